Source: an optimization exercise on an open RTL-to-GDS flow (aim: a short achievable clock period and few clock cycles). Production flows keep margins and buffers that such runs may drop. RTL that was checked went through simulation tests only; none was proved equivalent to the original. Runs are listed by start time; runs that overlapped did not see each other's results, and the first one shown may already differ from the original design. Some runs may be left out. An edit can pass the tests and still lose a function that they never use. For runs 2, 3, 5, 6 and 10 to 12, only the layout was checked, not whether the RTL still works. No activity file was given, so power comes from the tool's default toggle rates.

`design/flow/design.v`:
```
package psram_cache_pkg;
  localparam int ADDR_W = 23;
  typedef enum logic [2:0] {
    ST_IDLE,
    ST_LOOKUP,
    ST_MEM_REQ,
    ST_RELEASE,
    ST_RESP
  } state_t;
endpackage
module cache_data_ram #(
  parameter int LINES = 64,
  parameter int IDX_W = $clog2(LINES)
) (
  input  logic             clk,
  input  logic             rd_en,
  input  logic [IDX_W-1:0] rd_idx,
  output logic [31:0]      rd_data,
  input  logic [3:0]       wr_be,
  input  logic [IDX_W-1:0] wr_idx,
  input  logic [31:0]      wr_data
);
  for (genvar gi = 0; gi < 4; gi++) begin : g_lane
    logic [7:0] lane_mem [LINES];
    logic [7:0] lane_rd;
    always_ff @(posedge clk) begin
      if (wr_be[gi]) lane_mem[wr_idx] <= wr_data[8*gi +: 8];
      if (rd_en) lane_rd <= lane_mem[rd_idx];
    end
    assign rd_data[8*gi +: 8] = lane_rd;
  end
endmodule
import psram_cache_pkg::*;
module psram_cache #(
  parameter int LINES = 64
) (
  input  logic              clk,
  input  logic              resetn,
  input  logic              cpu_valid,
  input  logic [ADDR_W-1:0] cpu_addr,
  input  logic [31:0]       cpu_wdata,
  input  logic [3:0]        cpu_wstrb,
  output logic [31:0]       cpu_rdata,
  output logic              cpu_ready,
  input  logic              flush,
  output logic              mem_valid,
  output logic [ADDR_W-1:0] mem_addr,
  output logic [31:0]       mem_wdata,
  output logic [3:0]        mem_wstrb,
  input  logic [31:0]       mem_rdata,
  input  logic              mem_ready,
  output logic [31:0]       stat_hits,
  output logic [31:0]       stat_misses
);
  localparam int IDX_W = $clog2(LINES);
  localparam int TAG_W = ADDR_W - IDX_W;
  psram_cache_pkg::state_t state_reg;
  psram_cache_pkg::state_t state_next;
  logic [ADDR_W-1:0] addr_reg;
  logic [31:0]       wdata_reg;
  logic [3:0]        wstrb_reg;
  logic              hit_reg;
  logic              flush_pend_reg;
  logic [LINES-1:0]  valid_reg;
  logic [TAG_W-1:0]  tag_mem [LINES];
  logic [TAG_W-1:0]  tag_rd;
  logic [31:0]       line_rd;
  logic [IDX_W-1:0]  cur_idx;
  logic [TAG_W-1:0]  cur_tag;
  logic              is_write;
  logic              lookup_hit;
  logic              flush_now;
  logic              accept;
  logic              clear_all;
  logic              fill;
  logic [3:0]        ram_be;
  logic [31:0]       ram_wdata;
  logic              cpu_ready_next;
  logic              mem_valid_next;
  logic [31:0]       cpu_rdata_next;
  logic [31:0]       hits_next;
  logic [31:0]       misses_next;
  assign cur_idx    = addr_reg[IDX_W-1:0];
  assign cur_tag    = addr_reg[ADDR_W-1:IDX_W];
  assign is_write   = |wstrb_reg;
  assign lookup_hit = valid_reg[cur_idx] && (tag_rd == cur_tag);
  assign flush_now  = flush | flush_pend_reg;
  cache_data_ram #(
    .LINES (LINES),
    .IDX_W (IDX_W)
  ) u_data_ram (
    .clk     (clk),
    .rd_en   (accept),
    .rd_idx  (cpu_addr[IDX_W-1:0]),
    .rd_data (line_rd),
    .wr_be   (ram_be),
    .wr_idx  (cur_idx),
    .wr_data (ram_wdata)
  );
  always_ff @(posedge clk) begin
    if (fill) tag_mem[cur_idx] <= cur_tag;
    if (accept) tag_rd <= tag_mem[cpu_addr[IDX_W-1:0]];
  end
  always_comb begin
    state_next     = state_reg;
    cpu_ready_next = 1'b0;
    cpu_rdata_next = cpu_rdata;
    mem_valid_next = mem_valid;
    hits_next      = stat_hits;
    misses_next    = stat_misses;
    accept         = 1'b0;
    clear_all      = 1'b0;
    fill           = 1'b0;
    ram_be         = 4'b0000;
    ram_wdata      = mem_rdata;
    case (state_reg)
      ST_IDLE: begin
        if (flush_now) begin
          clear_all = 1'b1;
        end else if (cpu_valid) begin
          accept     = 1'b1;
          state_next = ST_LOOKUP;
        end
      end
      ST_LOOKUP: begin
        if (!is_write && lookup_hit) begin
          cpu_rdata_next = line_rd;
          cpu_ready_next = 1'b1;
          hits_next      = stat_hits + 32'd1;
          state_next     = ST_RESP;
        end else begin
          if (!is_write) misses_next = stat_misses + 32'd1;
          mem_valid_next = 1'b1;
          state_next     = ST_MEM_REQ;
        end
      end
      ST_MEM_REQ: begin
        if (mem_ready) begin
          mem_valid_next = 1'b0;
          cpu_ready_next = 1'b1;
          state_next     = ST_RELEASE;
          if (!is_write) begin
            fill           = 1'b1;
            ram_be         = 4'b1111;
            cpu_rdata_next = mem_rdata;
          end else if (hit_reg) begin
            ram_be    = wstrb_reg;
            ram_wdata = wdata_reg;
          end
        end
      end
      ST_RELEASE: begin
        if (!mem_ready) state_next = ST_IDLE;
      end
      ST_RESP: begin
        state_next = ST_IDLE;
      end
      default: begin
        state_next = ST_IDLE;
      end
    endcase
  end
  always_ff @(posedge clk or posedge resetn) begin
    if (resetn) begin
      state_reg      <= ST_IDLE;
      addr_reg       <= '0;
      wdata_reg      <= '0;
      wstrb_reg      <= '0;
      hit_reg        <= 1'b0;
      flush_pend_reg <= 1'b0;
      valid_reg      <= '0;
      cpu_ready      <= 1'b0;
      cpu_rdata      <= '0;
      mem_valid      <= 1'b0;
      mem_addr       <= '0;
      mem_wdata      <= '0;
      mem_wstrb      <= '0;
      stat_hits      <= '0;
      stat_misses    <= '0;
    end else begin
      state_reg   <= state_next;
      cpu_ready   <= cpu_ready_next;
      cpu_rdata   <= cpu_rdata_next;
      mem_valid   <= mem_valid_next;
      stat_hits   <= hits_next;
      stat_misses <= misses_next;
      flush_pend_reg <= clear_all ? 1'b0 : (flush_pend_reg | flush);
      if (clear_all) valid_reg <= '0;
      else if (fill) valid_reg[cur_idx] <= 1'b1;
      if (accept) begin
        addr_reg  <= cpu_addr;
        wdata_reg <= cpu_wdata;
        wstrb_reg <= cpu_wstrb;
      end
      if (state_reg == ST_LOOKUP) begin
        hit_reg   <= lookup_hit;
        mem_addr  <= addr_reg;
        mem_wdata <= wdata_reg;
        mem_wstrb <= wstrb_reg;
      end
    end
  end
endmodule
```
`design/flow/run.sh`:
```
#!/bin/bash
# synth_recipe.tcl (not shown) runs the flow's synth.tcl, then flattens the netlist and writes it again
# the make line also repeats each setting of config.mk as NAME=value (left out here)
make -C /OpenROAD-flow-scripts/flow DESIGN_CONFIG=/design/flow/config.mk WORK_HOME=/design/flow/orfs CLKGATE_MAP_FILE= SYNTH_SCRIPT=/design/flow/synth_recipe.tcl finish
```
`design/flow/config.mk`:
```
export PLATFORM = sky130hd
export DESIGN_NAME = psram_cache
export DESIGN_NICKNAME = psram_cache
export VERILOG_FILES = /design/flow/design.v
export SDC_FILE = /design/flow/constraint.sdc
export NUM_CORES = 4
export LEC_CHECK = 0
export CAP_MARGIN = 20
export CORE_MARGIN = 2
export CORE_UTILIZATION = 40
export SLEW_MARGIN = 20
```
`design/flow/constraint.sdc`:
```
create_clock -name core_clock -period 6.0 [get_ports {clk}]
set_input_delay 1.2000 -clock core_clock [delete_from_list [all_inputs] [get_ports {clk}]]
set_output_delay 1.2000 -clock core_clock [all_outputs]
set_load 0.01 [all_outputs]
```
==> qor.csv, run 1 <==
metric;value;unit
Avg Synthesized Cell Area;21.5;µm²
placer congestion estimate;0.831;
area occupied by multi-input gates;30800;µm²
Synth area leaders;edfxtp_1, mux4_2, dfrtp_1;
CP max FO;31;
total CTS buffers;331;
Worst EP required;6.48;ns
share of post-route cells with drive strength above 1;28.0;%
CTS sink cnt;3470;
Skew-Pair Late Insertion Delay;0.90;ns
status;timing/DRC/antenna clean;
CTS Root Cell;clkbuf_16;
reg-to-reg slack, setup;1.48;ns
Routed Antenna Nets;0;
CTS tree;done;
GRT met3 Usage;3.72;%
fillers;27328;
Vias/cell;5.80;
io pins;253;
largest net degree at the start of global routing;145;
Layout area overhead;15.1;%
hpwl dp;223000;µm
Reg clk slew, reported paths;0.06;ns
Final period util;75.4;%
CP max stage delay;1.15;ns
GR Layer Usage met1;29.2;%
Fmax;221;MHz
Cell Chain, Critical Path;buf_4 -> clkinv_1 -> nor3_1 -> nand2_1 -> nor2_2;
reg2reg end;tag_mem[38][2];
clk_skew;0.0479;ns
Setup TNS Final;0;ns
Worst Setup EP;tag_mem[38][2];
htree depth;5;
post-route minimum period;4.52;ns
initial core utilization;40.3;%
initial antenna violation count;44;
max reg flops;2048;
FF+latch area;103000;µm²
Setup crit start kind;register;
row cnt;212;
most frequent cell after synthesis;edfxtp_1;
number of flops mapped to enable cells by yosys;3185;
Syn. warnings;2;
Hold Buf Count CTS;0;
Final Util;46.3;%
Die X;584;µm
measured slew at the worst slew-check pin;1.29;ns
Final Hold Vio Count;0;
PD cells;367;nW/µm²
Post-Synthesis Cell Area;135000;µm²
Synth top cells by count;edfxtp_1, mux4_2, nand2_1, nor2_1, dfrtp_1;
synth unique cells;62;
busiest metal layer after global routing;met2;
Pre-antenna DRT Iters;6;
Synth area leader;edfxtp_1;
core area;334000;µm²
Worst path slowest cell;nor2_2;
post-cts sizing count;0;
GR Overflow Total;0;
Crit Path Class;register to register;
Crit. Startpoint;addr_reg[2];
Seq/Total Area, Yosys;76.4;%
Pleak;49.7;nW
post-CTS setup buffer count;0;
synthesized flop and latch total;3470;
maximum vdd drop;0.000272;V
clk buf depth;4;
Synth Flop Type;edfxtp_1;
final number of setup-violating endpoints;0;
max-cap viol count;0;
met2 Use GR;34.0;%
critical path arrival;5.00;ns
global-route wire length before repair;509000;µm
final net count;6805;
die height;584;µm
via count;65957;
CP Capture Type;register;
Post-Syn Nets;6349;
Synth top area share;71.1;%
PortBufs;252;
vias in the first global route;65826;
Crit Reg-Reg Startpoint;addr_reg[2];
residual DRC count;0;
Slew headroom;13.6;%
routed len/inst;31.8;µm
total die area;341000;µm²
Post-Synthesis Cells;6247;
Async S/R FF share, synth;8.21;%
First DRT Iteration DRCs;8559;
Min-Delay Path Class;register to register;
GRT Util Overall;20.9;%
Register-to-Register Path Depth;5;
fin. max-slew vios;0;
RSZ-0062 raised after global routing;false;
drt total wl;361000;µm
-- worst min path at each step --
| stage | from | to | slack, ns | depth (start not counted) |
|---|---|---|---|---|
| finish | stat_hits[31] | stat_hits[31] | 0.47 | 1 |
| global route | mem_wdata[19] | mem_wdata[19] | 0.49 | 2 |
| CTS | stat_hits[31] | stat_hits[31] | 0.47 | 1 |
| detailed placement | mem_wdata[24] | mem_wdata[24] | 0.46 | 2 |
| global placement | mem_wdata[15] | mem_wdata[15] | 0.46 | 2 |
| floorplan | hit_reg | hit_reg | 0.44 | 2 |
-- cells by family after synthesis --
group / count (synthesis) / share of synthesized area [%]
DFF: 3470 / 76.4
adders and majority gates: 6 / 0.0558
xor gates and xnor gates: 85 / 0.553
muxes: 1148 / 18.1
buffers and inverters: 353 / 1.04
and+or+nand+nor: 1058 / 3.28
AOI/OAI and AO/OA: 127 / 0.577
-- worst max-delay path: cells and delay by family (launching register included) --
kind	cells	cell delay, ns
flops	1	0.33
simple gates	3	3.01
buf+inv	2	0.76
-- routing by layer --
metal	wire length [µm]	up-vias
met3	29900	460
met5	68	-
met4	9200	10
li1	-	26598
met1	146000	35740
met2	176000	3149
-- placed cells by master (no fill, tap or decap), types with 7 or more instances in the layout --
master           count
mux2_2              81
dfrtp_2             17
bufinv_16           44
clkbuf_1            53
nand2_1            427
and3_1              20
a31oi_1             23
buf_4              180
inv_6                9
mux2i_1             19
clkinv_4             7
diode_2             26
nand2_2             22
clkinvlp_4          13
clkinv_2            57
nor2_1             362
mux2_1              10
xnor2_1             20
edfxtp_1          3185
xor2_1              65
nor2_2              62
mux2_4              18
clkbuf_16          344
nor4_1              22
clkinv_1            61
nand3_1             39
dfrtp_1            268
nand4_1             17
clkdlybuf4s50_1    246
buf_12              31
a21oi_1             47
mux4_2            1020
nor3_1              30
o21ai_0             23
-- through the flow --
stage / instance area (µm²) / hold WS (ns) / std cells / total power [mW] / setup slack, ns
global placement: 144000 / 0.457 / 10752 / 35.8 / 0.523
CTS: 155000 / 0.474 / 11350 / 57.2 / 1.55
floorplan: 135000 / 0.442 / 6247 / 32.5 / 1.02
global route: 155000 / 0.494 / 11354 / 58.5 / 1.36
finish: 155000 / 0.470 / 11376 / 56.9 / 1.48
detailed placement: 144000 / 0.462 / 10757 / 36.0 / 1.21
-- final cells by class --
cell class	instances	share of cell area, %
clock buffer	403	5.74
antenna	26	0.0420
tap	4387	3.54
clock inverter	190	1.35
sequential	3470	66.4
timing repair buffer	467	3.01
inverter	9	0.0275
multi-input combinational	2424	19.9
-- power breakdown --
group          switching (mW)  total [mW]  internal (mW)
logic                    4.51        6.66           2.15
registers               0.683        28.8           28.2
clock network            8.94        21.4           12.4
total                    14.1        56.9           42.7
Testbench counts, summed over its fixed seeds: cycles 243,234.
==> inputs of run 2 (changes only) <==
==> design/flow/design.v (replaced) <==
package psram_cache_pkg;
  localparam int ADDR_W = 23;
endpackage
module cache_data_ram #(
  parameter int LINES = 64
) (
  input  logic             clk,
  input  logic [LINES-1:0] sel,        
  output logic [31:0]      rd_data,
  input  logic             fill,       
  input  logic [31:0]      fill_data,
  input  logic [3:0]       wr_be,      
  input  logic [31:0]      wr_data
);
  logic [31:0] mem [LINES];
  for (genvar li = 0; li < LINES; li++) begin : g_line
    for (genvar bi = 0; bi < 4; bi++) begin : g_byte
      always_ff @(posedge clk) begin
        if (sel[li] && (fill || wr_be[bi]))
          mem[li][8*bi +: 8] <= fill ? fill_data[8*bi +: 8] : wr_data[8*bi +: 8];
      end
    end
  end
  always_comb begin
    rd_data = '0;
    for (int i = 0; i < LINES; i++) rd_data |= mem[i] & {32{sel[i]}};
  end
endmodule
import psram_cache_pkg::*;
module psram_cache #(
  parameter int LINES = 64
) (
  input  logic              clk,
  input  logic              resetn,
  input  logic              cpu_valid,
  input  logic [ADDR_W-1:0] cpu_addr,
  input  logic [31:0]       cpu_wdata,
  input  logic [3:0]        cpu_wstrb,
  output logic [31:0]       cpu_rdata,
  output logic              cpu_ready,
  input  logic              flush,
  output logic              mem_valid,
  output logic [ADDR_W-1:0] mem_addr,
  output logic [31:0]       mem_wdata,
  output logic [3:0]        mem_wstrb,
  input  logic [31:0]       mem_rdata,
  input  logic              mem_ready,
  output logic [31:0]       stat_hits,
  output logic [31:0]       stat_misses
);
  localparam int IDX_W = $clog2(LINES);
  localparam int TAG_W = ADDR_W - IDX_W;
  logic [LINES-1:0] line_v;
  logic [TAG_W-1:0] line_tag [LINES];
  logic              rd_wait;     
  logic              fill_q;      
  logic              wr_q;        
  logic              ov;          
  logic              bv;          
  logic [ADDR_W-1:0] b_addr;
  logic [31:0]       b_wdata;
  logic [3:0]        b_wstrb;
  logic [31:0]       hits_p1;
  logic [31:0]       misses_p1;
  wire [IDX_W-1:0] in_idx = cpu_addr[IDX_W-1:0];
  wire [TAG_W-1:0] in_tag = cpu_addr[ADDR_W-1:IDX_W];
  wire             in_wr  = |cpu_wstrb;
  logic [LINES-1:0] sel;
  logic [LINES-1:0] match;
  logic [31:0]      line_rd;
  always_comb begin
    for (int i = 0; i < LINES; i++) begin
      sel[i]   = (in_idx == IDX_W'(i));
      match[i] = sel[i] && line_v[i] && (line_tag[i] == in_tag);
    end
  end
  wire lookup_hit = |match;
  cache_data_ram #(
    .LINES (LINES)
  ) u_data_ram (
    .clk       (clk),
    .sel       (sel),
    .rd_data   (line_rd),
    .fill      (fill_q),
    .fill_data (cpu_rdata),
    .wr_be     (wr_q ? cpu_wstrb : 4'b0000),
    .wr_data   (cpu_wdata)
  );
  wire hs       = mem_valid && mem_ready;         
  wire rd_done  = hs && rd_wait && (mem_wstrb == 4'b0000);
  wire out_free = !ov || hs;
  wire room     = !(ov && bv);
  wire can_take = cpu_valid && !cpu_ready && !rd_wait;
  wire take_hit = can_take && !in_wr && lookup_hit;
  wire take_mem = can_take && (in_wr || !lookup_hit) && room;
  wire take_rd  = take_mem && !in_wr;
  wire take_wr  = take_mem && in_wr;
  wire ov_next  = out_free ? (bv || take_mem) : 1'b1;
  always_ff @(posedge clk or posedge resetn) begin
    if (resetn) begin
      line_v      <= '0;
      rd_wait     <= 1'b0;
      fill_q      <= 1'b0;
      wr_q        <= 1'b0;
      ov          <= 1'b0;
      bv          <= 1'b0;
      cpu_ready   <= 1'b0;
      mem_valid   <= 1'b0;
      stat_hits   <= '0;
      stat_misses <= '0;
    end else begin
      for (int i = 0; i < LINES; i++)
        line_v[i] <= (fill_q && sel[i]) || (line_v[i] && !flush);
      rd_wait   <= rd_wait ? !rd_done : take_rd;
      fill_q    <= rd_done;
      wr_q      <= take_wr && lookup_hit;
      cpu_ready <= take_hit || take_wr || rd_done;
      ov        <= ov_next;
      bv        <= out_free ? (bv && take_mem) : (bv || take_mem);
      mem_valid <= hs ? 1'b0 : (mem_valid || (ov_next && !mem_ready));
      if (take_hit) stat_hits <= hits_p1;
      if (take_rd)  stat_misses <= misses_p1;
    end
  end
  always_ff @(posedge clk) begin
    hits_p1   <= stat_hits + 32'd1;
    misses_p1 <= stat_misses + 32'd1;
    cpu_rdata <= rd_wait ? mem_rdata : line_rd;
    for (int i = 0; i < LINES; i++)
      if (fill_q && sel[i]) line_tag[i] <= in_tag;
    if (!bv || out_free) begin
      b_addr  <= cpu_addr;
      b_wdata <= cpu_wdata;
      b_wstrb <= cpu_wstrb;
    end
    if (out_free) begin
      mem_addr  <= bv ? b_addr  : cpu_addr;
      mem_wdata <= bv ? b_wdata : cpu_wdata;
      mem_wstrb <= bv ? b_wstrb : cpu_wstrb;
    end
  end
endmodule
--- a/design/flow/config.mk
+++ b/design/flow/config.mk
@@ -6,6 +6,8 @@
 export NUM_CORES = 4
 export LEC_CHECK = 0
+export ABC_CLOCK_PERIOD_IN_PS = 2400
 export CAP_MARGIN = 20
 export CORE_MARGIN = 2
-export CORE_UTILIZATION = 40
+export CORE_UTILIZATION = 50
+export SETUP_SLACK_MARGIN = 3.6
 export SLEW_MARGIN = 20
==> qor.csv, run 2 <==
metric;value;unit;change
status;timing/DRC/antenna clean;;
CTS sink cnt;3485;;+0.43%
htree depth;5;;unchanged
die height;521;µm;-11%
final number of setup-violating endpoints;0;;unchanged
commonest non-fill, non-tap cell in the layout;edfxtp_1;;
post-route minimum period;3.29;ns;-1.23 ns
Worst EP required;6.82;ns;+0.34 ns
most frequent cells in the layout;edfxtp_1, xnor2_1, buf_4, a22oi_1, nand4_1;;
Biggest register;u_data_ram.mem;;
Syn. warnings;4;;+2
Final period util;54.8;%;-21 points
RSZ-0062 raised after global routing;true;;
synthesized flop and latch total;3485;;+0.43%
Synth top area share;73.1;%;+2.0 points
CP most frequent cell;buf_12;;
row cnt;189;;-11%
GRT Util Overall;38.7;%;+18 points
Synth area leader;edfxtp_1;;
Layout area overhead;26.5;%;
Hold Crit Depth;1;;unchanged
global-route wire length before repair;710000;µm;+39%
Setup TNS Final;0;ns;unchanged
area occupied by multi-input gates;33400;µm²;+8.5%
pre-CTS setup slack;0.533;ns;-0.682 ns
CTS Root Cell;clkbuf_16;;
Final Hold Vio Count;0;;unchanged
Synth Flop Type;edfxtp_1;;
PortBufs;252;;unchanged
share of post-route cells with drive strength above 1;29.2;%;+1.2 points
largest net degree at the start of global routing;105;;-28%
crit-path leading delay family;simple AND/OR/NAND/NOR gates;;
Synth area leaders;edfxtp_1, xnor2_1, a22oi_1;;
vias in the first global route;82567;;+25%
clk buf depth;4;;unchanged
Buf/Inv on CP;6;;+4
final hold slack;0.439;ns;-0.0312 ns
fillers;18663;;-32%
Skew-Pair Late Insertion Delay;1.02;ns;+0.12 ns
total CTS buffers;360;;+8.8%
Crit Reg-Reg Startpoint;rd_wait;;
Register-to-Register Path Depth;7;;+2
Min-Delay Path Class;register to register;;
Fmax;304;MHz;+37%
GR Overflow Total;0;;unchanged
Slew headroom;27.7;%;+14 points
measured slew at the worst slew-check pin;1.08;ns;-0.211 ns
Crit Path Class;input pin to register;;
setup ws final;2.71;ns;+1.23 ns
CP Capture Type;register;;
Avg Synthesized Cell Area;17.0;µm²;-21%
total die area;272000;µm²;-20%
Routed Antenna Nets;0;;unchanged
maximum vdd drop;0.000279;V;+2.5%
CP max FO;18;;-42%
hpwl dp;315000;µm;+41%
via count;88222;;+34%
number of flops mapped to enable cells by yosys;3254;;+2.2%
io pins;253;;unchanged
Async S/R FF share, synth;3.87;%;-4.3 points
Power, Total;54.0;mW;-5.1%
max-cap viol count;0;;unchanged
initial antenna violation count;21;;-52%
Pleak;55.9;nW;+12%
FF+latch area;103000;µm²;+0.33%
routed len/inst;40.9;µm;+29%
PD cells;319;nW/µm²;-13%
clk_skew;0.0808;ns;+0.0329 ns
placer congestion estimate;0.999;;+20%
Seq/Total Area, Yosys;77.0;%;+0.67 points
Reg clk slew, reported paths;0.06;ns;about the same
Post-Synthesis Cells;7879;;+26%
WP depth;15;;+10
synth unique cells;49;;-21%
Pre-antenna DRT Iters;9;;+3
core area;266000;µm²;-21%
First DRT Iteration DRCs;15692;;+83%
Worst path slowest cell;nor4_4;;
drt total wl;538000;µm;+49%
CP max stage delay;0.37;ns;-0.78 ns
Crit. Startpoint;cpu_addr[21];;
Die X;521;µm;-11%
Post-Syn Nets;7977;;+26%
CTS tree;done;;
Vias/cell;6.70;;+16%
final net count;9406;;+38%
critical path arrival;4.11;ns;-0.89 ns
most frequent cell after synthesis;edfxtp_1;;
residual DRC count;0;;unchanged
Hold Buf Count CTS;0;;unchanged
Post-DP Area;146000;µm²;+1.3%
final non-filler cell area;169000;µm²;+9.2%
initial core utilization;50.3;%;+10 points
hold_sp;hits_p1[12];;
Cell Chain, Critical Path;buf_16 -> buf_4 -> buf_12 -> xnor2_1 -> nand4_1 -> nor3_1 -> a22oi_2 -> nand4_1 -> nor4_4 -> nand2_4 -> nor3_4 -> buf_12 -> buf_12 -> buf_16 -> mux2_4;;
Synth top cells by count;edfxtp_1, xnor2_1, a22oi_1, nand4_1, nor2_1;;
max reg flops;2048;;unchanged
fin. max-slew vios;0;;unchanged
Setup crit start kind;input pin;;
Post-Synthesis Cell Area;134000;µm²;-0.64%
-- run 2: worst paths after layout --
kind / to / slack, ns
worst min register to register: stat_hits[12] / 0.44
worst max-delay path: stat_misses[19] / 2.71
worst max register to register: stat_misses[19] / 2.77
max in group asynchronous: stat_misses[17] / 3.86
worst min-delay path: stat_hits[12] / 0.44
min in group asynchronous: stat_hits[11] / 0.73
-- run 2: power by group --
group | leakage (nW) | internal, mW | switching [mW]
registers | 32.0 | 27.1 | 0.372
clock network | 5.57 | 12.2 | 9.75
logic | 18.4 | 1.83 | 2.72
-- run 2: routing by layer --
| metal | wire, µm | part of all wire, % | track usage [%] |
|---|---|---|---|
| met5 | 765 | 0.14 | 0.544 |
| met4 | 40700 | 7.6 | 22.8 |
| met3 | 71800 | 13 | 12.5 |
| met2 | 240000 | 45 | 58.9 |
| met1 | 184000 | 34 | 48.5 |
-- run 2: area by class of cell --
type | instances | area share (%)
clock inverters | 224 | 1.19
inverters | 17 | 0.0429
clock buffers | 441 | 5.57
flip-flops and latches | 3485 | 61.0
multi-input cells | 3979 | 19.8
diodes | 15 | 0.0222
repair buffers | 1464 | 9.83
repair inverters | 1 | 0.00444
well taps | 3533 | 2.61
-- run 2: repair_timing --
action                                  4_1_cts  5_1_grt
resized for setup                          1427      214
gates cloned                                 74        3
pin swaps                                   218      164
setup buffers                               475      118
endpoints found under the setup margin     4287      499
-- run 2: cell families (layout without fill, tap and decap cells) --
| kind of cell | count (synthesis) | in the layout | share of synthesized area, % |
|---|---|---|---|
| flops | 3485 | 3485 | 77.0 |
| simple gates | 1473 | 1481 | 5.70 |
| compound gates | 1192 | 1192 | 6.97 |
| xor+xnor | 1148 | 1148 | 7.52 |
| buf+inv | 423 | 2147 | 1.44 |
| mux | 155 | 155 | 1.31 |
| fa+ha+maj | 3 | 3 | 0.0262 |
| other cells | 0 | 15 | 0 |
-- run 2: per-stage QoR --
stage | util [%] | instances
floorplan | - | 7879
global placement | 54.7 | 11796
detailed placement | 54.9 | 11809
CTS | 62.8 | 13023
global route | 63.7 | 13146
finish | 63.7 | 13159
==> inputs of run 3 (changes only) <==
==> design/flow/design.v (replaced) <==
package psram_cache_pkg;
  localparam int ADDR_W = 23;
endpackage
module cache_data_ram #(
  parameter int LINES = 64
) (
  input  logic        clk,
  input  logic [7:0]  lo,         
  input  logic [7:0]  hi,         
  output logic [31:0] rd_data,
  input  logic        fill,       
  input  logic [31:0] fill_data,
  input  logic [3:0]  wr_be,      
  input  logic [31:0] wr_data
);
  logic [31:0] mem [64];
  logic [31:0] grp [8];
  for (genvar li = 0; li < 64; li++) begin : g_line
    for (genvar bi = 0; bi < 4; bi++) begin : g_byte
      always_ff @(posedge clk) begin
        if (lo[li % 8] && hi[li / 8] && (fill || wr_be[bi]))
          mem[li][8*bi +: 8] <= fill ? fill_data[8*bi +: 8] : wr_data[8*bi +: 8];
      end
    end
  end
  always_comb begin
    for (int h = 0; h < 8; h++) begin
      grp[h] = '0;
      for (int l = 0; l < 8; l++) grp[h] |= mem[8*h + l] & {32{lo[l]}};
    end
    rd_data = '0;
    for (int h = 0; h < 8; h++) rd_data |= grp[h] & {32{hi[h]}};
  end
endmodule
import psram_cache_pkg::*;
module psram_cache #(
  parameter int LINES = 64
) (
  input  logic              clk,
  input  logic              resetn,
  input  logic              cpu_valid,
  input  logic [ADDR_W-1:0] cpu_addr,
  input  logic [31:0]       cpu_wdata,
  input  logic [3:0]        cpu_wstrb,
  output logic [31:0]       cpu_rdata,
  output logic              cpu_ready,
  input  logic              flush,
  output logic              mem_valid,
  output logic [ADDR_W-1:0] mem_addr,
  output logic [31:0]       mem_wdata,
  output logic [3:0]        mem_wstrb,
  input  logic [31:0]       mem_rdata,
  input  logic              mem_ready,
  output logic [31:0]       stat_hits,
  output logic [31:0]       stat_misses
);
  localparam int IDX_W = 6;
  localparam int TAG_W = ADDR_W - IDX_W;
  logic [63:0]      line_v;
  logic [TAG_W-1:0] line_tag [64];
  logic              rd_wait;     
  logic              rd_q;        
  logic              miss_q;      
  logic              fill_q;      
  logic              wr_q;        
  logic              ov;          
  logic              bv;          
  logic [ADDR_W-1:0] b_addr;
  logic [31:0]       b_wdata;
  logic [3:0]        b_wstrb;
  logic [ADDR_W-1:0] o_addr;      
  logic [31:0]       o_wdata;     
  logic [3:0]        o_wstrb;     
  logic [31:0]       hits_p1;
  logic [31:0]       hits_bak;
  logic [31:0]       misses_p1;
  wire [TAG_W-1:0] in_tag = cpu_addr[ADDR_W-1:IDX_W];
  wire             in_wr  = |cpu_wstrb;
  logic [7:0]  lo, hi;
  logic [63:0] match;
  logic [31:0] line_rd;
  always_comb begin
    for (int i = 0; i < 8; i++) begin
      lo[i] = (cpu_addr[2:0] == 3'(i));
      hi[i] = (cpu_addr[5:3] == 3'(i));
    end
    for (int i = 0; i < 64; i++)
      match[i] = lo[i % 8] && hi[i / 8] && line_v[i] && (line_tag[i] == in_tag);
  end
  wire hit = |match;
  cache_data_ram #(
    .LINES (64)
  ) u_data_ram (
    .clk       (clk),
    .lo        (lo),
    .hi        (hi),
    .rd_data   (line_rd),
    .fill      (fill_q),
    .fill_data (cpu_rdata),
    .wr_be     (wr_q ? cpu_wstrb : 4'b0000),
    .wr_data   (cpu_wdata)
  );
  wire hs       = mem_valid && mem_ready;         
  wire rd_done  = hs && rd_wait && (o_wstrb == 4'b0000);
  wire out_free = !ov || hs;
  wire room     = !(ov && bv);
  wire can_take = cpu_valid && !cpu_ready && !rd_wait;
  wire take_rd  = can_take && !in_wr;
  wire take_wr  = can_take && in_wr && room;
  wire enq_nh   = room && (take_wr || (rd_wait && !rd_q));    
  wire enq_m    = room && take_rd;                             
  wire enq      = enq_nh || (enq_m && !hit);
  wire ov_next  = out_free ? (bv || enq) : 1'b1;
  always_ff @(posedge clk or posedge resetn) begin
    if (resetn) begin
      line_v      <= '0;
      rd_wait     <= 1'b0;
      rd_q        <= 1'b0;
      miss_q      <= 1'b0;
      fill_q      <= 1'b0;
      wr_q        <= 1'b0;
      ov          <= 1'b0;
      bv          <= 1'b0;
      cpu_ready   <= 1'b0;
      mem_valid   <= 1'b0;
      stat_hits   <= '0;
      stat_misses <= '0;
    end else begin
      for (int i = 0; i < 64; i++)
        line_v[i] <= (fill_q && lo[i % 8] && hi[i / 8]) || (line_v[i] && !flush);
      rd_wait   <= (rd_wait && !rd_done) || (take_rd && !hit);
      rd_q      <= (rd_wait && !rd_done && (rd_q || room)) || (enq_m && !hit);
      miss_q    <= take_rd && !hit;
      fill_q    <= rd_done;
      wr_q      <= take_wr && hit;
      cpu_ready <= take_wr || rd_done || (take_rd && hit);
      ov        <= ov_next;
      bv        <= out_free ? (bv && enq) : (bv || enq);
      mem_valid <= !hs && (mem_valid || (ov_next && !mem_ready));
      if (take_rd)     stat_hits <= hits_p1;
      else if (miss_q) stat_hits <= hits_bak;
      if (miss_q)      stat_misses <= misses_p1;
    end
  end
  always_ff @(posedge clk) begin
    hits_p1   <= stat_hits + 32'd1;
    hits_bak  <= stat_hits;
    misses_p1 <= stat_misses + 32'd1;
    cpu_rdata <= rd_wait ? mem_rdata : line_rd;
    for (int i = 0; i < 64; i++)
      if (fill_q && lo[i % 8] && hi[i / 8]) line_tag[i] <= in_tag;
    if (!bv || out_free) begin
      b_addr  <= cpu_addr;
      b_wdata <= cpu_wdata;
      b_wstrb <= cpu_wstrb;
    end
    o_addr    <= out_free ? (bv ? b_addr  : cpu_addr)  : mem_addr;
    o_wdata   <= out_free ? (bv ? b_wdata : cpu_wdata) : mem_wdata;
    o_wstrb   <= out_free ? (bv ? b_wstrb : cpu_wstrb) : mem_wstrb;
    mem_addr  <= out_free ? (bv ? b_addr  : cpu_addr)  : o_addr;
    mem_wdata <= out_free ? (bv ? b_wdata : cpu_wdata) : o_wdata;
    mem_wstrb <= out_free ? (bv ? b_wstrb : cpu_wstrb) : o_wstrb;
  end
endmodule
--- a/design/flow/config.mk
+++ b/design/flow/config.mk
@@ -6,8 +6,8 @@
 export NUM_CORES = 4
 export LEC_CHECK = 0
-export ABC_CLOCK_PERIOD_IN_PS = 2400
+export ABC_CLOCK_PERIOD_IN_PS = 2200
 export CAP_MARGIN = 20
 export CORE_MARGIN = 2
-export CORE_UTILIZATION = 50
-export SETUP_SLACK_MARGIN = 3.6
+export CORE_UTILIZATION = 45
+export SETUP_SLACK_MARGIN = 3.8
 export SLEW_MARGIN = 20
==> qor.csv, run 3 <==
metric;value;unit;change
total CTS buffers;366;;+1.7%
global-route wire length before repair;684000;µm;-3.7%
number of flops mapped to enable cells by yosys;3195;;-1.8%
Crit Path Class;input pin to register;;
residual DRC count;0;;unchanged
PD cells;331;nW/µm²;+3.7%
htree depth;5;;unchanged
post-route minimum period;3.05;ns;-0.237 ns
CP max FO;7;;-11
RSZ-0062 raised after global routing;true;;
Setup TNS Final;0;ns;unchanged
hpwl dp;264000;µm;-16%
PortBufs;252;;unchanged
clk_skew;0.0788;ns;-0.00196 ns
Post-Syn Nets;8471;;+6.2%
largest net degree at the start of global routing;87;;-17%
setup ws final;2.95;ns;+0.237 ns
share of post-route cells with drive strength above 1;28.9;%;-0.35 points
status;timing/DRC/antenna clean;;
routed len/inst;36.2;µm;-11%
Cell Chain, Critical Path;buf_16 -> buf_16 -> nor3_4 -> buf_4 -> buf_6 -> nand2_2 -> buf_6 -> nor2_1 -> nand4_1 -> nand4_1 -> nor4_4 -> nand4_1 -> buf_6 -> o211ai_1 -> a22o_1;;
drt total wl;510000;µm;-5.2%
Final Util;58.4;%;-5.3 points
Synth Flop Type;edfxtp_1;;
most frequent cell after synthesis;edfxtp_1;;
core area;305000;µm²;+15%
Avg Synthesized Cell Area;16.4;µm²;-3.1%
Crit Reg-Reg Startpoint;line_tag[6][9];;
final hold slack;0.439;ns;+0.000181 ns
GRT Util Overall;31.8;%;-6.9 points
Async S/R FF share, synth;3.83;%;-0.045 points
total die area;310000;µm²;+14%
Worst path slowest cell;nor4_4;;
Synth area leaders;edfxtp_1, xnor2_1, dfxtp_1;;
commonest non-fill, non-tap cell in the layout;edfxtp_1;;
Synth top area share;69.7;%;-3.4 points
maximum vdd drop;0.000288;V;+3.3%
CTS Root Cell;clkbuf_16;;
Layout area overhead;29.5;%;
max reg flops;2048;;unchanged
synthesized flop and latch total;3578;;+2.7%
First DRT Iteration DRCs;13761;;-12%
Seq/Total Area, Yosys;75.8;%;-1.3 points
Skew-Pair Late Insertion Delay;0.98;ns;-0.04 ns
Synth top cells by count;edfxtp_1, xnor2_1, a22oi_1, nor2_1, nand4_1;;
Slew headroom;26.7;%;-0.96 points
Synth area leader;edfxtp_1;;
row cnt;203;;+7.4%
synth unique cells;66;;+35%
final number of setup-violating endpoints;0;;unchanged
post-route non-filler standard cell count;14089;;+7.1%
Vias/cell;6.27;;-6.5%
Pre-antenna DRT Iters;10;;+1
Fmax;328;MHz;+7.8%
initial core utilization;45.1;%;-5.2 points
Post-Synthesis Cell Area;138000;µm²;+3.0%
via count;88335;;+0.13%
Hold Buf Count CTS;0;;unchanged
placer congestion estimate;0.893;;-11%
Worst EP required;6.91;ns;+0.09 ns
Reg clk slew, reported paths;0.06;ns;about the same
CTS tree;done;;
measured slew at the worst slew-check pin;1.10;ns;+0.0167 ns
Syn. warnings;5;;+1
initial antenna violation count;20;;-4.8%
Crit. Startpoint;cpu_addr[2];;
pre-CTS setup slack;0.0206;ns;-0.512 ns
Final period util;50.9;%;-4.0 points
Final Hold Vio Count;0;;unchanged
Biggest register;u_data_ram.mem;;
hold_sp;o_wdata[24];;
Pleak;57.9;nW;+3.5%
fin. max-slew vios;0;;unchanged
critical path arrival;3.97;ns;-0.14 ns
die height;557;µm;+6.9%
Post-Synthesis Cells;8373;;+6.3%
Min-Delay Path Class;register to register;;
placed insts;12524;;+6.1%
clk buf depth;4;;unchanged
max-cap viol count;0;;unchanged
most frequent cells in the layout;edfxtp_1, xnor2_1, buf_4, a22oi_1, nand4_1;;
CP max stage delay;0.48;ns;+0.11 ns
Setup crit start kind;input pin;;
Routed Antenna Nets;0;;unchanged
vias in the first global route;83859;;+1.6%
Die X;557;µm;+6.9%
final net count;9773;;+3.9%
GR Overflow Total;0;;unchanged
io pins;253;;unchanged
CP Capture Type;register;;
CTS sink cnt;3578;;+2.7%
run 3: changes by cell type after synthesis, moves of 91 or more:
cell | previous run | this run
mux2i_1 | 0 | 133
buf_2 | 79 | 222
o21a_1 | 1 | 120
nor2_1 | 342 | 504
clkbuf_1 | 236 | 143
dfxtp_1 | 96 | 246
nor3_1 | 225 | 71
a22oi_1 | 660 | 569
run 3: per-stage QoR:
stage	total power [mW]	area, µm²
2_1_floorplan	31.9	141000
3_3_place_gp	34.5	148000
3_5_place_dp	34.6	149000
4_1_cts	58.6	175000
5_1_grt	60.4	178000
6_report	59.0	178000
run 3: power breakdown:
part           internal (mW)  switching (mW)
Clock                   13.0            9.95
Combinational           3.15            3.99
Sequential              28.2           0.646
Total                   44.4            14.6
run 3: critical path, delay by kind of cell:
family	cells	cell delay [ns]
compound gates	2	0.52
buf+inv	6	1.05
simple gates	7	1.14
run 3: cell type report:
| class | count | area (µm²) |
|---|---|---|
| clock buffer | 467 | 9780 |
| inverter | 24 | 118 |
| timing repair buffer | 1419 | 19900 |
| sequential | 3578 | 105000 |
| fill | 22299 | 127000 |
| tap | 4100 | 5130 |
| clock inverter | 201 | 2250 |
| multi-input combinational | 4286 | 36500 |
| antenna | 14 | 35.0 |
run 3: cells by family (layout without fill, tap and decap cells):
kind of cell,count (synthesis),in the layout,share of synthesized area [%]
flops,3578,3578,75.8
compound gates,1493,1493,8.01
simple gates,1374,1385,4.95
xor+xnor,1148,1148,7.30
buf+inv,521,2111,1.85
mux,257,258,2.11
fa+ha+maj,2,2,0.0182
other cells,0,14,0
run 3: worst paths after layout:
kind	end	slack, ns	cells after the start
setup / recovery	bv	2.95	15
hold / removal	mem_wdata[24]	0.44	1
setup reg to reg	bv	3.16	11
hold reg to reg	mem_wdata[24]	0.44	1
max in group asynchronous	stat_misses[10]	4.07	3
min in group asynchronous	stat_hits[21]	0.78	2
run 3: layer usage:
layer,track usage (%),up-vias,part of all wire [%]
li1,-,35435,-
met1,40.7,45270,36
met2,49.0,6225,45
met3,8.56,1393,12
met4,17.8,12,6.8
met5,0.293,-,0.020
run 3: what timing repair did:
item	in CTS	in global routing
setup endpoints to repair	4533	1907
pin swaps	370	200
cloned	127	20
setup buffers	577	158
resized for setup	1829	236
==> inputs of run 4 (changes only) <==
==> design/flow/design.v (replaced) <==
package psram_cache_pkg;
  localparam int ADDR_W = 23;
endpackage
module cache_data_ram #(
  parameter int LINES = 64
) (
  input  logic             clk,
  input  logic [LINES-1:0] sel,        
  output logic [31:0]      rd_data,
  input  logic             fill,       
  input  logic [31:0]      fill_data,
  input  logic [3:0]       wr_be,      
  input  logic [31:0]      wr_data
);
  logic [31:0] mem [LINES];
  for (genvar li = 0; li < LINES; li++) begin : g_line
    for (genvar bi = 0; bi < 4; bi++) begin : g_byte
      always_ff @(posedge clk) begin
        if (sel[li] && (fill || wr_be[bi]))
          mem[li][8*bi +: 8] <= fill ? fill_data[8*bi +: 8] : wr_data[8*bi +: 8];
      end
    end
  end
  always_comb begin
    rd_data = '0;
    for (int i = 0; i < LINES; i++) rd_data |= mem[i] & {32{sel[i]}};
  end
endmodule
import psram_cache_pkg::*;
module psram_cache #(
  parameter int LINES = 64
) (
  input  logic              clk,
  input  logic              resetn,
  input  logic              cpu_valid,
  input  logic [ADDR_W-1:0] cpu_addr,
  input  logic [31:0]       cpu_wdata,
  input  logic [3:0]        cpu_wstrb,
  output logic [31:0]       cpu_rdata,
  output logic              cpu_ready,
  input  logic              flush,
  output logic              mem_valid,
  output logic [ADDR_W-1:0] mem_addr,
  output logic [31:0]       mem_wdata,
  output logic [3:0]        mem_wstrb,
  input  logic [31:0]       mem_rdata,
  input  logic              mem_ready,
  output logic [31:0]       stat_hits,
  output logic [31:0]       stat_misses
);
  localparam int IDX_W = $clog2(LINES);
  localparam int TAG_W = ADDR_W - IDX_W;
  logic [LINES-1:0] line_v;
  logic [TAG_W-1:0] line_tag [LINES];
  logic              rd_wait;     
  logic              rd_q;        
  logic              miss_q;      
  logic              fill_q;      
  logic              wr_q;        
  logic              ov;          
  logic              bv;          
  logic [ADDR_W-1:0] b_addr;
  logic [31:0]       b_wdata;
  logic [3:0]        b_wstrb;
  logic [ADDR_W-1:0] o_addr;      
  logic [31:0]       o_wdata;     
  logic [3:0]        o_wstrb;
  logic [31:0]       hits_p1;
  logic [31:0]       hits_bak;
  logic [31:0]       misses_p1;
  wire [IDX_W-1:0] in_idx = cpu_addr[IDX_W-1:0];
  wire [TAG_W-1:0] in_tag = cpu_addr[ADDR_W-1:IDX_W];
  wire             in_wr  = |cpu_wstrb;
  logic [LINES-1:0] sel;
  logic [LINES-1:0] match;
  logic [31:0]      line_rd;
  always_comb begin
    for (int i = 0; i < LINES; i++) begin
      sel[i]   = (in_idx == IDX_W'(i));
      match[i] = sel[i] && line_v[i] && (line_tag[i] == in_tag);
    end
  end
  wire lookup_hit = |match;
  cache_data_ram #(
    .LINES (LINES)
  ) u_data_ram (
    .clk       (clk),
    .sel       (sel),
    .rd_data   (line_rd),
    .fill      (fill_q),
    .fill_data (cpu_rdata),
    .wr_be     (wr_q ? cpu_wstrb : 4'b0000),
    .wr_data   (cpu_wdata)
  );
  wire hs       = mem_valid && mem_ready;         
  wire rd_done  = hs && rd_wait && (o_wstrb == 4'b0000);
  wire out_free = !ov || hs;
  wire room     = !(ov && bv);
  wire can_take = cpu_valid && !cpu_ready && !rd_wait;
  wire take_rd  = can_take && !in_wr;
  wire take_hit = take_rd && lookup_hit;
  wire take_wr  = can_take && in_wr && room;
  wire enq      = room && (take_wr || (take_rd && !lookup_hit) || (rd_wait && !rd_q));
  wire ov_next  = out_free ? (bv || enq) : 1'b1;
  always_ff @(posedge clk or posedge resetn) begin
    if (resetn) begin
      line_v      <= '0;
      rd_wait     <= 1'b0;
      rd_q        <= 1'b0;
      miss_q      <= 1'b0;
      fill_q      <= 1'b0;
      wr_q        <= 1'b0;
      ov          <= 1'b0;
      bv          <= 1'b0;
      cpu_ready   <= 1'b0;
      mem_valid   <= 1'b0;
      stat_hits   <= '0;
      stat_misses <= '0;
    end else begin
      for (int i = 0; i < LINES; i++)
        line_v[i] <= (fill_q && sel[i]) || (line_v[i] && !flush);
      rd_wait   <= rd_wait ? !rd_done : (take_rd && !lookup_hit);
      rd_q      <= rd_wait ? (!rd_done && (rd_q || room)) : (take_rd && !lookup_hit && room);
      miss_q    <= take_rd && !lookup_hit;
      fill_q    <= rd_done;
      wr_q      <= take_wr && lookup_hit;
      cpu_ready <= take_hit || take_wr || rd_done;
      ov        <= ov_next;
      bv        <= out_free ? (bv && enq) : (bv || enq);
      mem_valid <= hs ? 1'b0 : (mem_valid || (ov_next && !mem_ready));
      if (take_rd)     stat_hits <= hits_p1;
      else if (miss_q) stat_hits <= hits_bak;
      if (miss_q)      stat_misses <= misses_p1;
    end
  end
  always_ff @(posedge clk) begin
    hits_p1   <= stat_hits + 32'd1;
    hits_bak  <= stat_hits;
    misses_p1 <= stat_misses + 32'd1;
    cpu_rdata <= rd_wait ? mem_rdata : line_rd;
    for (int i = 0; i < LINES; i++)
      if (fill_q && sel[i]) line_tag[i] <= in_tag;
    if (!bv || out_free) begin
      b_addr  <= cpu_addr;
      b_wdata <= cpu_wdata;
      b_wstrb <= cpu_wstrb;
    end
    if (out_free) begin
      o_addr  <= bv ? b_addr  : cpu_addr;
      o_wdata <= bv ? b_wdata : cpu_wdata;
      o_wstrb <= bv ? b_wstrb : cpu_wstrb;
    end
    mem_addr  <= out_free ? (bv ? b_addr  : cpu_addr)  : o_addr;
    mem_wdata <= out_free ? (bv ? b_wdata : cpu_wdata) : o_wdata;
    mem_wstrb <= out_free ? (bv ? b_wstrb : cpu_wstrb) : o_wstrb;
  end
endmodule
--- a/design/flow/config.mk
+++ b/design/flow/config.mk
@@ -9,5 +9,5 @@
 export CAP_MARGIN = 20
 export CORE_MARGIN = 2
-export CORE_UTILIZATION = 45
+export CORE_UTILIZATION = 60
 export SETUP_SLACK_MARGIN = 3.8
 export SLEW_MARGIN = 20
==> qor.csv, run 4 <==
metric;value;unit;change
Cell Chain, Critical Path;buf_16 -> buf_8 -> buf_6 -> nor4b_4 -> buf_4 -> and2_4 -> buf_12 -> buf_4 -> a22o_1 -> a221oi_1 -> nand4_1 -> nor3_4 -> a21oi_1;;
initial antenna violation count;45;;+130%
critical path arrival;3.90;ns;-0.07 ns
fin. max-slew vios;0;;unchanged
via count;93833;;+6.2%
Logic pwr share;10.1;%;-2.0 points
commonest non-fill, non-tap cell in the layout;edfxtp_1;;
Worst path slowest cell;nand4_1;;
hpwl dp;299000;µm;+13%
core area;222000;µm²;-27%
Hold Buf Count CTS;0;;unchanged
total CTS buffers;358;;-2.2%
measured slew at the worst slew-check pin;1.05;ns;-0.0455 ns
CTS sink cnt;3519;;-1.6%
Slew headroom;29.5;%;+2.8 points
Post-Synthesis Cell Area;134000;µm²;-2.5%
Synth Flop Type;edfxtp_1;;
Crit Reg-Reg Startpoint;line_tag[13][9];;
Crit. Startpoint;cpu_addr[3];;
maximum vdd drop;0.000332;V;+15%
Biggest register;u_data_ram.mem;;
area occupied by multi-input gates;35600;µm²;-2.5%
RSZ-0062 raised after global routing;true;;
Final period util;50.9;%;about the same
CP most frequent cell;buf_4;;
Fmax;328;MHz;about the same
max-cap viol count;0;;unchanged
Post-DP Area;145000;µm²;-2.2%
CP max stage delay;0.56;ns;+0.08 ns
max reg flops;2048;;unchanged
vias in the first global route;84435;;+0.69%
switching share of power;23.9;%;-0.85 points
WP depth;13;;-2
row cnt;173;;-15%
drt total wl;568000;µm;+11%
Register-to-Register Path Depth;10;;-1
Syn. warnings;4;;-1
Layout area overhead;30.4;%;
total die area;227000;µm²;-27%
CTS Root Cell;clkbuf_16;;
clock power share;39.6;%;+0.7 points
sequential power share;50.3;%;+1.4 points
Buf/Inv on CP;6;;unchanged
Worst EP required;6.85;ns;-0.06 ns
synth unique cells;48;;-27%
GRT Util Overall;47.6;%;+16 points
post-route minimum period;3.05;ns;-0.00139 ns
PortBufs;252;;unchanged
Power, Total;55.6;mW;-5.7%
Seq/Total Area, Yosys;77.3;%;+1.5 points
Post-Synthesis Cells;7857;;-6.2%
Min-Delay Path Class;register to register;;
Avg Synthesized Cell Area;17.1;µm²;+3.9%
FF+latch area;104000;µm²;-0.65%
Synth area leaders;edfxtp_1, xor2_1, a22oi_1;;
Vias/cell;7.46;;+19%
status;timing/DRC/antenna clean;;
share of post-route cells with drive strength above 1;33.3;%;+4.4 points
clk_skew;0.0830;ns;+0.00421 ns
CTS tree;done;;
largest net degree at the start of global routing;74;;-15%
most frequent cell after synthesis;edfxtp_1;;
Final Hold Vio Count;0;;unchanged
Synth area leader;edfxtp_1;;
residual DRC count;0;;unchanged
number of flops mapped to enable cells by yosys;3254;;+1.8%
initial core utilization;60.3;%;+15 points
routed len/inst;45.2;µm;+25%
Routed Antenna Nets;0;;unchanged
First DRT Iteration DRCs;19431;;+41%
CP Capture Type;register;;
synthesized flop and latch total;3519;;-1.6%
Reg clk slew, reported paths;0.06;ns;about the same
crit-path leading delay family;simple AND/OR/NAND/NOR gates;;
Die X;477;µm;-14%
hold_sp;misses_p1[15];;
CP max FO;8;;+1
Synth top cells by count;edfxtp_1, xor2_1, a22oi_1, nor2_1, nor4_1;;
global-route wire length before repair;727000;µm;+6.3%
final non-filler cell area;175000;µm²;-1.8%
Setup crit start kind;input pin;;
final number of setup-violating endpoints;0;;unchanged
clk buf depth;4;;unchanged
Psw;13.3;mW;-9.0%
htree depth;5;;unchanged
final hold slack;0.456;ns;+0.0169 ns
Setup TNS Final;0;ns;unchanged
Post-Syn Nets;7955;;-6.1%
Pre-antenna DRT Iters;15;;+5
io pins;253;;unchanged
PD cells;318;nW/µm²;-4.0%
most frequent cells in the layout;edfxtp_1, xor2_1, buf_4, a22oi_1;;
Async S/R FF share, synth;3.89;%;+0.064 points
Internal;42.3;mW;-4.6%
GR Overflow Total;0;;unchanged
Pleak;59.3;nW;+2.5%
Synth top area share;72.8;%;+3.1 points
final net count;9373;;-4.1%
Crit Path Class;input pin to register;;
Hold Crit Depth;1;;unchanged
fillers;11673;;-48%
Skew-Pair Late Insertion Delay;1.04;ns;+0.06 ns
die height;477;µm;-14%
placed insts;10937;;-13%
post-route non-filler standard cell count;12584;;-11%
placer congestion estimate;0.994;;+11%
-- run 4: power by group through the flow --
stage               logic [mW]  clock network (mW)  registers (mW)
finish                    5.63                22.0            28.0
global route              5.75                22.8            28.0
CTS                       5.23                21.7            28.0
detailed placement        4.01                   0            28.6
global placement          3.94                   0            28.5
floorplan                 1.99                   0            28.4
-- run 4: area by class of cell --
| class | instances | share of cell area (%) |
|---|---|---|
| Antenna cell | 55 | 0.0786 |
| Clock buffer | 491 | 5.63 |
| Clock inverter | 148 | 0.786 |
| Inverter | 30 | 0.0736 |
| Multi-Input combinational cell | 3840 | 20.3 |
| Sequential cell | 3519 | 59.3 |
| Tap cell | 2975 | 2.13 |
| Timing Repair Buffer | 1526 | 11.6 |
-- run 4: worst reg2reg max path: cells and delay by family, from the launching register on --
kind            cells  cell delay, ns
compound gates      2            0.36
simple gates        6            1.64
buf+inv             1            0.14
flops               1            0.37
xor+xnor            1            0.15
-- run 4: through the flow --
step	setup slack, ns	util, %
detailed placement	0.393	65.3
finish	2.95	78.7
CTS	3.08	77.1
floorplan	2.86	-
global placement	0.374	65.3
global route	2.68	78.7
-- run 4: routing by layer --
metal	vias to the layer above	global-route usage, %	wire length [µm]
met5	-	1.13	1380
met4	44	35.3	58500
met3	3285	19.1	92700
met2	10215	68.0	237000
met1	46379	58.6	179000
li1	33910	-	-
-- run 4: logic make-up after synthesis --
| family | synth area share (%) |
|---|---|
| compound gates | 6.91 |
| xor+xnor | 7.49 |
| fa+ha+maj | 0.0187 |
| buf+inv | 1.70 |
| flops | 77.3 |
| mux | 1.26 |
| simple gates | 5.31 |
-- run 4: worst paths after layout --
kind                                   endpoint  slack [ns]
worst max-delay path              cpu_rdata[21]        2.95
worst min-delay path            stat_misses[15]        0.46
worst max register to register               bv        3.20
worst min register to register  stat_misses[15]        0.46
max in group asynchronous         stat_hits[12]        4.22
min in group asynchronous       stat_misses[10]        0.76
-- run 4: timing repair --
action,in CTS,in global routing
endpoints found under the setup margin,4586,971
cloned,87,18
setup buffers,683,165
gates resized for setup,1813,242
pin swaps,512,206
Testbench counts for the RTL of run 4, summed over its fixed seeds: cycles 177,422.
==> inputs of run 5 (changes only) <==
==> design/flow/design.v (replaced) <==
package psram_cache_pkg;
  localparam int ADDR_W = 23;
endpackage
module cache_data_ram #(
  parameter int LINES = 64
) (
  input  logic        clk,
  input  logic [7:0]  lo,         
  input  logic [7:0]  hi,         
  output logic [31:0] rd_data,
  input  logic        fill,       
  input  logic [31:0] fill_data,
  input  logic [3:0]  wr_be,      
  input  logic [31:0] wr_data
);
  logic [31:0] mem [64];
  logic [31:0] grp [8];
  for (genvar li = 0; li < 64; li++) begin : g_line
    for (genvar bi = 0; bi < 4; bi++) begin : g_byte
      always_ff @(posedge clk) begin
        if (lo[li % 8] && hi[li / 8] && (fill || wr_be[bi]))
          mem[li][8*bi +: 8] <= fill ? fill_data[8*bi +: 8] : wr_data[8*bi +: 8];
      end
    end
  end
  always_comb begin
    for (int h = 0; h < 8; h++) begin
      grp[h] = '0;
      for (int l = 0; l < 8; l++) grp[h] |= mem[8*h + l] & {32{lo[l]}};
    end
    rd_data = '0;
    for (int h = 0; h < 8; h++) rd_data |= grp[h] & {32{hi[h]}};
  end
endmodule
import psram_cache_pkg::*;
module psram_cache #(
  parameter int LINES = 64
) (
  input  logic              clk,
  input  logic              resetn,
  input  logic              cpu_valid,
  input  logic [ADDR_W-1:0] cpu_addr,
  input  logic [31:0]       cpu_wdata,
  input  logic [3:0]        cpu_wstrb,
  output logic [31:0]       cpu_rdata,
  output logic              cpu_ready,
  input  logic              flush,
  output logic              mem_valid,
  output logic [ADDR_W-1:0] mem_addr,
  output logic [31:0]       mem_wdata,
  output logic [3:0]        mem_wstrb,
  input  logic [31:0]       mem_rdata,
  input  logic              mem_ready,
  output logic [31:0]       stat_hits,
  output logic [31:0]       stat_misses
);
  localparam int IDX_W = 6;
  localparam int TAG_W = ADDR_W - IDX_W;
  logic [63:0]      line_v;
  logic [TAG_W-1:0] line_tag [64];
  logic              rd_wait;     
  logic              rd_q;        
  logic              miss_q;      
  logic              wr_q;        
  logic              ov;          
  logic              o_isrd;      
  logic              mv_q;        
  logic              rdy_q;       
  logic [31:0]       rdata_q;     
  logic              bv;          
  logic [ADDR_W-1:0] b_addr;
  logic [31:0]       b_wdata;
  logic [3:0]        b_wstrb;
  logic [ADDR_W-1:0] o_addr;      
  logic [31:0]       o_wdata;     
  logic [3:0]        o_wstrb;     
  logic [31:0]       hits_p1;
  logic [31:0]       hits_bak;
  logic [31:0]       misses_p1;
  wire [TAG_W-1:0] in_tag = cpu_addr[ADDR_W-1:IDX_W];
  wire             in_wr  = |cpu_wstrb;
  logic [7:0]  lo, hi;
  logic [63:0] match;
  logic [31:0] line_rd;
  always_comb begin
    for (int i = 0; i < 8; i++) begin
      lo[i] = (cpu_addr[2:0] == 3'(i));
      hi[i] = (cpu_addr[5:3] == 3'(i));
    end
    for (int i = 0; i < 64; i++)
      match[i] = lo[i % 8] && hi[i / 8] && line_v[i] && (line_tag[i] == in_tag);
  end
  wire hit = |match;
  cache_data_ram #(
    .LINES (64)
  ) u_data_ram (
    .clk       (clk),
    .lo        (lo),
    .hi        (hi),
    .rd_data   (line_rd),
    .fill      (rd_done),
    .fill_data (mem_rdata),
    .wr_be     (wr_q ? cpu_wstrb : 4'b0000),
    .wr_data   (cpu_wdata)
  );
  wire hs       = mv_q && mem_ready;              
  wire rd_done  = hs && o_isrd;
  wire out_free = !ov || hs;
  wire room     = !(ov && bv);
  wire can_take = cpu_valid && !rdy_q && !rd_wait;
  wire take_rd  = can_take && !in_wr;
  wire take_wr  = can_take && in_wr && room;
  wire enq_nh   = room && (take_wr || (rd_wait && !rd_q));    
  wire enq_m    = room && take_rd;                             
  wire enq      = enq_nh || (enq_m && !hit);
  wire ov_next  = out_free ? (bv || enq) : 1'b1;
  assign mem_valid = mv_q || (ov && !mem_ready);
  assign cpu_ready = rdy_q || rd_done;
  assign cpu_rdata = rd_wait ? mem_rdata : rdata_q;
  always_ff @(posedge clk or posedge resetn) begin
    if (resetn) begin
      line_v      <= '0;
      rd_wait     <= 1'b0;
      rd_q        <= 1'b0;
      miss_q      <= 1'b0;
      wr_q        <= 1'b0;
      ov          <= 1'b0;
      o_isrd      <= 1'b0;
      bv          <= 1'b0;
      rdy_q       <= 1'b0;
      mv_q        <= 1'b0;
      stat_hits   <= '0;
      stat_misses <= '0;
    end else begin
      for (int i = 0; i < 64; i++)
        line_v[i] <= (rd_done && lo[i % 8] && hi[i / 8]) || (line_v[i] && !flush);
      rd_wait   <= (rd_wait && !rd_done) || (take_rd && !hit);
      rd_q      <= (rd_wait && !rd_done && (rd_q || room)) || (enq_m && !hit);
      miss_q    <= take_rd && !hit;
      wr_q      <= take_wr && hit;
      rdy_q     <= take_wr || (take_rd && hit);
      ov        <= ov_next;
      if (out_free) o_isrd <= bv ? (b_wstrb == 4'b0000) : (cpu_wstrb == 4'b0000);
      bv        <= out_free ? (bv && enq) : (bv || enq);
      mv_q      <= mem_valid && !mem_ready;
      if (take_rd)     stat_hits <= hits_p1;
      else if (miss_q) stat_hits <= hits_bak;
      if (miss_q)      stat_misses <= misses_p1;
    end
  end
  always_ff @(posedge clk) begin
    hits_p1   <= stat_hits + 32'd1;
    hits_bak  <= stat_hits;
    misses_p1 <= stat_misses + 32'd1;
    rdata_q   <= line_rd;
    for (int i = 0; i < 64; i++)
      if (rd_done && lo[i % 8] && hi[i / 8]) line_tag[i] <= in_tag;
    if (!bv || out_free) begin
      b_addr  <= cpu_addr;
      b_wdata <= cpu_wdata;
      b_wstrb <= cpu_wstrb;
    end
    o_addr    <= out_free ? (bv ? b_addr  : cpu_addr)  : mem_addr;
    o_wdata   <= out_free ? (bv ? b_wdata : cpu_wdata) : mem_wdata;
    o_wstrb   <= out_free ? (bv ? b_wstrb : cpu_wstrb) : mem_wstrb;
    mem_addr  <= out_free ? (bv ? b_addr  : cpu_addr)  : o_addr;
    mem_wdata <= out_free ? (bv ? b_wdata : cpu_wdata) : o_wdata;
    mem_wstrb <= out_free ? (bv ? b_wstrb : cpu_wstrb) : o_wstrb;
  end
endmodule
--- a/design/flow/config.mk
+++ b/design/flow/config.mk
@@ -9,5 +9,5 @@
 export CAP_MARGIN = 20
 export CORE_MARGIN = 2
-export CORE_UTILIZATION = 60
+export CORE_UTILIZATION = 45
 export SETUP_SLACK_MARGIN = 3.8
 export SLEW_MARGIN = 20
==> qor.csv, run 5 <==
metric;value;unit;change
Synth Flop Type;edfxtp_1;;
Syn. warnings;5;;+1
share of post-route cells with drive strength above 1;28.6;%;-4.8 points
Internal;44.8;mW;+5.9%
clk_skew;0.0502;ns;-0.0328 ns
Synth area leaders;edfxtp_1, xnor2_1, dfxtp_1;;
row cnt;206;;+19%
Die X;565;µm;+18%
Post-Synthesis Cells;9096;;+16%
maximum vdd drop;0.000243;V;-27%
vias in the first global route;87927;;+4.1%
Final period util;59.6;%;+8.7 points
htree depth;5;;unchanged
GRT Util Overall;32.1;%;-16 points
residual DRC count;0;;unchanged
Setup crit start kind;register;;
Final Util;58.1;%;-21 points
Pre-antenna DRT Iters;6;;-9
final net count;10385;;+11%
drt total wl;546000;µm;-3.9%
io pins;253;;unchanged
post-synthesis mux area share;3.04;%;+1.8 points
Fmax;280;MHz;-15%
post-route minimum period;3.57;ns;+0.522 ns
pre-CTS setup slack;0.749;ns;+0.356 ns
final hold slack;0.421;ns;-0.0341 ns
final number of setup-violating endpoints;0;;unchanged
Min-Delay Path Class;register to register;;
final non-filler cell area;183000;µm²;+4.4%
via count;94641;;+0.86%
Post-Syn Nets;9194;;+16%
synthesized flop and latch total;3578;;+1.7%
Worst EP required;4.80;ns;-2.05 ns
CTS sink cnt;3578;;+1.7%
Reg clk slew, reported paths;0.06;ns;about the same
placer congestion estimate;0.896;;-9.8%
Slew headroom;31.4;%;+1.9 points
Setup TNS Final;0;ns;unchanged
fin. max-slew vios;0;;unchanged
Synth top area share;67.7;%;-5.1 points
Seq/Total Area, Yosys;73.6;%;-3.7 points
Post-Synthesis Cell Area;142000;µm²;+5.6%
Synth top cells by count;edfxtp_1, xnor2_1, nand4_1, nor2_1, a22oi_1;;
Final Hold Vio Count;0;;unchanged
critical path arrival;2.37;ns;-1.53 ns
initial antenna violation count;27;;-40%
Adder-Cell Fraction of Synth Area;0.0177;%;-0.00099 points
global-route wire length before repair;714000;µm;-1.7%
most frequent cell after synthesis;edfxtp_1;;
CP max FO;5;;-3
routed len/inst;37.0;µm;-18%
GR Overflow Total;0;;unchanged
clk buf depth;4;;unchanged
commonest non-fill, non-tap cell in the layout;edfxtp_1;;
clock power share;37.9;%;-1.7 points
compound-gate portion of the synthesized area;7.36;%;+0.45 points
Biggest register;u_data_ram.mem;;
total die area;319000;µm²;+40%
CTS tree;done;;
sequential power share;48.4;%;-1.9 points
most frequent cells in the layout;edfxtp_1, xnor2_1, nand4_1, buf_4, a22oi_1;;
CTS Root Cell;clkbuf_16;;
Psw;15.4;mW;+16%
Async S/R FF share, synth;3.83;%;-0.064 points
PD cells;330;nW/µm²;+3.8%
Avg Synthesized Cell Area;15.6;µm²;-8.8%
measured slew at the worst slew-check pin;1.03;ns;-0.0251 ns
PortBufs;252;;unchanged
Pleak;58.0;nW;-2.1%
core area;314000;µm²;+41%
Synth area leader;edfxtp_1;;
max reg flops;2048;;unchanged
Post-DP Area;154000;µm²;+6.0%
status;timing/DRC/antenna clean;;
hpwl dp;281000;µm;-5.8%
Logic pwr share;13.7;%;+3.6 points
CP Capture Type;output port;;
RSZ-0062 raised after global routing;true;;
Layout area overhead;29.0;%;
initial core utilization;45.1;%;-15 points
Simple-Gate Fraction of Synth Area;6.82;%;+1.5 points
Routed Antenna Nets;0;;unchanged
die height;565;µm;+18%
First DRT Iteration DRCs;14857;;-24%
synth unique cells;72;;+50%
setup ws final;2.43;ns;-0.522 ns
Hold Buf Count CTS;0;;unchanged
number of flops mapped to enable cells by yosys;3195;;-1.8%
Vias/cell;6.40;;-14%
largest family of logic cells by synthesized area;compound AO/OA/AOI/OAI gates;;
max-cap viol count;0;;unchanged
largest net degree at the start of global routing;111;;+50%
total CTS buffers;362;;+1.1%
Crit Path Class;register to output port;;
XOR/XNOR share of the synthesized area;7.10;%;-0.40 points
switching share of power;25.6;%;+1.7 points
Skew-Pair Late Insertion Delay;0.95;ns;-0.09 ns
[run 5: power groups by stage]
| stage | Combinational [mW] | Clock [mW] | Sequential [mW] |
|---|---|---|---|
| CTS | 7.60 | 22.8 | 29.2 |
| floorplan | 3.41 | 0 | 29.5 |
| finish | 8.23 | 22.8 | 29.2 |
| global route | 8.45 | 23.8 | 29.2 |
| detailed placement | 6.11 | 0 | 29.7 |
| global placement | 6.01 | 0 | 29.6 |
[run 5: worst paths after layout]
| kind | from | end | slack [ns] | depth (start not counted) |
|---|---|---|---|---|
| min in group asynchronous | resetn | line_v[45] | 0.77 | 2 |
| max in group asynchronous | resetn | stat_misses[12] | 4.19 | 3 |
| worst max-delay path | rd_wait | cpu_rdata[9] | 2.43 | 4 |
| worst max register to register | bv | ov | 3.40 | 6 |
| worst min-delay path | hits_p1[14] | stat_hits[14] | 0.42 | 2 |
| worst min register to register | hits_p1[14] | stat_hits[14] | 0.42 | 2 |
[run 5: cells by family (layout without fill, tap and decap cells)]
logic type | Yosys count | count (layout)
AOI/OAI and AO/OA | 1450 | 1450
xor gates and xnor gates | 1148 | 1148
adders and majority gates | 2 | 2
buffers and inverters | 582 | 2035
DFF | 3578 | 3578
muxes | 398 | 398
other | 0 | 30
and+or+nand+nor | 1938 | 1976
[run 5: what timing repair did]
action / CTS / global route
resized for setup: 1921 / 301
cloned: 103 / 39
pin swaps: 357 / 279
endpoints found under the setup margin: 5611 / 2367
setup buffers: 508 / 193
[run 5: area by class of cell]
| class | count | area (µm²) |
|---|---|---|
| Clock inverter | 185 | 1840 |
| Multi-Input combinational cell | 4974 | 43000 |
| Fill cell | 23352 | 132000 |
| Timing Repair Buffer | 1289 | 17800 |
| Sequential cell | 3578 | 104000 |
| Antenna cell | 30 | 75.1 |
| Inverter | 82 | 323 |
| Tap cell | 4160 | 5200 |
| Clock buffer | 479 | 9930 |
[run 5: per-stage QoR]
step	std cells	total power, mW
after CTS	14515	59.5
after global placement	13239	35.6
final	14777	60.2
after detailed placement	13240	35.8
after floorplan	9096	32.9
after global routing	14753	61.5
[run 5: critical path: stages (launching register included)]
cell     delay (ns)
dfrtp_4        0.59
buf_12         0.19
buf_12         0.15
mux2_4         0.38
buf_6          0.15
[run 5: per-layer routing]
metal	up-vias	track usage, %	share of wire, %
met2	6869	48.1	44
li1	38044	-	-
met3	1563	8.66	12
met1	48155	41.8	36
met4	10	19.3	7.8
met5	-	0.551	0.029
==> inputs of run 6 (changes only) <==
--- a/design/flow/design.v
+++ b/design/flow/design.v
@@ -59,14 +59,15 @@
   logic [63:0]      line_v;
   logic [TAG_W-1:0] line_tag [64];
-  logic              rd_wait;     
-  logic              rd_q;        
+  logic              rw_a;        
   logic              miss_q;      
+  logic              rq_a, rq_b;  
+  logic              ov_a, ov_b;
+  logic              bv_a, bv_b;
+  logic              rdy_a, rdy_b;
   logic              wr_q;        
-  logic              ov;          
   logic              o_isrd;      
   logic              mv_q;        
-  logic              rdy_q;       
   logic [31:0]       rdata_q;     
-  logic              bv;          
+  logic              sel_mem;     
   logic [ADDR_W-1:0] b_addr;
   logic [31:0]       b_wdata;
@@ -104,4 +105,9 @@
     .wr_data   (cpu_wdata)
   );
+  wire rd_wait  = rw_a || miss_q;                
+  wire rd_q     = rq_a || rq_b;
+  wire ov       = ov_a || ov_b;                   
+  wire bv       = bv_a || bv_b;                   
+  wire rdy_q    = rdy_a || rdy_b;                 
   wire hs       = mv_q && mem_ready;              
   wire rd_done  = hs && o_isrd;
@@ -113,20 +119,25 @@
   wire enq_nh   = room && (take_wr || (rd_wait && !rd_q));    
   wire enq_m    = room && take_rd;                             
-  wire enq      = enq_nh || (enq_m && !hit);
-  wire ov_next  = out_free ? (bv || enq) : 1'b1;
+  wire ov_nh    = !out_free || bv || enq_nh;
+  wire bv_nh    = out_free ? (bv && enq_nh) : (bv || enq_nh);
+  wire bv_m     = (bv || !out_free) && enq_m;
   assign mem_valid = mv_q || (ov && !mem_ready);
   assign cpu_ready = rdy_q || rd_done;
-  assign cpu_rdata = rd_wait ? mem_rdata : rdata_q;
+  assign cpu_rdata = sel_mem ? mem_rdata : rdata_q;
   always_ff @(posedge clk or posedge resetn) begin
     if (resetn) begin
       line_v      <= '0;
-      rd_wait     <= 1'b0;
-      rd_q        <= 1'b0;
+      rw_a        <= 1'b0;
       miss_q      <= 1'b0;
+      rq_a        <= 1'b0;
+      rq_b        <= 1'b0;
       wr_q        <= 1'b0;
-      ov          <= 1'b0;
+      ov_a        <= 1'b0;
+      ov_b        <= 1'b0;
       o_isrd      <= 1'b0;
-      bv          <= 1'b0;
-      rdy_q       <= 1'b0;
+      bv_a        <= 1'b0;
+      bv_b        <= 1'b0;
+      rdy_a       <= 1'b0;
+      rdy_b       <= 1'b0;
       mv_q        <= 1'b0;
       stat_hits   <= '0;
@@ -135,12 +146,16 @@
       for (int i = 0; i < 64; i++)
         line_v[i] <= (rd_done && lo[i % 8] && hi[i / 8]) || (line_v[i] && !flush);
-      rd_wait   <= (rd_wait && !rd_done) || (take_rd && !hit);
-      rd_q      <= (rd_wait && !rd_done && (rd_q || room)) || (enq_m && !hit);
+      rw_a      <= rd_wait && !rd_done;
       miss_q    <= take_rd && !hit;
+      rq_a      <= rd_wait && !rd_done && (rd_q || room);
+      rq_b      <= enq_m && !hit;
       wr_q      <= take_wr && hit;
-      rdy_q     <= take_wr || (take_rd && hit);
-      ov        <= ov_next;
+      rdy_a     <= take_wr;
+      rdy_b     <= take_rd && hit;
+      ov_a      <= ov_nh;
+      ov_b      <= out_free && enq_m && !hit;
       if (out_free) o_isrd <= bv ? (b_wstrb == 4'b0000) : (cpu_wstrb == 4'b0000);
-      bv        <= out_free ? (bv && enq) : (bv || enq);
+      bv_a      <= bv_nh;
+      bv_b      <= bv_m && !hit;
       mv_q      <= mem_valid && !mem_ready;
       if (take_rd)     stat_hits <= hits_p1;
@@ -154,4 +169,5 @@
     misses_p1 <= stat_misses + 32'd1;
     rdata_q   <= line_rd;
+    sel_mem   <= rd_wait && !rd_done;
     for (int i = 0; i < 64; i++)
       if (rd_done && lo[i % 8] && hi[i / 8]) line_tag[i] <= in_tag;
--- a/design/flow/config.mk
+++ b/design/flow/config.mk
@@ -10,4 +10,4 @@
 export CORE_MARGIN = 2
 export CORE_UTILIZATION = 45
-export SETUP_SLACK_MARGIN = 3.8
+export SETUP_SLACK_MARGIN = 3.5
 export SLEW_MARGIN = 20
==> qor.csv, run 6 <==
metric;value;unit;change
max reg flops;2048;;unchanged
Final period util;57.9;%;-1.6 points
CTS tree;done;;
Setup TNS Final;0;ns;unchanged
pre-CTS setup slack;1.15;ns;+0.404 ns
post-route non-filler standard cell count;13942;;-5.7%
drt total wl;505000;µm;-7.5%
core area;306000;µm²;-2.7%
Synth area leader;edfxtp_1;;
Pre-antenna DRT Iters;10;;+4
Reg clk slew, reported paths;0.06;ns;about the same
clk_skew;0.0785;ns;+0.0283 ns
synthesized flop and latch total;3583;;+0.14%
reg2reg end;ov_b;;
Seq/Total Area, Yosys;75.5;%;+1.9 points
CP max FO;6;;+1
GRT Util Overall;31.6;%;-0.53 points
Hold Crit Depth;1;;-1
setup ws final;2.52;ns;+0.0977 ns
Routed Antenna Nets;0;;unchanged
Synth Flop Type;edfxtp_1;;
hold_sp;o_wstrb[2];;
row cnt;203;;-1.5%
placer congestion estimate;0.912;;+1.8%
Die X;558;µm;-1.2%
Min-Delay Path Class;register to register;;
measured slew at the worst slew-check pin;1.30;ns;+0.270 ns
Crit Path Class;register to output port;;
share of post-route cells with drive strength above 1;26.7;%;-1.9 points
initial antenna violation count;18;;-33%
final number of setup-violating endpoints;0;;unchanged
Post-Synthesis Cell Area;138000;µm²;-2.4%
Pleak;57.9;nW;-0.32%
Synth top cells by count;edfxtp_1, xor2_1, a22oi_1, nor2_1, nand2_1;;
Skew-Pair Late Insertion Delay;1.01;ns;+0.06 ns
Synth top area share;69.4;%;+1.6 points
Worst EP required;4.80;ns;about the same
largest net degree at the start of global routing;87;;-22%
clk buf depth;4;;unchanged
hpwl dp;270000;µm;-4.2%
Post-Synthesis Cells;8567;;-5.8%
final net count;9625;;-7.3%
CTS Root Cell;clkbuf_16;;
most frequent cells in the layout;edfxtp_1, xor2_1, buf_4, a22oi_1, clkbuf_16;;
Fmax;288;MHz;+2.8%
RSZ-0062 raised after global routing;true;;
residual DRC count;0;;unchanged
Final Hold Vio Count;0;;unchanged
Register-to-Register Path Depth;7;;+1
final hold slack;0.408;ns;-0.0135 ns
die height;558;µm;-1.2%
Synth area leaders;edfxtp_1, xor2_1, dfxtp_1;;
Biggest register;u_data_ram.mem;;
max-cap viol count;0;;unchanged
global-route wire length before repair;682000;µm;-4.5%
post-route minimum period;3.48;ns;-0.0977 ns
vias in the first global route;83077;;-5.5%
reg-to-reg slack, setup;3.38;ns;-0.02 ns
Syn. warnings;5;;unchanged
io pins;253;;unchanged
Post-Syn Nets;8665;;-5.8%
status;timing/DRC/antenna clean;;
commonest non-fill, non-tap cell in the layout;edfxtp_1;;
Async S/R FF share, synth;3.94;%;+0.11 points
most frequent cell after synthesis;edfxtp_1;;
total CTS buffers;371;;+2.5%
number of flops mapped to enable cells by yosys;3195;;unchanged
Setup crit start kind;register;;
via count;86891;;-8.2%
PD cells;340;nW/µm²;+3.1%
GR Overflow Total;0;;unchanged
maximum vdd drop;0.000282;V;+16%
Vias/cell;6.23;;-2.7%
fin. max-slew vios;0;;unchanged
CP Capture Type;output port;;
critical path arrival;2.28;ns;-0.09 ns
Avg Synthesized Cell Area;16.1;µm²;+3.7%
synth unique cells;76;;+5.6%
Hold Buf Count CTS;0;;unchanged
First DRT Iteration DRCs;12578;;-15%
Slew headroom;13.4;%;-18 points
Crit Reg-Reg Startpoint;line_tag[40][8];;
total die area;312000;µm²;-2.3%
htree depth;5;;unchanged
initial core utilization;45.2;%;+0.15 points
Layout area overhead;26.0;%;
WHS Endpoint;mem_wstrb[2];;
routed len/inst;36.2;µm;-1.9%
PortBufs;252;;unchanged
placed insts;12680;;-4.2%
CTS sink cnt;3583;;+0.14%
[run 6: what timing repair did]
| item | 4_1_cts | 5_1_grt |
|---|---|---|
| pin swaps | 177 | 164 |
| gates resized for setup | 1632 | 239 |
| setup buffers | 353 | 93 |
| cloned | 111 | 17 |
| setup endpoints to repair | 5372 | 1117 |
[run 6: layout make-up]
type,count,area [µm²]
antenna,9,22.5
clock buffer,492,10200
clock inverter,187,2120
fill,23288,131000
inverter,73,290
multi-input combinational,4389,37100
sequential,3583,105000
tap,4100,5130
timing repair buffer,1109,14900
[run 6: layer usage]
metal,vias up,GRT usage (%),share of wire (%)
met5,-,0,0.027
met2,5440,48.5,45
li1,35277,-,-
met1,44902,40.2,37
met4,16,18.8,7.1
met3,1256,8.38,11
[run 6: power by group]
group	internal [mW]	switching [mW]	total, mW	leakage (nW)
clock network	13.2	10.1	23.3	6.01
logic	2.81	4.42	7.23	19.1
registers	28.4	0.359	28.7	32.7
[run 6: how the worst max path moves through the flow]
| stage | from | endpoint | slack, ns | depth (start not counted) |
|---|---|---|---|---|
| after detailed placement | cpu_addr[1] | rdata_q[31] | 1.15 | 9 |
| after global routing | sel_mem | cpu_rdata[31] | 2.46 | 5 |
| after CTS | sel_mem | cpu_rdata[31] | 2.46 | 5 |
| after floorplan | cpu_addr[10] | ov_b | 2.67 | 10 |
| after global placement | cpu_addr[1] | rdata_q[31] | 1.22 | 9 |
| final | sel_mem | cpu_rdata[28] | 2.52 | 3 |
[run 6: logic make-up (layout without fill, tap and decap cells)]
family,Yosys count,after routing,synth area share (%)
DFF,3583,3583,75.5
AOI/OAI and AO/OA,1470,1470,7.89
and+or+nand+nor,1527,1540,5.37
adders and majority gates,2,2,0.0181
xor gates and xnor gates,1148,1148,7.27
muxes,229,229,1.84
other,0,9,0
buffers and inverters,608,1861,2.12
[run 6: critical path, cell delays in order (launching register included)]
cell and delay [ns]:
dfxtp_4 0.40, buf_12 0.19, mux2_4 0.44, clkdlybuf4s15_1 0.28
[run 6: through the flow]
| stage | power [mW] | cell area [µm²] | utilization, % |
|---|---|---|---|
| finish | 59.2 | 174000 | 57.0 |
| floorplan | 32.1 | 143000 | - |
| detailed placement | 34.7 | 150000 | 48.9 |
| CTS | 59.0 | 172000 | 56.2 |
| global route | 60.6 | 174000 | 57.0 |
| global placement | 34.6 | 149000 | 48.9 |
==> inputs of run 7 (changes only) <==
--- a/design/flow/design.v
+++ b/design/flow/design.v
@@ -8,4 +8,6 @@
   input  logic [7:0]  lo,         
   input  logic [7:0]  hi,         
+  input  logic        rd_sel_mem,
+  input  logic [31:0] mem_data,
   output logic [31:0] rd_data,
   input  logic        fill,       
@@ -29,6 +31,6 @@
       for (int l = 0; l < 8; l++) grp[h] |= mem[8*h + l] & {32{lo[l]}};
     end
-    rd_data = '0;
-    for (int h = 0; h < 8; h++) rd_data |= grp[h] & {32{hi[h]}};
+    rd_data = mem_data & {32{rd_sel_mem}};
+    for (int h = 0; h < 8; h++) rd_data |= grp[h] & {32{hi[h] && !rd_sel_mem}};
   end
 endmodule
@@ -68,6 +70,4 @@
   logic              o_isrd;      
   logic              mv_q;        
-  logic [31:0]       rdata_q;     
-  logic              sel_mem;     
   logic [ADDR_W-1:0] b_addr;
   logic [31:0]       b_wdata;
@@ -99,4 +99,6 @@
     .lo        (lo),
     .hi        (hi),
+    .rd_sel_mem (rd_wait),
+    .mem_data  (mem_rdata),
     .rd_data   (line_rd),
     .fill      (rd_done),
@@ -123,6 +125,5 @@
   wire bv_m     = (bv || !out_free) && enq_m;
   assign mem_valid = mv_q || (ov && !mem_ready);
-  assign cpu_ready = rdy_q || rd_done;
-  assign cpu_rdata = sel_mem ? mem_rdata : rdata_q;
+  assign cpu_ready = rdy_q;
   always_ff @(posedge clk or posedge resetn) begin
     if (resetn) begin
@@ -151,5 +152,5 @@
       rq_b      <= enq_m && !hit;
       wr_q      <= take_wr && hit;
-      rdy_a     <= take_wr;
+      rdy_a     <= take_wr || rd_done;
       rdy_b     <= take_rd && hit;
       ov_a      <= ov_nh;
@@ -168,6 +169,5 @@
     hits_bak  <= stat_hits;
     misses_p1 <= stat_misses + 32'd1;
-    rdata_q   <= line_rd;
-    sel_mem   <= rd_wait && !rd_done;
+    cpu_rdata <= line_rd;
     for (int i = 0; i < 64; i++)
       if (rd_done && lo[i % 8] && hi[i / 8]) line_tag[i] <= in_tag;
==> qor.csv, run 7 <==
metric;value;unit;change
status;timing/DRC/antenna clean;;
initial core utilization;45.2;%;-0.048 points
CP max FO;2;;-4
GR Overflow Total;0;;unchanged
io pins;253;;unchanged
CTS tree;done;;
Hold Crit Depth;1;;unchanged
Min-Delay Path Class;register to register;;
commonest non-fill, non-tap cell in the layout;edfxtp_1;;
most frequent cells in the layout;edfxtp_1, xor2_1, buf_4, a22oi_1, clkbuf_16;;
Synth area leader;edfxtp_1;;
Avg Synthesized Cell Area;16.2;µm²;+0.50%
Skew-Pair Late Insertion Delay;0.97;ns;-0.04 ns
Worst EP required;4.80;ns;about the same
global-route wire length before repair;664000;µm;-2.7%
number of flops mapped to enable cells by yosys;3195;;unchanged
Synth area leaders;edfxtp_1, xor2_1, dfxtp_1;;
Reg clk slew, reported paths;0.06;ns;about the same
Synth top cells by count;edfxtp_1, xor2_1, a22oi_1, nor2_1, nand2_1;;
final net count;9630;;+0.052%
PD cells;335;nW/µm²;-1.3%
synthesized flop and latch total;3582;;-0.028%
hpwl dp;268000;µm;-0.75%
met2 Use GR;48.0;%;-0.51 points
measured slew at the worst slew-check pin;1.05;ns;-0.251 ns
CP Capture Type;output port;;
Setup crit start kind;register;;
htree depth;5;;unchanged
First DRT Iteration DRCs;11807;;-6.1%
RSZ-0062 raised after global routing;true;;
initial antenna violation count;17;;-1
Synth top area share;69.5;%;+0.13 points
routed len/inst;36.0;µm;-0.68%
placer congestion estimate;0.913;;+0.15%
Pre-antenna DRT Iters;8;;-2
total CTS buffers;368;;-0.81%
GR Layer Usage met1;40.5;%;+0.28 points
critical path arrival;1.78;ns;-0.50 ns
Layout area overhead;26.8;%;
PortBufs;252;;unchanged
fillers;22958;;-1.4%
Final period util;49.7;%;-8.2 points
residual DRC count;0;;unchanged
core area;306000;µm²;about the same
GRT Util Overall;30.6;%;-0.94 points
total die area;311000;µm²;-0.19%
Final Hold Vio Count;0;;unchanged
drt total wl;502000;µm;-0.61%
Synth Flop Type;edfxtp_1;;
max reg flops;2048;;unchanged
synth unique cells;68;;-11%
Register-to-Register Path Depth;5;;-2
max-cap viol count;0;;unchanged
share of post-route cells with drive strength above 1;27.0;%;+0.33 points
Setup TNS Final;0;ns;unchanged
clk buf depth;4;;unchanged
via count;87027;;+0.16%
Vias/cell;6.24;;about the same
Fmax;335;MHz;+16%
Die X;558;µm;about the same
row cnt;203;;unchanged
die height;558;µm;about the same
Crit Path Class;register to output port;;
busiest metal layer after global routing;met2;;
Final Util;57.3;%;+0.27 points
CTS sink cnt;3582;;-0.028%
Biggest register;u_data_ram.mem;;
Hold Buf Count CTS;0;;unchanged
Post-Synthesis Cell Area;138000;µm²;-0.19%
clk_skew;0.0498;ns;-0.0287 ns
Async S/R FF share, synth;3.94;%;about the same
Post-Synthesis Cells;8508;;-0.69%
Syn. warnings;5;;unchanged
fin. max-slew vios;0;;unchanged
CTS Root Cell;clkbuf_16;;
Post-Syn Nets;8606;;-0.68%
Routed Antenna Nets;0;;unchanged
maximum vdd drop;0.000261;V;-7.5%
post-route minimum period;2.98;ns;-0.491 ns
GRT met3 Usage;6.29;%;-2.1 points
Seq/Total Area, Yosys;75.6;%;+0.13 points
Power, Total;58.7;mW;-0.94%
most frequent cell after synthesis;edfxtp_1;;
vias in the first global route;81772;;-1.6%
Slew headroom;30.2;%;+17 points
final number of setup-violating endpoints;0;;unchanged
Pleak;57.9;nW;about the same
largest net degree at the start of global routing;179;;+110%
==> run 7: changes by cell type in the layout (fill, tap and decap cells not counted), sizes merged, moves of 15 or more <==
cell	previous run	this run
a222oi	42	6
nand3	180	163
o21ai	77	27
a22o	160	201
mux2	128	76
a211oi	8	23
buf	948	1022
nand2	418	350
a31oi	120	191
nand4	109	78
a221oi	199	217
or2	29	56
==> run 7: metal layers <==
metal  up-vias  part of all wire, %  wire [µm]
met5         -                0.045        228
met4         8                  6.3      31700
met3      1133                   11      55400
met2      5588                   46     231000
met1     45139                   37     184000
li1      35159                    -          -
==> run 7: logic make-up (layout without fill, tap and decap cells) <==
| logic type | count (synthesis) | in the layout | share of synthesized area [%] |
|---|---|---|---|
| flip-flops | 3582 | 3582 | 75.6 |
| AO/OA/AOI/OAI | 1518 | 1519 | 8.18 |
| AND/OR/NAND/NOR | 1461 | 1468 | 5.21 |
| XOR/XNOR | 1147 | 1147 | 7.28 |
| buffers and inverters | 620 | 1946 | 2.22 |
| multiplexers | 178 | 178 | 1.48 |
| adder cells (fa/ha/maj) | 2 | 2 | 0.0181 |
| other | 0 | 10 | 0 |
==> run 7: power breakdown <==
part	switching, mW	internal (mW)	leakage, nW
clock	9.95	13.0	5.84
combinational	4.26	2.59	19.3
sequential	0.448	28.5	32.7
==> run 7: worst paths after layout <==
path	start	slack, ns	endpoint
min reg2reg	o_addr[12]	0.44	mem_addr[12]
min	o_addr[12]	0.44	mem_addr[12]
max reg2reg	mv_q	3.24	u_data_ram.mem[32][25]
max	ov_a	3.02	mem_valid
min in group asynchronous	resetn	0.54	stat_hits[8]
max in group asynchronous	resetn	4.24	miss_q
==> run 7: repair_timing <==
item,CTS,global route
pin swaps,160,194
endpoints found under the hold margin,0,0
resized for setup,1496,322
setup buffers,328,232
cloned,99,36
setup endpoints to repair,5496,1577
==> run 7: per-stage QoR <==
step | cells | hold WS [ns] | cell area, µm² | setup slack [ns]
after CTS | 13674 | 0.439 | 170000 | 2.96
after floorplan | 8508 | 0.414 | 143000 | 2.67
after detailed placement | 12567 | 0.420 | 149000 | 0.931
after global routing | 13949 | 0.451 | 175000 | 2.98
final | 13952 | 0.438 | 175000 | 3.02
after global placement | 12566 | 0.405 | 149000 | 0.998
==> run 7: critical path, cell delays in order, from the launching register on <==
cell      delay (ns)
dfrtp_1         0.40
nor2_4          0.17
o21bai_4        0.11
buf_6           0.14
==> run 7: layout make-up <==
type,instances,area (µm²),area share (%)
repair buffers,1192,16400,9.36
clock buffers,481,9910,5.66
inverters,74,282,0.161
flip-flops and latches,3582,105000,59.8
well taps,4100,5130,2.93
clock inverters,199,2070,1.18
diodes,10,25.0,0.0143
multi-input cells,4314,36600,20.9
Testbench counts for the RTL of run 7, summed over its fixed seeds: cycles 168,812.
==> inputs of run 8 (changes only) <==
--- a/design/flow/config.mk
+++ b/design/flow/config.mk
@@ -9,5 +9,5 @@
 export CAP_MARGIN = 20
 export CORE_MARGIN = 2
-export CORE_UTILIZATION = 45
+export CORE_UTILIZATION = 52
 export SETUP_SLACK_MARGIN = 3.5
 export SLEW_MARGIN = 20
==> qor.csv, run 8 <==
metric;value;unit;change
Synth top area share;69.5;%;unchanged
compound-gate portion of the synthesized area;8.18;%;unchanged
Synth area leaders;edfxtp_1, xor2_1, dfxtp_1;;
Avg Synthesized Cell Area;16.2;µm²;unchanged
row cnt;189;;-6.9%
Post-Synthesis Cells;8508;;unchanged
Hold Buf Count CTS;0;;unchanged
Final Util;65.3;%;+8.0 points
Slew headroom;32.8;%;+2.7 points
Post-DP Area;148000;µm²;-0.56%
Layout area overhead;25.2;%;
PD cells;336;nW/µm²;+0.10%
fin. max-slew vios;0;;unchanged
max reg flops;2048;;unchanged
total die area;270000;µm²;-13%
reg2reg end;cpu_rdata[10];;
CTS Root Cell;clkbuf_16;;
Min-Delay Path Class;register to register;;
post-route minimum period;2.95;ns;-0.0367 ns
Skew-Pair Late Insertion Delay;0.96;ns;about the same
number of flops mapped to enable cells by yosys;3195;;unchanged
routed len/inst;36.6;µm;+1.7%
final number of setup-violating endpoints;0;;unchanged
Setup TNS Final;0;ns;unchanged
Hold Crit Depth;2;;+1
Adder-Cell Fraction of Synth Area;0.0181;%;unchanged
Setup crit start kind;input pin;;
post-route non-filler standard cell count;13303;;-4.7%
largest family of logic cells by synthesized area;compound AO/OA/AOI/OAI gates;;
Synth top cells by count;edfxtp_1, xor2_1, a22oi_1, nor2_1, nand2_1;;
Vias/cell;6.43;;+3.1%
drt total wl;487000;µm;-3.0%
hpwl dp;252000;µm;-5.9%
setup ws final;3.05;ns;+0.0367 ns
Register-to-Register Path Depth;9;;+4
measured slew at the worst slew-check pin;1.01;ns;-0.0402 ns
global-route wire length before repair;654000;µm;-1.5%
Synth area leader;edfxtp_1;;
WHS Endpoint;stat_hits[10];;
total CTS buffers;366;;-0.54%
synthesized flop and latch total;3582;;unchanged
placed insts;11987;;-4.6%
maximum vdd drop;0.000290;V;+11%
Synth Flop Type;edfxtp_1;;
share of post-route cells with drive strength above 1;26.5;%;-0.49 points
initial core utilization;52.2;%;+7.0 points
Routed Antenna Nets;0;;unchanged
Final Hold Vio Count;0;;unchanged
die height;519;µm;-6.9%
clk_skew;0.0443;ns;-0.00557 ns
vias in the first global route;80871;;-1.1%
Syn. warnings;5;;unchanged
residual DRC count;0;;unchanged
XOR/XNOR share of the synthesized area;7.28;%;unchanged
Die X;519;µm;-6.9%
most frequent cells in the layout;edfxtp_1, xor2_1, buf_4, a22oi_1, clkbuf_16;;
Crit Reg-Reg Startpoint;miss_q;;
Crit Path Class;input pin to output port;;
Final period util;49.1;%;-0.61 points
critical path arrival;1.75;ns;-0.03 ns
status;timing/DRC/antenna clean;;
placer congestion estimate;0.869;;-4.9%
First DRT Iteration DRCs;11453;;-3.0%
Post-Synthesis Cell Area;138000;µm²;unchanged
hold_sp;hits_p1[10];;
final hold slack;0.439;ns;+0.000702 ns
synth unique cells;68;;unchanged
Pre-antenna DRT Iters;6;;-2
largest net degree at the start of global routing;182;;+1.7%
pre-CTS setup slack;0.926;ns;-0.00537 ns
post-synthesis mux area share;1.48;%;unchanged
RSZ-0062 raised after global routing;true;;
CP Capture Type;output port;;
final non-filler cell area;173000;µm²;-1.3%
Seq/Total Area, Yosys;75.6;%;unchanged
CTS tree;done;;
core area;265000;µm²;-13%
Biggest register;u_data_ram.mem;;
max-cap viol count;0;;unchanged
GR Overflow Total;0;;unchanged
io pins;253;;unchanged
htree depth;5;;unchanged
Reg clk slew, reported paths;0.05;ns;about the same
final net count;9554;;-0.79%
initial antenna violation count;13;;-4
reg-to-reg slack, setup;3.19;ns;-0.05 ns
commonest non-fill, non-tap cell in the layout;edfxtp_1;;
Power, Total;58.0;mW;-1.2%
Fmax;339;MHz;+1.2%
GRT Util Overall;34.7;%;+4.1 points
CTS sink cnt;3582;;unchanged
Simple-Gate Fraction of Synth Area;5.21;%;unchanged
Async S/R FF share, synth;3.94;%;unchanged
Post-Syn Nets;8606;;unchanged
clk buf depth;4;;unchanged
PortBufs;252;;unchanged
Pleak;57.1;nW;-1.4%
via count;85528;;-1.7%
Worst EP required;4.80;ns;about the same
CP max FO;5;;+3
most frequent cell after synthesis;edfxtp_1;;
-- run 8: final cells by class --
type                       count  area [µm²]
inverter                      74         282
sequential                  3582      105000
multi-input combinational   4316       37100
clock inverter               176        1640
timing repair buffer        1116       14700
tap                         3533        4420
fill                       18323       91800
antenna                        9        22.5
clock buffer                 497        9990
-- run 8: report_power, final --
part	switching, mW	leakage, nW	internal (mW)
sequential	0.403	32.7	28.4
clock	9.67	5.69	12.8
combinational	4.20	18.7	2.53
total	14.3	57.1	43.7
-- run 8: how the worst max path moves through the flow --
stage	startpoint	end	slack, ns	cells after the start
4_1_cts	ov_b	mem_valid	3.00	3
3_5_place_dp	cpu_addr[3]	cpu_rdata[10]	0.93	8
6_report	mem_ready	mem_valid	3.05	3
5_1_grt	ov_b	mem_valid	3.02	3
3_3_place_gp	cpu_addr[3]	cpu_rdata[10]	0.64	8
2_1_floorplan	cpu_addr[20]	rq_b	2.67	10
-- run 8: metal layers --
metal	wire length, µm	GRT usage (%)
met5	225	0
met3	49800	7.49
met4	31800	18.0
met2	224000	53.9
met1	181000	46.1
-- run 8: cell families after synthesis --
group	after synthesis
buffers and inverters	620
AOI/OAI and AO/OA	1518
DFF	3582
xor gates and xnor gates	1147
adders and majority gates	2
and+or+nand+nor	1461
muxes	178
-- run 8: timing repair --
| action | in CTS | in global routing |
|---|---|---|
| pin swaps | 117 | 156 |
| resized for setup | 1460 | 302 |
| setup buffers | 285 | 224 |
| gates cloned | 100 | 25 |
| endpoints found under the setup margin | 5434 | 2039 |
-- run 8: critical path, cell delays in order --
cell and delay, ns:
clkdlybuf4s15_2 0.25, o21bai_4 0.17, buf_6 0.13
==> inputs of run 9 (changes only) <==
--- a/design/flow/config.mk
+++ b/design/flow/config.mk
@@ -9,5 +9,6 @@
 export CAP_MARGIN = 20
 export CORE_MARGIN = 2
-export CORE_UTILIZATION = 52
-export SETUP_SLACK_MARGIN = 3.5
+export CORE_UTILIZATION = 45
+export SETUP_SLACK_MARGIN = 3.3
 export SLEW_MARGIN = 20
+export TNS_END_PERCENT = 30
==> qor.csv, run 9 <==
metric;value;unit;change
Final Hold Vio Count;0;;unchanged
residual DRC count;0;;unchanged
Setup TNS Final;0;ns;unchanged
Synth Flop Type;edfxtp_1;;
placer congestion estimate;0.906;;+4.4%
maximum vdd drop;0.000330;V;+14%
Synth area leaders;edfxtp_1, xor2_1, dfxtp_1;;
global-route wire length before repair;656000;µm;+0.30%
post-route non-filler standard cell count;13849;;+4.1%
Fmax;338;MHz;-0.47%
max reg flops;2048;;unchanged
Setup crit start kind;register;;
GR Overflow Total;0;;unchanged
Register-to-Register Path Depth;4;;-5
Die X;558;µm;+7.4%
vias in the first global route;81143;;+0.34%
CP max FO;2;;-3
fin. max-slew vios;0;;unchanged
Layout area overhead;23.0;%;
CTS sink cnt;3582;;unchanged
Syn. warnings;5;;unchanged
PortBufs;252;;unchanged
RSZ-0062 raised after global routing;true;;
routed len/inst;35.0;µm;-4.4%
share of post-route cells with drive strength above 1;23.4;%;-3.2 points
Skew-Pair Late Insertion Delay;0.98;ns;+0.02 ns
row cnt;203;;+7.4%
First DRT Iteration DRCs;13068;;+14%
Async S/R FF share, synth;3.94;%;unchanged
CTS tree;done;;
core area;306000;µm²;+15%
drt total wl;485000;µm;-0.49%
initial core utilization;45.2;%;-7.0 points
synthesized flop and latch total;3582;;unchanged
Seq/Total Area, Yosys;75.6;%;unchanged
Slew headroom;14.9;%;-18 points
Routed Antenna Nets;0;;unchanged
Post-Synthesis Cells;8508;;unchanged
switching share of power;24.7;%;+0.12 points
final hold slack;0.399;ns;-0.0403 ns
initial antenna violation count;22;;+9
Logic pwr share;10.7;%;-0.9 points
Psw;14.4;mW;+0.86%
Crit Path Class;register to output port;;
Synth top cells by count;edfxtp_1, xor2_1, a22oi_1, nor2_1, nand2_1;;
Worst EP required;4.80;ns;about the same
clk buf depth;4;;unchanged
Hold Buf Count CTS;0;;unchanged
clock power share;39.7;%;+1.0 points
CTS Root Cell;clkbuf_16;;
hpwl dp;259000;µm;+2.9%
Hold Crit Depth;0;;-2
final number of setup-violating endpoints;0;;unchanged
Post-Synthesis Cell Area;138000;µm²;unchanged
Final period util;49.4;%;+0.23 points
final net count;9526;;-0.29%
Reg clk slew, reported paths;0.06;ns;about the same
Pleak;56.6;nW;-0.86%
most frequent cells in the layout;edfxtp_1, xor2_1, buf_4, a22oi_1, clkbuf_16;;
Synth top area share;69.5;%;unchanged
largest net degree at the start of global routing;180;;-1.1%
Vias/cell;6.22;;-3.2%
total die area;311000;µm²;+15%
Biggest register;u_data_ram.mem;;
placed insts;12653;;+5.6%
Post-Syn Nets;8606;;unchanged
Pre-antenna DRT Iters;8;;+2
synth unique cells;68;;unchanged
measured slew at the worst slew-check pin;1.28;ns;+0.269 ns
GRT Util Overall;30.2;%;-4.5 points
PD cells;343;nW/µm²;+2.1%
max-cap viol count;0;;unchanged
fillers;23487;;+28%
Internal;43.8;mW;+0.21%
total CTS buffers;366;;unchanged
sequential power share;49.6;%;about the same
commonest non-fill, non-tap cell in the layout;edfxtp_1;;
Synth area leader;edfxtp_1;;
status;timing/DRC/antenna clean;;
post-route minimum period;2.96;ns;+0.0139 ns
Avg Synthesized Cell Area;16.2;µm²;unchanged
htree depth;5;;unchanged
CP Capture Type;output port;;
critical path arrival;1.76;ns;about the same
die height;558;µm;+7.4%
via count;86184;;+0.77%
number of flops mapped to enable cells by yosys;3195;;unchanged
most frequent cell after synthesis;edfxtp_1;;
Min-Delay Path Class;register to register;;
clk_skew;0.0551;ns;+0.0108 ns
io pins;253;;unchanged
==> run 9: logic make-up after synthesis <==
logic type / share of synthesized area (%)
flops: 75.6
compound gates: 8.18
simple gates: 5.21
xor+xnor: 7.28
buf+inv: 2.22
mux: 1.48
fa+ha+maj: 0.0181
==> run 9: power by group through the flow <==
stage	sequential [mW]	clock (mW)	combinational (mW)
global placement	29.3	0	5.17
CTS	28.8	23.2	6.01
floorplan	29.3	0	2.67
finish	28.8	23.1	6.24
detailed placement	29.3	0	5.29
global route	28.9	24.2	6.47
==> run 9: worst max-delay path, stage by stage (launching register included) <==
cell      delay (ns)
dfrtp_2         0.45
nor2_4          0.14
o21bai_4        0.09
buf_6           0.14
==> run 9: stage by stage <==
step / setup WS, ns / instance area [µm²] / utilization [%] / power, mW
global placement: 0.810 / 147000 / 48.2 / 34.4
CTS: 2.98 / 168000 / 54.9 / 58.0
floorplan: 2.67 / 140000 / - / 31.9
detailed placement: 1.05 / 148000 / 48.3 / 34.6
global route: 3.00 / 170000 / 55.6 / 59.5
finish: 3.04 / 170000 / 55.6 / 58.2
==> run 9: area by class of cell <==
type | count | area, µm² | share of cell area [%]
well taps | 4100 | 5130 | 3.02
multi-input cells | 4312 | 33700 | 19.9
flip-flops and latches | 3582 | 105000 | 61.5
clock buffers | 456 | 9710 | 5.72
repair buffers | 1092 | 14000 | 8.24
clock inverters | 210 | 2390 | 1.40
diodes | 23 | 57.6 | 0.0339
inverters | 74 | 282 | 0.166
==> run 9: path summary, 6_finish.rpt <==
path,from,endpoint,slack [ns]
max reg2reg,o_isrd,u_data_ram.mem[36][26],3.17
min in group asynchronous,resetn,stat_hits[7],0.72
max,ov_b,mem_valid,3.04
min reg2reg,stat_hits[30],hits_bak[30],0.40
max in group asynchronous,resetn,line_v[13],4.30
min,stat_hits[30],hits_bak[30],0.40
==> run 9: per-layer routing <==
metal / wire, µm / global-route usage, % / vias up / share of wire, %
met5: 53 / 0 / - / 0.011
met4: 27800 / 14.6 / 8 / 5.7
met3: 53700 / 6.64 / 1064 / 11
met2: 223000 / 46.9 / 5631 / 46
met1: 180000 / 40.2 / 44549 / 37
li1: - / - / 34932 / -
==> run 9: timing repair <==
item / 4_1_cts / 5_1_grt
setup buffers: 269 / 121
resized for setup: 1134 / 354
setup endpoints to repair: 5412 / 1813
pin swaps: 107 / 97
cloned: 99 / 18
==> inputs of run 10 (changes only) <==
--- a/design/flow/design.v
+++ b/design/flow/design.v
@@ -2,36 +2,22 @@
   localparam int ADDR_W = 23;
 endpackage
-module cache_data_ram #(
-  parameter int LINES = 64
+module cache_and_or #(
+  parameter int N = 8
 ) (
-  input  logic        clk,
-  input  logic [7:0]  lo,         
-  input  logic [7:0]  hi,         
-  input  logic        rd_sel_mem,
-  input  logic [31:0] mem_data,
-  output logic [31:0] rd_data,
-  input  logic        fill,       
-  input  logic [31:0] fill_data,
-  input  logic [3:0]  wr_be,      
-  input  logic [31:0] wr_data
+  input  logic [N-1:0] a,
+  input  logic [N-1:0] s,
+  output logic         y
 );
-  logic [31:0] mem [64];
-  logic [31:0] grp [8];
-  for (genvar li = 0; li < 64; li++) begin : g_line
-    for (genvar bi = 0; bi < 4; bi++) begin : g_byte
-      always_ff @(posedge clk) begin
-        if (lo[li % 8] && hi[li / 8] && (fill || wr_be[bi]))
-          mem[li][8*bi +: 8] <= fill ? fill_data[8*bi +: 8] : wr_data[8*bi +: 8];
-      end
-    end
-  end
-  always_comb begin
-    for (int h = 0; h < 8; h++) begin
-      grp[h] = '0;
-      for (int l = 0; l < 8; l++) grp[h] |= mem[8*h + l] & {32{lo[l]}};
-    end
-    rd_data = mem_data & {32{rd_sel_mem}};
-    for (int h = 0; h < 8; h++) rd_data |= grp[h] & {32{hi[h] && !rd_sel_mem}};
-  end
+  assign y = |(a & s);
+endmodule
+module cache_tag_match #(
+  parameter int W = 17
+) (
+  input  logic [W-1:0] a,
+  input  logic [W-1:0] b,
+  input  logic         en,
+  output logic         y
+);
+  assign y = en && (a == b);
 endmodule
 import psram_cache_pkg::*;
@@ -81,31 +67,52 @@
   wire [TAG_W-1:0] in_tag = cpu_addr[ADDR_W-1:IDX_W];
   wire             in_wr  = |cpu_wstrb;
+  logic        rd_wait;           
+  logic        rd_done;           
   logic [7:0]  lo, hi;
-  logic [63:0] match;
+  logic [7:0]  hi_g;
+  logic [63:0] tmatch;
+  logic [7:0]  hit_grp;
+  logic        hit;
+  logic [31:0] line_data [64];
+  logic [7:0]  rd_grp [32];
   logic [31:0] line_rd;
   always_comb begin
     for (int i = 0; i < 8; i++) begin
-      lo[i] = (cpu_addr[2:0] == 3'(i));
-      hi[i] = (cpu_addr[5:3] == 3'(i));
+      lo[i]   = (cpu_addr[2:0] == 3'(i));
+      hi[i]   = (cpu_addr[5:3] == 3'(i));
+      hi_g[i] = hi[i] && !rd_wait;
     end
-    for (int i = 0; i < 64; i++)
-      match[i] = lo[i % 8] && hi[i / 8] && line_v[i] && (line_tag[i] == in_tag);
   end
-  wire hit = |match;
-  cache_data_ram #(
-    .LINES (64)
-  ) u_data_ram (
-    .clk       (clk),
-    .lo        (lo),
-    .hi        (hi),
-    .rd_sel_mem (rd_wait),
-    .mem_data  (mem_rdata),
-    .rd_data   (line_rd),
-    .fill      (rd_done),
-    .fill_data (mem_rdata),
-    .wr_be     (wr_q ? cpu_wstrb : 4'b0000),
-    .wr_data   (cpu_wdata)
-  );
-  wire rd_wait  = rw_a || miss_q;                
+  for (genvar li = 0; li < 64; li++) begin : g_tm
+    cache_tag_match #(.W(TAG_W)) u_tm (
+      .a (line_tag[li]), .b (in_tag), .en (line_v[li]), .y (tmatch[li])
+    );
+  end
+  for (genvar hi_i = 0; hi_i < 8; hi_i++) begin : g_hg
+    cache_and_or #(.N(8)) u_hg (.a (tmatch[8*hi_i +: 8]), .s (lo), .y (hit_grp[hi_i]));
+  end
+  cache_and_or #(.N(8)) u_hit (.a (hit_grp), .s (hi), .y (hit));
+  for (genvar bi = 0; bi < 32; bi++) begin : g_rd
+    for (genvar hi_i = 0; hi_i < 8; hi_i++) begin : g_grp
+      logic [7:0] col;
+      for (genvar l = 0; l < 8; l++) begin : g_col
+        assign col[l] = line_data[8*hi_i + l][bi];
+      end
+      cache_and_or #(.N(8)) u_grp (.a (col), .s (lo), .y (rd_grp[bi][hi_i]));
+    end
+    cache_and_or #(.N(9)) u_sel (
+      .a ({mem_rdata[bi], rd_grp[bi]}), .s ({rd_wait, hi_g}), .y (line_rd[bi])
+    );
+  end
+  wire [3:0] wr_be = wr_q ? cpu_wstrb : 4'b0000;
+  for (genvar li = 0; li < 64; li++) begin : g_line
+    for (genvar bi = 0; bi < 4; bi++) begin : g_byte
+      always_ff @(posedge clk) begin
+        if (lo[li % 8] && hi[li / 8] && (rd_done || wr_be[bi]))
+          line_data[li][8*bi +: 8] <= rd_done ? mem_rdata[8*bi +: 8] : cpu_wdata[8*bi +: 8];
+      end
+    end
+  end
+  assign rd_wait = rw_a || miss_q;               
   wire rd_q     = rq_a || rq_b;
   wire ov       = ov_a || ov_b;                   
@@ -113,5 +120,5 @@
   wire rdy_q    = rdy_a || rdy_b;                 
   wire hs       = mv_q && mem_ready;              
-  wire rd_done  = hs && o_isrd;
+  assign rd_done = hs && o_isrd;
   wire out_free = !ov || hs;
   wire room     = !(ov && bv);
--- a/design/flow/config.mk
+++ b/design/flow/config.mk
@@ -10,5 +10,6 @@
 export CORE_MARGIN = 2
 export CORE_UTILIZATION = 45
-export SETUP_SLACK_MARGIN = 3.3
+export SETUP_SLACK_MARGIN = 3.5
 export SLEW_MARGIN = 20
-export TNS_END_PERCENT = 30
+export SYNTH_HIERARCHICAL = 1
+export SYNTH_MINIMUM_KEEP_SIZE = 0
==> qor.csv, run 10 <==
metric;value;unit;change
synth unique cells;48;;-29%
row cnt;200;;-1.5%
Synth Flop Type;edfxtp_1;;
CP Capture Type;output port;;
measured slew at the worst slew-check pin;0.913;ns;-0.364 ns
Register-to-Register Path Depth;7;;+3
initial antenna violation count;22;;unchanged
CTS sink cnt;3582;;unchanged
htree depth;5;;unchanged
clk buf depth;4;;unchanged
Final Util;55.5;%;-0.14 points
total die area;304000;µm²;-2.4%
Crit. Startpoint;ov_a;;
die height;551;µm;-1.2%
pre-CTS setup slack;0.721;ns;-0.325 ns
Async S/R FF share, synth;3.94;%;unchanged
Worst Setup EP;mem_valid;;
Avg Synthesized Cell Area;17.0;µm²;+4.6%
Pleak;53.0;nW;-6.4%
via count;80970;;-6.0%
PortBufs;252;;unchanged
routed len/inst;31.9;µm;-8.9%
vias in the first global route;77782;;-4.1%
Final Hold Vio Count;0;;unchanged
Final period util;49.7;%;+0.29 points
First DRT Iteration DRCs;10270;;-21%
PD cells;352;nW/µm²;+2.7%
largest net degree at the start of global routing;113;;-37%
most frequent cells in the layout;edfxtp_1, a22oi_1, xnor2_1, nand4_1, buf_4;;
drt total wl;425000;µm;-12%
initial core utilization;45.3;%;+0.12 points
setup ws final;3.02;ns;-0.0176 ns
Setup TNS Final;0;ns;unchanged
io pins;253;;unchanged
residual DRC count;0;;unchanged
final net count;9168;;-3.8%
hpwl dp;245000;µm;-5.5%
Seq/Total Area, Yosys;77.5;%;+1.8 points
core area;298000;µm²;-2.6%
share of post-route cells with drive strength above 1;22.5;%;-0.82 points
reg-to-reg slack, setup;3.15;ns;-0.02 ns
Slew headroom;39.1;%;+24 points
Post-Synthesis Cells;7943;;-6.6%
Hold Buf Count CTS;0;;unchanged
Die X;551;µm;-1.2%
reg2reg end;line_tag[7][6];;
commonest non-fill, non-tap cell in the layout;edfxtp_1;;
status;timing/DRC/antenna clean;;
CTS tree;done;;
Post-Syn Nets;8041;;-6.6%
Routed Antenna Nets;0;;unchanged
Crit Path Class;register to output port;;
Worst EP required;4.80;ns;about the same
Layout area overhead;22.4;%;
Setup crit start kind;register;;
post-route minimum period;2.98;ns;+0.0176 ns
fin. max-slew vios;0;;unchanged
final number of setup-violating endpoints;0;;unchanged
GR Overflow Total;0;;unchanged
fillers;22846;;-2.7%
max-cap viol count;0;;unchanged
Post-DP Area;146000;µm²;-1.3%
clk_skew;0.0871;ns;+0.0320 ns
max reg flops;2048;;unchanged
Synth top area share;71.2;%;+1.7 points
Min-Delay Path Class;register to register;;
synthesized flop and latch total;3582;;unchanged
CTS Root Cell;clkbuf_16;;
Post-Synthesis Cell Area;135000;µm²;-2.4%
number of flops mapped to enable cells by yosys;3195;;unchanged
Crit Reg-Reg Startpoint;mv_q;;
final hold slack;0.405;ns;+0.00672 ns
final non-filler cell area;165000;µm²;-2.9%
most frequent cell after synthesis;edfxtp_1;;
critical path arrival;1.78;ns;+0.02 ns
Reg clk slew, reported paths;0.06;ns;about the same
placer congestion estimate;0.869;;-4.1%
CP max FO;2;;unchanged
Vias/cell;6.07;;-2.4%
Cell Chain, Critical Path;nor2_2 -> o21bai_1 -> buf_4;;
Fmax;336;MHz;-0.59%
Skew-Pair Late Insertion Delay;0.98;ns;about the same
hold_sp;hits_p1[12];;
global-route wire length before repair;587000;µm;-10%
total CTS buffers;368;;+0.55%
RSZ-0062 raised after global routing;true;;
Worst path slowest cell;dfrtp_1;;
Synth area leaders;edfxtp_1, a22oi_1, xnor2_1;;
Pre-antenna DRT Iters;9;;+1
Syn. warnings;12;;+7
Synth area leader;edfxtp_1;;
maximum vdd drop;0.000274;V;-17%
Biggest register;line_data;;
CP max stage delay;0.39;ns;-0.06 ns
GRT Util Overall;27.0;%;-3.1 points
Synth top cells by count;edfxtp_1, a22oi_1, xnor2_1, nand4_1, nand2_1;;
## run 10: changes by cell type in the layout (fill, tap and decap cells not counted), moves of 110 or more
| cell | previous run | this run |
|---|---|---|
| nor2_1 | 251 | 110 |
| a22o_1 | 198 | 30 |
| a31oi_1 | 157 | 0 |
| a22oi_1 | 440 | 992 |
| xnor2_1 | 294 | 866 |
| a221oi_1 | 129 | 0 |
| xor2_1 | 849 | 278 |
| a22oi_2 | 14 | 132 |
| buf_4 | 520 | 410 |
| nand4_1 | 78 | 470 |
| nor4_1 | 201 | 54 |
## run 10: what timing repair did
action                      CTS  global route
setup endpoints to repair  5449          1778
setup buffers               166            55
gates cloned                 40            18
pin swaps                    79           129
resized for setup          1473           224
## run 10: how the worst min path moves through the flow
stage,endpoint,depth (start not counted)
finish,stat_hits[12],2
global route,b_addr[1],1
CTS,stat_hits[12],2
detailed placement,hits_bak[31],0
global placement,hits_bak[18],0
floorplan,stat_misses[0],2
## run 10: where the power goes
part	switching, mW	internal [mW]	total [mW]	leakage, nW
logic	3.84	2.10	5.94	14.3
registers	0.437	28.4	28.9	32.7
clock network	9.74	13.5	23.3	6.00
total	14.0	44.1	58.1	53.0
## run 10: logic make-up after synthesis
kind of cell               after synthesis  share of synthesized area, %
AOI/OAI and AO/OA                     1426                          8.12
xor gates and xnor gates              1148                          7.46
adders and majority gates                2                        0.0186
buffers and inverters                  194                         0.547
DFF                                   3582                          77.5
muxes                                   26                         0.217
and+or+nand+nor                       1565                          6.18
## run 10: worst max-delay path: cells and delay by family, from the launching register on
kind            cells  cell delay, ns
compound gates      1            0.11
buf+inv             1            0.17
flops               1            0.39
simple gates        1            0.14
## run 10: area by class of cell
| cell class | instances | area (µm²) | area share, % |
|---|---|---|---|
| Clock buffer | 497 | 10200 | 6.19 |
| Clock inverter | 188 | 2080 | 1.26 |
| Tap cell | 3939 | 4930 | 2.99 |
| Timing Repair Buffer | 868 | 10300 | 6.22 |
| Sequential cell | 3582 | 105000 | 63.4 |
| Inverter | 77 | 297 | 0.180 |
| Antenna cell | 10 | 25.0 | 0.0152 |
| Multi-Input combinational cell | 4173 | 32600 | 19.8 |
## run 10: per-layer routing
metal,vias up,global-route usage [%],share of wire (%)
li1,34050,-,-
met1,41909,37.6,40
met2,4282,42.7,47
met3,717,4.98,9.4
met4,12,9.60,4.1
met5,-,0,0.018
## run 10: per-stage QoR
| step | total power [mW] | instances |
|---|---|---|
| CTS | 58.1 | 13251 |
| finish | 58.1 | 13334 |
| global placement | 34.4 | 12360 |
| floorplan | 31.5 | 7943 |
| detailed placement | 34.5 | 12360 |
| global route | 59.6 | 13330 |
==> inputs of run 11 (changes only) <==
--- a/design/flow/design.v
+++ b/design/flow/design.v
@@ -11,5 +11,14 @@
   assign y = |(a & s);
 endmodule
-module cache_tag_match #(
+module cache_andn_or #(
+  parameter int N = 8
+) (
+  input  logic [N-1:0] a,
+  input  logic [N-1:0] s,
+  output logic         y
+);
+  assign y = |(~a & s);
+endmodule
+module cache_tag_miss #(
   parameter int W = 17
 ) (
@@ -19,5 +28,21 @@
   output logic         y
 );
-  assign y = en && (a == b);
+  assign y = !en || (a != b);
+endmodule
+module cache_ao_hit (
+  input  logic a,
+  input  logic b,
+  input  logic h,
+  output logic y
+);
+  assign y = a || (b && h);
+endmodule
+module cache_ao_miss (
+  input  logic a,
+  input  logic b,
+  input  logic h,
+  output logic y
+);
+  assign y = a || (b && !h);
 endmodule
 import psram_cache_pkg::*;
@@ -47,10 +72,8 @@
   logic [63:0]      line_v;
   logic [TAG_W-1:0] line_tag [64];
-  logic              rw_a;        
   logic              miss_q;      
-  logic              rq_a, rq_b;  
-  logic              ov_a, ov_b;
-  logic              bv_a, bv_b;
-  logic              rdy_a, rdy_b;
+  logic              rd_q;        
+  logic              ov;          
+  logic              bv;          
   logic              wr_q;        
   logic              o_isrd;      
@@ -69,7 +92,7 @@
   logic        rd_wait;           
   logic        rd_done;           
+  logic [63:0] tmiss;
   logic [7:0]  lo, hi;
   logic [7:0]  hi_g;
-  logic [63:0] tmatch;
   logic [7:0]  hit_grp;
   logic        hit;
@@ -85,10 +108,10 @@
   end
   for (genvar li = 0; li < 64; li++) begin : g_tm
-    cache_tag_match #(.W(TAG_W)) u_tm (
-      .a (line_tag[li]), .b (in_tag), .en (line_v[li]), .y (tmatch[li])
+    cache_tag_miss #(.W(TAG_W)) u_tm (
+      .a (line_tag[li]), .b (in_tag), .en (line_v[li]), .y (tmiss[li])
     );
   end
   for (genvar hi_i = 0; hi_i < 8; hi_i++) begin : g_hg
-    cache_and_or #(.N(8)) u_hg (.a (tmatch[8*hi_i +: 8]), .s (lo), .y (hit_grp[hi_i]));
+    cache_andn_or #(.N(8)) u_hg (.a (tmiss[8*hi_i +: 8]), .s (lo), .y (hit_grp[hi_i]));
   end
   cache_and_or #(.N(8)) u_hit (.a (hit_grp), .s (hi), .y (hit));
@@ -114,9 +137,5 @@
     end
   end
-  assign rd_wait = rw_a || miss_q;               
-  wire rd_q     = rq_a || rq_b;
-  wire ov       = ov_a || ov_b;                   
-  wire bv       = bv_a || bv_b;                   
-  wire rdy_q    = rdy_a || rdy_b;                 
+  wire rdy_q    = cpu_ready;                      
   wire hs       = mv_q && mem_ready;              
   assign rd_done = hs && o_isrd;
@@ -131,21 +150,24 @@
   wire bv_nh    = out_free ? (bv && enq_nh) : (bv || enq_nh);
   wire bv_m     = (bv || !out_free) && enq_m;
+  logic rd_wait_n, rd_q_n, ov_n, bv_n, rdy_n;
+  cache_ao_miss u_rd_wait_n (.a (rd_wait && !rd_done), .b (take_rd), .h (hit), .y (rd_wait_n));
+  cache_ao_miss u_rd_q_n (
+    .a (rd_wait && !rd_done && (rd_q || room)), .b (enq_m), .h (hit), .y (rd_q_n)
+  );
+  cache_ao_miss u_ov_n (.a (ov_nh), .b (out_free && enq_m), .h (hit), .y (ov_n));
+  cache_ao_miss u_bv_n (.a (bv_nh), .b (bv_m), .h (hit), .y (bv_n));
+  cache_ao_hit u_rdy_n (.a (take_wr || rd_done), .b (take_rd), .h (hit), .y (rdy_n));
   assign mem_valid = mv_q || (ov && !mem_ready);
-  assign cpu_ready = rdy_q;
   always_ff @(posedge clk or posedge resetn) begin
     if (resetn) begin
       line_v      <= '0;
-      rw_a        <= 1'b0;
+      rd_wait     <= 1'b0;
       miss_q      <= 1'b0;
-      rq_a        <= 1'b0;
-      rq_b        <= 1'b0;
+      rd_q        <= 1'b0;
       wr_q        <= 1'b0;
-      ov_a        <= 1'b0;
-      ov_b        <= 1'b0;
+      ov          <= 1'b0;
       o_isrd      <= 1'b0;
-      bv_a        <= 1'b0;
-      bv_b        <= 1'b0;
-      rdy_a       <= 1'b0;
-      rdy_b       <= 1'b0;
+      bv          <= 1'b0;
+      cpu_ready   <= 1'b0;
       mv_q        <= 1'b0;
       stat_hits   <= '0;
@@ -154,16 +176,12 @@
       for (int i = 0; i < 64; i++)
         line_v[i] <= (rd_done && lo[i % 8] && hi[i / 8]) || (line_v[i] && !flush);
-      rw_a      <= rd_wait && !rd_done;
+      rd_wait   <= rd_wait_n;
       miss_q    <= take_rd && !hit;
-      rq_a      <= rd_wait && !rd_done && (rd_q || room);
-      rq_b      <= enq_m && !hit;
+      rd_q      <= rd_q_n;
       wr_q      <= take_wr && hit;
-      rdy_a     <= take_wr || rd_done;
-      rdy_b     <= take_rd && hit;
-      ov_a      <= ov_nh;
-      ov_b      <= out_free && enq_m && !hit;
+      cpu_ready <= rdy_n;
+      ov        <= ov_n;
       if (out_free) o_isrd <= bv ? (b_wstrb == 4'b0000) : (cpu_wstrb == 4'b0000);
-      bv_a      <= bv_nh;
-      bv_b      <= bv_m && !hit;
+      bv        <= bv_n;
       mv_q      <= mem_valid && !mem_ready;
       if (take_rd)     stat_hits <= hits_p1;
==> qor.csv, run 11 <==
metric;value;unit;change
status;timing/DRC/antenna clean;;
most frequent cells in the layout;edfxtp_1, a22oi_1, xnor2_1, nand4_1, buf_4;;
Fmax;282;MHz;-16%
Vias/cell;6.17;;+1.6%
clk_skew;0.0403;ns;-0.0468 ns
Hold Crit Depth;1;;-1
Avg Synthesized Cell Area;17.0;µm²;about the same
measured slew at the worst slew-check pin;1.04;ns;+0.130 ns
PD cells;349;nW/µm²;-0.88%
post-route non-filler standard cell count;13561;;+1.7%
Synth area leaders;edfxtp_1, a22oi_1, xnor2_1;;
Skew-Pair Late Insertion Delay;0.91;ns;-0.07 ns
Psw;14.6;mW;+3.9%
maximum vdd drop;0.000272;V;-0.65%
die height;551;µm;about the same
share of post-route cells with drive strength above 1;24.0;%;+1.5 points
CP max FO;14;;+12
Reg clk slew, reported paths;0.06;ns;about the same
Crit Path Class;input pin to register;;
Routed met2 length;217000;µm;+9.3%
post-route minimum period;3.55;ns;+0.571 ns
Slew headroom;30.1;%;-9.1 points
switching share of power;24.5;%;+0.40 points
drt total wl;459000;µm;+7.9%
Biggest register;line_data;;
synth unique cells;49;;+2.1%
clock power share;38.4;%;-1.7 points
hpwl dp;234000;µm;-4.3%
Setup TNS Final;0;ns;unchanged
final hold slack;0.438;ns;+0.0330 ns
CTS sink cnt;3578;;-0.11%
met1 wire length;172000;µm;+1.6%
CTS Root Cell;clkbuf_16;;
Die X;551;µm;about the same
Pre-antenna DRT Iters;7;;-2
Logic pwr share;12.3;%;+2.1 points
most frequent cell after synthesis;edfxtp_1;;
row cnt;200;;unchanged
htree depth;5;;unchanged
RSZ-0062 raised after global routing;true;;
WHS Endpoint;mem_addr[13];;
setup ws final;2.45;ns;-0.571 ns
met3 wire length;46100;µm;+16%
final number of setup-violating endpoints;0;;unchanged
core area;298000;µm²;unchanged
GR Overflow Total;0;;unchanged
fin. max-slew vios;0;;unchanged
Post-Synthesis Cell Area;135000;µm²;about the same
critical path arrival;4.34;ns;+2.56 ns
global-route wire length before repair;627000;µm;+6.8%
sequential power share;49.3;%;-0.4 points
Routed Antenna Nets;0;;unchanged
Synth top cells by count;edfxtp_1, a22oi_1, xnor2_1, nand4_1, nor2_1;;
GRT Util Overall;29.3;%;+2.3 points
via count;83663;;+3.3%
Seq/Total Area, Yosys;77.4;%;-0.10 points
PortBufs;252;;unchanged
number of flops mapped to enable cells by yosys;3195;;unchanged
commonest non-fill, non-tap cell in the layout;edfxtp_1;;
Final Hold Vio Count;0;;unchanged
Synth area leader;edfxtp_1;;
final net count;9416;;+2.7%
Syn. warnings;12;;unchanged
max reg flops;2048;;unchanged
initial core utilization;45.3;%;about the same
CP Capture Type;register;;
Post-Synthesis Cells;7945;;+0.025%
initial antenna violation count;13;;-41%
final non-filler cell area;170000;µm²;+3.1%
Async S/R FF share, synth;3.83;%;-0.11 points
io pins;253;;unchanged
clk buf depth;4;;unchanged
Internal;44.8;mW;+1.7%
CTS tree;done;;
Setup crit start kind;input pin;;
placed insts;12362;;+0.016%
total die area;304000;µm²;about the same
Final period util;59.2;%;+9.5 points
Layout area overhead;26.2;%;
Synth top area share;71.2;%;about the same
max-cap viol count;0;;unchanged
Crit Reg-Reg Startpoint;line_tag[40][0];;
vias in the first global route;80292;;+3.2%
routed len/inst;33.8;µm;+6.1%
highest metal layer with signal wires;met5;;
Register-to-Register Path Depth;10;;+3
reg2reg end;cpu_ready;;
Synth Flop Type;edfxtp_1;;
pre-CTS setup slack;0.412;ns;-0.309 ns
Min-Delay Path Class;register to register;;
Worst EP required;6.79;ns;+1.99 ns
residual DRC count;0;;unchanged
First DRT Iteration DRCs;11351;;+11%
largest net degree at the start of global routing;109;;-3.5%
synthesized flop and latch total;3578;;-0.11%
Post-Syn Nets;8043;;+0.025%
Pleak;55.0;nW;+3.7%
reg-to-reg slack, setup;2.54;ns;-0.61 ns
Post-DP Area;146000;µm²;about the same
total CTS buffers;365;;-0.82%
hold_sp;o_addr[13];;
placer congestion estimate;0.861;;-0.94%
run 11: critical path: stages:
cell and delay (ns):
buf_16 0.16, buf_16 0.21, xnor2_1 0.13, nand4_1 0.08, nor3_1 0.07, nand4_1 0.30
o22ai_1 0.12, or4_4 0.52, a22oi_2 0.23, nand4_1 0.67, buf_6 0.39, a21o_1 0.16
run 11: through the flow:
step / total power, mW / utilization [%]
2_1_floorplan: 32.4 / -
3_3_place_gp: 35.3 / 48.9
3_5_place_dp: 35.4 / 49.0
4_1_cts: 59.2 / 56.3
5_1_grt: 61.0 / 57.2
6_report: 59.4 / 57.2
run 11: how the worst max path moves through the flow:
| stage | end | cells after the start | startpoint |
|---|---|---|---|
| 6_report | cpu_ready | 12 | cpu_addr[20] |
| 5_1_grt | cpu_ready | 10 | cpu_addr[21] |
| 4_1_cts | cpu_ready | 12 | cpu_addr[16] |
| 3_5_place_dp | line_tag[49][12] | 5 | cpu_addr[0] |
| 3_3_place_gp | line_tag[49][2] | 5 | cpu_addr[0] |
| 2_1_floorplan | line_data[1][0] | 4 | cpu_addr[0] |
run 11: kinds of logic after synthesis:
| family | synth area share, % |
|---|---|
| mux | 0.925 |
| buf+inv | 0.764 |
| fa+ha+maj | 0.0186 |
| simple gates | 5.42 |
| flops | 77.4 |
| compound gates | 8.05 |
| xor+xnor | 7.46 |
run 11: repair_timing:
action	in CTS	in global routing
cloned	139	25
resized for setup	1738	268
endpoints found under the setup margin	5548	1728
setup buffers	263	100
pin swaps	181	132
endpoints found under the hold margin	0	0
hold buffers	0	0
run 11: cell type report:
class	instances	area (µm²)
clock inverters	168	1780
inverters	141	534
well taps	3939	4930
multi-input cells	4124	33000
repair buffers	1108	15300
fillers	22173	127000
diodes	4	10.0
clock buffers	499	10100
flip-flops and latches	3578	105000
run 11: metal layers:
metal  vias to the layer above  GRT usage [%]
met5                         -              0
met4                         6           12.4
met3                       939           6.10
met2                      4837           47.4
met1                     43347           38.7
li1                      34534              -
run 11: per-module statistics from Yosys (local to each module, per instance), a selection:
| module | cell area [µm²] | flip-flops and latches | times used | cells |
|---|---|---|---|---|
| cache_ao_hit | 7.51 | 0 | 1 | 1 |
| psram_cache | 112000 | 3578 | 1 | 4915 |
| cache_ao_miss | 11.3 | 0 | 4 | 2 |
run 11: power by group through the flow:
stage	clock network (mW)	logic [mW]	registers [mW]
6_report	22.8	7.31	29.3
5_1_grt	23.9	7.70	29.3
4_1_cts	22.9	7.03	29.3
3_5_place_dp	0	5.69	29.7
3_3_place_gp	0	5.57	29.7
2_1_floorplan	0	2.73	29.6
==> inputs of run 12 (changes only) <==
--- a/design/flow/design.v
+++ b/design/flow/design.v
@@ -11,14 +11,5 @@
   assign y = |(a & s);
 endmodule
-module cache_andn_or #(
-  parameter int N = 8
-) (
-  input  logic [N-1:0] a,
-  input  logic [N-1:0] s,
-  output logic         y
-);
-  assign y = |(~a & s);
-endmodule
-module cache_tag_miss #(
+module cache_tag_match #(
   parameter int W = 17
 ) (
@@ -28,5 +19,5 @@
   output logic         y
 );
-  assign y = !en || (a != b);
+  assign y = en && (a == b);
 endmodule
 module cache_ao_hit (
@@ -92,5 +83,5 @@
   logic        rd_wait;           
   logic        rd_done;           
-  logic [63:0] tmiss;
+  logic [63:0] tmatch;
   logic [7:0]  lo, hi;
   logic [7:0]  hi_g;
@@ -108,10 +99,10 @@
   end
   for (genvar li = 0; li < 64; li++) begin : g_tm
-    cache_tag_miss #(.W(TAG_W)) u_tm (
-      .a (line_tag[li]), .b (in_tag), .en (line_v[li]), .y (tmiss[li])
+    cache_tag_match #(.W(TAG_W)) u_tm (
+      .a (line_tag[li]), .b (in_tag), .en (line_v[li]), .y (tmatch[li])
     );
   end
   for (genvar hi_i = 0; hi_i < 8; hi_i++) begin : g_hg
-    cache_andn_or #(.N(8)) u_hg (.a (tmiss[8*hi_i +: 8]), .s (lo), .y (hit_grp[hi_i]));
+    cache_and_or #(.N(8)) u_hg (.a (tmatch[8*hi_i +: 8]), .s (lo), .y (hit_grp[hi_i]));
   end
   cache_and_or #(.N(8)) u_hit (.a (hit_grp), .s (hi), .y (hit));
==> qor.csv, run 12 <==
metric;value;unit;change
status;timing/DRC/antenna clean;;
Skew-Pair Late Insertion Delay;0.90;ns;about the same
PD cells;358;nW/µm²;+2.6%
htree depth;5;;unchanged
max-cap viol count;0;;unchanged
Final Hold Vio Count;0;;unchanged
most frequent cells in the layout;edfxtp_1, a22oi_1, xnor2_1, nand4_1, clkbuf_16;;
Slew headroom;37.5;%;+7.4 points
vias in the first global route;76226;;-5.1%
fillers;22979;;+3.6%
synthesized flop and latch total;3578;;unchanged
Crit Path Class;input pin to register;;
CP max stage delay;0.60;ns;-0.07 ns
Post-Synthesis Cells;7881;;-0.81%
residual DRC count;0;;unchanged
post-route non-filler standard cell count;13262;;-2.2%
via count;79583;;-4.9%
placed insts;12329;;-0.27%
row cnt;201;;+0.50%
RSZ-0062 raised after global routing;true;;
Synth top area share;71.1;%;-0.10 points
io pins;253;;unchanged
Setup TNS Final;0;ns;unchanged
Synth Flop Type;edfxtp_1;;
Adder-Cell Fraction of Synth Area;0.0185;%;-0.000026 points
Min-Delay Path Class;register to register;;
CTS tree;done;;
commonest non-fill, non-tap cell in the layout;edfxtp_1;;
largest family of logic cells by synthesized area;compound AO/OA/AOI/OAI gates;;
Simple-Gate Fraction of Synth Area;5.71;%;+0.28 points
Post-Synthesis Cell Area;135000;µm²;+0.14%
number of flops mapped to enable cells by yosys;3195;;unchanged
final non-filler cell area;166000;µm²;-2.7%
post-synthesis mux area share;0.924;%;-0.0013 points
CTS sink cnt;3578;;unchanged
Cell Chain, Critical Path;buf_16 -> buf_12 -> xor2_1 -> nor4_1 -> nand3_1 -> nor4_4 -> a22oi_1 -> nand4_1 -> a22oi_2 -> nand4_1 -> buf_6 -> inv_2 -> a21o_1;;
Hold Crit Depth;1;;unchanged
global-route wire length before repair;562000;µm;-10%
Layout area overhead;22.6;%;
Biggest register;line_data;;
critical path arrival;4.21;ns;-0.13 ns
PortBufs;252;;unchanged
XOR/XNOR share of the synthesized area;7.45;%;-0.011 points
First DRT Iteration DRCs;10119;;-11%
Register-to-Register Path Depth;11;;+1
most frequent cell after synthesis;edfxtp_1;;
crit-path leading delay family;simple AND/OR/NAND/NOR gates;;
CTS Root Cell;clkbuf_16;;
initial antenna violation count;16;;+3
Synth top cells by count;edfxtp_1, a22oi_1, xnor2_1, nand4_1, nor2_1;;
Syn. warnings;12;;unchanged
Worst EP required;6.79;ns;about the same
Buf/Inv on CP;4;;+1
final number of setup-violating endpoints;0;;unchanged
Async S/R FF share, synth;3.83;%;unchanged
Synth area leader;edfxtp_1;;
total CTS buffers;365;;unchanged
Avg Synthesized Cell Area;17.1;µm²;+0.95%
fin. max-slew vios;0;;unchanged
Pre-antenna DRT Iters;9;;+2
initial core utilization;45.1;%;-0.20 points
clk_skew;0.0524;ns;+0.0120 ns
Fmax;292;MHz;+3.8%
total die area;304000;µm²;+0.14%
Reg clk slew, reported paths;0.06;ns;about the same
max reg flops;2048;;unchanged
hpwl dp;232000;µm;-1.0%
CP Capture Type;register;;
CP most frequent cell;nand4_1;;
final net count;9100;;-3.4%
placer congestion estimate;0.872;;+1.2%
measured slew at the worst slew-check pin;0.937;ns;-0.106 ns
Post-Syn Nets;7979;;-0.80%
WP depth;13;;+1
die height;552;µm;about the same
Die X;552;µm;about the same
compound-gate portion of the synthesized area;8.07;%;+0.018 points
share of post-route cells with drive strength above 1;22.8;%;-1.2 points
Worst path slowest cell;nor4_4;;
Seq/Total Area, Yosys;77.2;%;-0.11 points
Final period util;57.0;%;-2.2 points
CP max FO;9;;-5
GR Overflow Total;0;;unchanged
drt total wl;411000;µm;-10%
Post-DP Area;146000;µm²;+0.17%
GRT Util Overall;25.7;%;-3.6 points
Synth area leaders;edfxtp_1, a22oi_1, xnor2_1;;
core area;299000;µm²;+0.58%
maximum vdd drop;0.000236;V;-13%
Routed Antenna Nets;0;;unchanged
synth unique cells;48;;-2.0%
Setup crit start kind;input pin;;
largest net degree at the start of global routing;131;;+20%
routed len/inst;31.0;µm;-8.4%
post-route minimum period;3.42;ns;-0.129 ns
clk buf depth;4;;unchanged
Pleak;52.7;nW;-4.2%
Vias/cell;6.00;;-2.7%
## run 12: cell types whose count changed in the layout (fill, tap and decap cells not counted), moves of 29 or more
cell and delta:
buf_12 -44, buf_16 -59, buf_4 -75, bufbuf_16 -61, inv_1 -68, nand3_1 +64
nand4_1 -56, nor3_1 -55, nor4_2 +39, nor4_4 +29
## run 12: report_power, final
part | switching [mW] | total (mW) | internal (mW)
Combinational | 4.11 | 6.81 | 2.70
Sequential | 0.617 | 29.2 | 28.6
Clock | 9.55 | 23.2 | 13.7
Total | 14.3 | 59.2 | 45.0
## run 12: per-module statistics from Yosys, one instance, submodules excluded, excerpt
| module | flip-flops and latches | cells inside | times used | cell area (µm²) |
|---|---|---|---|---|
| cache_ao_miss | 0 | 2 | 4 | 11.3 |
| psram_cache | 3578 | 4915 | 1 | 112000 |
| cache_ao_hit | 0 | 1 | 1 | 7.51 |
## run 12: logic make-up (layout without fill, tap and decap cells)
logic type | Yosys count | count (layout)
other cells | 0 | 1
mux | 121 | 121
flops | 3578 | 3578
simple gates | 1418 | 1423
buf+inv | 190 | 1607
compound gates | 1424 | 1424
fa+ha+maj | 2 | 2
xor+xnor | 1148 | 1148
## run 12: layout make-up
cell class                 instances  area, µm²  area share, %
antenna                            1       2.50        0.00151
multi-input combinational       4118      33400           20.2
tap                             3958       4950           2.99
clock inverter                   191       2170           1.31
inverter                          77        297          0.179
sequential                      3578     105000           63.1
clock buffer                     477      10000           6.05
timing repair buffer             862      10200           6.15
## run 12: routing by layer
layer / vias up / GRT usage [%] / share of wire [%]
li1: 33865 / - / -
met1: 41154 / 35.3 / 40
met2: 3864 / 41.6 / 47
met3: 682 / 4.64 / 8.9
met4: 18 / 8.50 / 3.9
met5: - / 0 / 0.028
## run 12: through the flow
stage / hold slack [ns] / setup slack, ns / util [%] / power (mW)
2_1_floorplan: 0.414 / -2.28 / - / 32.4
3_3_place_gp: 0.419 / 0.505 / 48.7 / 35.3
3_5_place_dp: 0.424 / 0.472 / 48.7 / 35.4
4_1_cts: 0.443 / 2.60 / 54.5 / 59.2
5_1_grt: 0.447 / 2.48 / 55.3 / 60.9
6_report: 0.441 / 2.58 / 55.3 / 59.2
## run 12: final timing paths
| check | startpoint | endpoint | slack, ns |
|---|---|---|---|
| max in group asynchronous | resetn | line_v[9] | 4.23 |
| min in group asynchronous | resetn | miss_q | 0.72 |
| hold reg to reg | o_addr[10] | mem_addr[10] | 0.44 |
| hold / removal | o_addr[10] | mem_addr[10] | 0.44 |
| setup reg to reg | line_tag[12][15] | rd_q | 2.88 |
| setup / recovery | cpu_addr[9] | rd_q | 2.58 |
## run 12: repair_timing
action / CTS / global route
resized for setup: 1511 / 306
gates cloned: 34 / 25
pin swaps: 62 / 129
setup endpoints to repair: 5512 / 2918
setup buffers: 153 / 51
hold buffers: 0 / 0

what the ideal ports hide:
How much do the figures lean on ideal ports? The routed layouts below were timed once more, with nothing changed but the port constraints.
Step 1 assumes that a clkbuf_16 drives the clock port and a buf_2 every other input.
Step 2 adds t to the input delays and takes it off the output delays; t is the mean of the earliest and latest rising clock arrival at the registers after step 1. Input paths then give back, and output paths get back, about the clock's delay inside the block.
Three values: no drivers, after step 1, after step 2; two values: the first two.
| run | shift t [ns] | setup WS [ns] | worst slew at a driven data input, ns | pins driven straight from the clock port |
|---|---|---|---|---|
| run 1 | 0.976 | 1.478 / 1.478 / 1.067 | 0.11 | 1 |
| run 2 | 1.076 | 2.710 / 2.459 / 1.383 | 0.50 | 1 |
| run 3 | 1.070 | 2.947 / 2.691 / 1.622 | 0.43 | 1 |
| run 4 | 1.102 | 2.949 / 2.838 / 1.736 | 0.49 | 1 |
| run 5 | 1.018 | 2.427 / 2.317 / 1.594 | 0.58 | 1 |
| run 6 | 1.069 | 2.524 / 2.419 / 1.730 | 0.50 | 1 |
| run 7 | 1.052 | 3.015 / 2.786 / 1.734 | 0.54 | 1 |
| run 8 | 1.034 | 3.052 / 2.722 / 1.687 | 0.53 | 1 |
| run 9 | 1.062 | 3.038 / 2.778 / 1.716 | 0.56 | 1 |
| run 10 | 1.039 | 3.021 / 2.918 / 1.906 | 0.46 | 1 |
| run 11 | 1.012 | 2.450 / 2.267 / 1.254 | 0.43 | 1 |
| run 12 | 0.984 | 2.579 / 2.346 / 1.362 | 0.46 | 1 |
After both steps every run listed still meets setup and hold. The setup slack of run 8, which loses most, moves by -0.330 ns with the drivers and by -1.365 ns with both steps.
